Source: an optimization exercise on an open RTL-to-GDS flow (aim: a short achievable clock period and few clock cycles per item). Production flows keep margins and buffers that such runs may drop.
The RTL was checked by simulation tests, not by an equivalence proof against the original design.
Runs are listed by start time; runs that overlapped did not see each other's results, and the first one shown may already differ from the original design.
The series may have gaps, and a smaller design here may also do less where the tests do not look.
No activity file was given, so power comes from the tool's default toggle rates.

**design/flow/config.mk**
```make
export PLATFORM = sky130hd
export DESIGN_NAME = rvPipeTop
export DESIGN_NICKNAME = rvPipeTop
export VERILOG_FILES = /design/flow/design.v
export SDC_FILE = /design/flow/constraint.sdc
export NUM_CORES = 4
export LEC_CHECK = 0
export CAP_MARGIN = 20
export CORE_MARGIN = 2
export CORE_UTILIZATION = 40
export SLEW_MARGIN = 20
```
**design/flow/constraint.sdc**
```tcl
create_clock -name core_clock -period 5.8 [get_ports {clk}]
set_input_delay 1.1600 -clock core_clock [delete_from_list [all_inputs] [get_ports {clk}]]
set_output_delay 1.1600 -clock core_clock [all_outputs]
set_load 0.01 [all_outputs]
```
**design/flow/design.v**
```verilog
package rvPkg;
    typedef logic [31:0] wordT;
    typedef logic [4:0] regAddrT;
    typedef logic [6:0] opcodeT;
    typedef logic [3:0] aluOpT;
    typedef logic [1:0] fwdSelT;
    localparam int regCount = 32;
    localparam opcodeT opReg   = 7'b0110011;
    localparam opcodeT opImm   = 7'b0010011;
    localparam opcodeT opLoad  = 7'b0000011;
    localparam opcodeT opStore = 7'b0100011;
    localparam aluOpT aluAnd = 4'b0000;
    localparam aluOpT aluOr  = 4'b0001;
    localparam aluOpT aluAdd = 4'b0010;
    localparam aluOpT aluSub = 4'b0110;
    localparam aluOpT aluSll = 4'b1110;
    localparam aluOpT aluSrl = 4'b1101;
    localparam aluOpT aluSra = 4'b1111;
    localparam fwdSelT fwdNone = 2'b00;
    localparam fwdSelT fwdWb   = 2'b01;
    localparam fwdSelT fwdMem  = 2'b10;
endpackage
`timescale 1ns/1ps
module fetchStage (
    input  logic        clk,
    input  logic        rstN,
    input  logic        stall,
    input  rvPkg::wordT instr,
    output rvPkg::wordT instrAddr,
    output rvPkg::wordT idInstr
);
    rvPkg::wordT pc;
    assign instrAddr = pc;
    always_ff @(posedge clk) begin
        if (!rstN) begin
            pc <= '0;
            idInstr <= '0;
        end else if (!stall) begin
            pc <= pc + 32'd4;
            idInstr <= instr;
        end
    end
endmodule
`timescale 1ns/1ps
module decodeStage (
    input  logic           clk,
    input  logic           rstN,
    input  rvPkg::wordT    idInstr,
    input  logic           wbRegWrite,
    input  rvPkg::regAddrT wbRd,
    input  rvPkg::wordT    wbValue,
    input  rvPkg::regAddrT exRd,
    input  logic           exMemRead,
    output logic           stall,
    output rvPkg::wordT    exOpA,
    output rvPkg::wordT    exOpB,
    output rvPkg::wordT    exImm,
    output rvPkg::regAddrT exRs1,
    output rvPkg::regAddrT exRs2,
    output rvPkg::regAddrT exRdOut,
    output rvPkg::aluOpT   exAluOp,
    output logic           exAluSrc,
    output logic           exMemReadOut,
    output logic           exMemWrite,
    output logic           exRegWrite
);
    rvPkg::wordT    regFile [rvPkg::regCount];
    rvPkg::opcodeT  opcode;
    logic [2:0]     funct3;
    rvPkg::regAddrT rs1;
    rvPkg::regAddrT rs2;
    rvPkg::regAddrT rd;
    rvPkg::wordT    imm;
    rvPkg::wordT    opA;
    rvPkg::wordT    opB;
    rvPkg::aluOpT   aluOp;
    logic           aluSrc;
    logic           memRead;
    logic           memWrite;
    logic           regWrite;
    logic           usesRs1;
    logic           usesRs2;
    assign opcode = idInstr[6:0];
    assign funct3 = idInstr[14:12];
    assign rs1    = idInstr[19:15];
    assign rs2    = idInstr[24:20];
    assign rd     = idInstr[11:7];
    always_comb begin
        aluSrc   = 1'b0;
        memRead  = 1'b0;
        memWrite = 1'b0;
        regWrite = 1'b0;
        usesRs1  = 1'b0;
        usesRs2  = 1'b0;
        aluOp    = rvPkg::aluAdd;
        case (opcode)
            rvPkg::opReg, rvPkg::opImm: begin
                regWrite = 1'b1;
                usesRs1  = 1'b1;
                usesRs2  = (opcode == rvPkg::opReg);
                aluSrc   = (opcode == rvPkg::opImm);
                case (funct3)
                    3'b000: aluOp = (opcode == rvPkg::opReg && idInstr[30]) ?
                                    rvPkg::aluSub : rvPkg::aluAdd;
                    3'b001: aluOp = rvPkg::aluSll;
                    3'b101: aluOp = idInstr[30] ? rvPkg::aluSra : rvPkg::aluSrl;
                    3'b110: aluOp = rvPkg::aluOr;
                    3'b111: aluOp = rvPkg::aluAnd;
                    default: aluOp = rvPkg::aluAdd;
                endcase
            end
            rvPkg::opLoad: begin
                regWrite = 1'b1;
                memRead  = 1'b1;
                aluSrc   = 1'b1;
                usesRs1  = 1'b1;
            end
            rvPkg::opStore: begin
                memWrite = 1'b1;
                aluSrc   = 1'b1;
                usesRs1  = 1'b1;
            end
            default: begin
            end
        endcase
    end
    always_comb begin
        if (opcode == rvPkg::opStore) begin
            imm = {{20{idInstr[31]}}, idInstr[31:25], idInstr[11:7]};
        end else begin
            imm = {{20{idInstr[31]}}, idInstr[31:20]};
        end
    end
    always_ff @(posedge clk) begin
        if (wbRegWrite && wbRd != '0) begin
            regFile[wbRd] <= wbValue;
        end
    end
    always_comb begin
        if (rs1 == '0) begin
            opA = '0;
        end else if (wbRegWrite && wbRd == rs1) begin
            opA = wbValue;
        end else begin
            opA = regFile[rs1];
        end
        if (rs2 == '0) begin
            opB = '0;
        end else if (wbRegWrite && wbRd == rs2) begin
            opB = wbValue;
        end else begin
            opB = regFile[rs2];
        end
    end
    assign stall = exMemRead && exRd != '0 &&
                   ((usesRs1 && exRd == rs1) || (usesRs2 && exRd == rs2));
    always_ff @(posedge clk) begin
        if (!rstN || stall) begin
            exMemReadOut <= 1'b0;
            exMemWrite   <= 1'b0;
            exRegWrite   <= 1'b0;
        end else begin
            exMemReadOut <= memRead;
            exMemWrite   <= memWrite;
            exRegWrite   <= regWrite;
        end
        exOpA    <= opA;
        exOpB    <= opB;
        exImm    <= imm;
        exRs1    <= rs1;
        exRs2    <= rs2;
        exRdOut  <= rd;
        exAluOp  <= aluOp;
        exAluSrc <= aluSrc;
    end
endmodule
`timescale 1ns/1ps
module executeStage (
    input  logic           clk,
    input  logic           rstN,
    input  rvPkg::wordT    exOpA,
    input  rvPkg::wordT    exOpB,
    input  rvPkg::wordT    exImm,
    input  rvPkg::regAddrT exRs1,
    input  rvPkg::regAddrT exRs2,
    input  rvPkg::regAddrT exRd,
    input  rvPkg::aluOpT   exAluOp,
    input  logic           exAluSrc,
    input  logic           exMemRead,
    input  logic           exMemWrite,
    input  logic           exRegWrite,
    input  rvPkg::regAddrT memRd,
    input  rvPkg::regAddrT wbRd,
    input  logic           memRegWrite,
    input  logic           wbRegWrite,
    input  rvPkg::wordT    memValue,
    input  rvPkg::wordT    wbValue,
    output rvPkg::wordT    memAluResult,
    output rvPkg::wordT    memStoreData,
    output rvPkg::regAddrT memRdOut,
    output rvPkg::regAddrT memRs2,
    output logic           memMemRead,
    output logic           memMemWrite,
    output logic           memRegWriteOut
);
    rvPkg::fwdSelT fwdA;
    rvPkg::fwdSelT fwdB;
    rvPkg::wordT   srcA;
    rvPkg::wordT   srcB;
    rvPkg::wordT   aluB;
    rvPkg::wordT   aluResult;
    always_comb begin
        if (memRegWrite && memRd != '0 && memRd == exRs1) begin
            fwdA = rvPkg::fwdMem;
        end else if (wbRegWrite && wbRd != '0 && wbRd == exRs1) begin
            fwdA = rvPkg::fwdWb;
        end else begin
            fwdA = rvPkg::fwdNone;
        end
        if (memRegWrite && memRd != '0 && memRd == exRs2) begin
            fwdB = rvPkg::fwdMem;
        end else if (wbRegWrite && wbRd != '0 && wbRd == exRs2) begin
            fwdB = rvPkg::fwdWb;
        end else begin
            fwdB = rvPkg::fwdNone;
        end
    end
    always_comb begin
        case (fwdA)
            rvPkg::fwdMem: srcA = memValue;
            rvPkg::fwdWb:  srcA = wbValue;
            default:       srcA = exOpA;
        endcase
        case (fwdB)
            rvPkg::fwdMem: srcB = memValue;
            rvPkg::fwdWb:  srcB = wbValue;
            default:       srcB = exOpB;
        endcase
    end
    assign aluB = exAluSrc ? exImm : srcB;
    always_comb begin
        case (exAluOp)
            rvPkg::aluAnd: aluResult = srcA & aluB;
            rvPkg::aluOr:  aluResult = srcA | aluB;
            rvPkg::aluSub: aluResult = srcA - aluB;
            rvPkg::aluSll: aluResult = srcA << aluB[4:0];
            rvPkg::aluSrl: aluResult = srcA >> aluB[4:0];
            rvPkg::aluSra: aluResult = $signed(srcA) >>> aluB[4:0];
            default:       aluResult = srcA + aluB;
        endcase
    end
    always_ff @(posedge clk) begin
        if (!rstN) begin
            memMemRead     <= 1'b0;
            memMemWrite    <= 1'b0;
            memRegWriteOut <= 1'b0;
        end else begin
            memMemRead     <= exMemRead;
            memMemWrite    <= exMemWrite;
            memRegWriteOut <= exRegWrite;
        end
        memAluResult <= aluResult;
        memStoreData <= srcB;
        memRdOut     <= exRd;
        memRs2       <= exRs2;
    end
endmodule
`timescale 1ns/1ps
module memWriteback #(
    parameter int dmemAddrBits = 6
) (
    input  logic           clk,
    input  logic           rstN,
    input  rvPkg::wordT    memAluResult,
    input  rvPkg::wordT    memStoreData,
    input  rvPkg::regAddrT memRd,
    input  rvPkg::regAddrT memRs2,
    input  logic           memMemRead,
    input  logic           memMemWrite,
    input  logic           memRegWrite,
    output rvPkg::wordT    memValue,
    output logic           wbRegWrite,
    output rvPkg::regAddrT wbRd,
    output rvPkg::wordT    wbValue,
    output logic           wbValid
);
    rvPkg::wordT             dmem [2**dmemAddrBits];
    logic [dmemAddrBits-1:0] dmemAddr;
    logic                    wbMemRead;
    logic                    storeFwd;
    rvPkg::wordT             storeData;
    rvPkg::wordT             readData;
    assign dmemAddr = memAluResult[dmemAddrBits+1:2];
    assign storeFwd  = memMemWrite && wbMemRead && wbRegWrite &&
                       wbRd != '0 && wbRd == memRs2;
    assign storeData = storeFwd ? wbValue : memStoreData;
    always_ff @(posedge clk) begin
        if (memMemWrite) begin
            dmem[dmemAddr] <= storeData;
        end
    end
    assign readData = dmem[dmemAddr];
    assign memValue = memAluResult;
    always_ff @(posedge clk) begin
        if (!rstN) begin
            wbRegWrite <= 1'b0;
            wbMemRead  <= 1'b0;
        end else begin
            wbRegWrite <= memRegWrite;
            wbMemRead  <= memMemRead;
        end
        wbRd    <= memRd;
        wbValue <= memMemRead ? readData : memAluResult;
    end
    assign wbValid = wbRegWrite && wbRd != '0;
endmodule
`timescale 1ns/1ps
module rvPipeTop #(
    parameter int dmemAddrBits = 6
) (
    input  logic           clk,
    input  logic           rstN,
    input  rvPkg::wordT    instr,
    output rvPkg::wordT    instrAddr,
    output logic           wbValid,
    output rvPkg::regAddrT wbRd,
    output rvPkg::wordT    wbData
);
    logic           stall;
    rvPkg::wordT    idInstr;
    rvPkg::wordT    exOpA;
    rvPkg::wordT    exOpB;
    rvPkg::wordT    exImm;
    rvPkg::regAddrT exRs1;
    rvPkg::regAddrT exRs2;
    rvPkg::regAddrT exRd;
    rvPkg::aluOpT   exAluOp;
    logic           exAluSrc;
    logic           exMemRead;
    logic           exMemWrite;
    logic           exRegWrite;
    rvPkg::wordT    memAluResult;
    rvPkg::wordT    memStoreData;
    rvPkg::regAddrT memRd;
    rvPkg::regAddrT memRs2;
    logic           memMemRead;
    logic           memMemWrite;
    logic           memRegWrite;
    rvPkg::wordT    memValue;
    logic           wbRegWrite;
    rvPkg::wordT    wbValue;
    assign wbData = wbValue;
    fetchStage i_fetchStage (
        .clk       (clk),
        .rstN      (rstN),
        .stall     (stall),
        .instr     (instr),
        .instrAddr (instrAddr),
        .idInstr   (idInstr)
    );
    decodeStage i_decodeStage (
        .clk          (clk),
        .rstN         (rstN),
        .idInstr      (idInstr),
        .wbRegWrite   (wbRegWrite),
        .wbRd         (wbRd),
        .wbValue      (wbValue),
        .exRd         (exRd),
        .exMemRead    (exMemRead),
        .stall        (stall),
        .exOpA        (exOpA),
        .exOpB        (exOpB),
        .exImm        (exImm),
        .exRs1        (exRs1),
        .exRs2        (exRs2),
        .exRdOut      (exRd),
        .exAluOp      (exAluOp),
        .exAluSrc     (exAluSrc),
        .exMemReadOut (exMemRead),
        .exMemWrite   (exMemWrite),
        .exRegWrite   (exRegWrite)
    );
    executeStage i_executeStage (
        .clk            (clk),
        .rstN           (rstN),
        .exOpA          (exOpA),
        .exOpB          (exOpB),
        .exImm          (exImm),
        .exRs1          (exRs1),
        .exRs2          (exRs2),
        .exRd           (exRd),
        .exAluOp        (exAluOp),
        .exAluSrc       (exAluSrc),
        .exMemRead      (exMemRead),
        .exMemWrite     (exMemWrite),
        .exRegWrite     (exRegWrite),
        .memRd          (memRd),
        .wbRd           (wbRd),
        .memRegWrite    (memRegWrite),
        .wbRegWrite     (wbRegWrite),
        .memValue       (memValue),
        .wbValue        (wbValue),
        .memAluResult   (memAluResult),
        .memStoreData   (memStoreData),
        .memRdOut       (memRd),
        .memRs2         (memRs2),
        .memMemRead     (memMemRead),
        .memMemWrite    (memMemWrite),
        .memRegWriteOut (memRegWrite)
    );
    memWriteback #(
        .dmemAddrBits (dmemAddrBits)
    ) i_memWriteback (
        .clk          (clk),
        .rstN         (rstN),
        .memAluResult (memAluResult),
        .memStoreData (memStoreData),
        .memRd        (memRd),
        .memRs2       (memRs2),
        .memMemRead   (memMemRead),
        .memMemWrite  (memMemWrite),
        .memRegWrite  (memRegWrite),
        .memValue     (memValue),
        .wbRegWrite   (wbRegWrite),
        .wbRd         (wbRd),
        .wbValue      (wbValue),
        .wbValid      (wbValid)
    );
endmodule
```
**design/flow/run.sh**
```bash
#!/bin/bash
# synth_recipe.tcl (not shown) runs the flow's synth.tcl, then flattens the netlist and writes it again
# the make line also repeats each setting of config.mk as NAME=value (left out here)
make -C /OpenROAD-flow-scripts/flow DESIGN_CONFIG=/design/flow/config.mk WORK_HOME=/design/flow/orfs CLKGATE_MAP_FILE= SYNTH_SCRIPT=/design/flow/synth_recipe.tcl finish
```
==> results.toml, run 1 <==
[outcome]
status = "no timing/DRC/antenna violations"

[clock_network]
hold_buffers = 0
cts_tree = "done"
clk_pin_slew_ns = 0.07
cts_buffer_depth = 4
h-tree-depth = 5
root_buffer = "clkbuf_16"
cts_made_buffers = 344
cts_sinks = 3349
clk-insertion-delay-late_ns = 0.97

[timing]
rsz0062_at_grt = "false"
finalSetupViolCount = 0
skew_ns = 0.111
fmax_mhz = 180
finalCritPeriodShare_pct = 96.0
maxSlewViolCount = 0
hold_slack_ns = 0.355
period_minus_slack_ns = 5.57
tightest_slew_ns = 1.31
layout_setup_ws_ns = 0.231
finalHoldViolCount = 0
relSlewSlack_pct = 12.0

[flow_run]
max_cap_violations = 0

[yosys]
async_reset_ff_share_pct = 0
syn_avg_cell_area_um2 = 16.9
yosysTopAreaCell = "edfxtp_1"
syn_inst = 8192
syn-cell-area_mm2 = 0.138
ys_types = 103
synth_seq_cells = 3349
yosysSeqAreaShare_pct = 70.8
ys.flop_type = "edfxtp_1"
yosys.area.top_type_share_pct = 66.8
synth_edf_count = 3072
yosys_warnings = 4
synth.area.top_cells = "edfxtp_1 67%, mux4_2 7.6%, dfxtp_1 4.0%"

[worst_setup_path]
cp.required_ns = 6.66
critical-path-top-cell-by-count = "buf_4"
cp-start-kind = "flop"
worst_path_max_delay_cell = "o311a_4"
max_stage_delay_ns = 0.37
cp-end-kind = "flop"
critPathMaxFanout = 6
path_class = "flop to flop"
worstPathArrival_ns = 6.43

[finish]
final_common_cell = "edfxtp_1"
nNetsFinal = 8667
fin_cells = 13400
drive_above_1_share_pct = 21.3
final_area_mm2 = 0.160
final_cell_mix = "3,072 x edfxtp_1, 564 x a22oi_1, 486 x buf_4"
area_growth_pct = 15.6

[drt]
drcViolationCount = 0
drtIter0Drc = 12500
via_count = 86500
via_per_inst = 6.43
dr.pass1.iters = 6
finalWirelength_mm = 475
wl_per_cell_um = 35.3
ant_nets = 0

[die]
initial_core_util_pct = 40.2
die_x_um = 592
die_h_um = 592
die_area_mm2 = 0.350
io_pins = 104
rows = 215
core_mm2 = 0.343

[place]
postPlaceCellArea_mm2 = 0.149
placed_cells = 12800
pre_cts_slack_ns = -0.0722
dp_hpwl_mm = 295
gp_congestion = 0.947
port_buffers = 101

[global_routing]
antenna_found_initial = 23
grt_start_max_net_pins = 94
gr-total-overflow = 0
grt_usage_pct = 26.5
grt_pass1_vias = 83600
grt_pass1_wl_mm = 662

[pwr]
leakagePower_nw = 50.4
p_per_area_mw_per_mm2 = 428
irDropWorstVdd_uv = 311
power_w = 0.0683

[min_path]
worstHoldPathType = "flop to flop"
worst paths after layout:
path,startpoint,end,slack (ns),cells after the start
setup / recovery,i_memWriteback.wbRd[4],i_executeStage.memAluResult[31],0.23,25
hold / removal,i_fetchStage.idInstr[27],i_decodeStage.exImm[7],0.36,0
setup reg to reg,i_memWriteback.wbRd[4],i_executeStage.memAluResult[31],0.23,25
hold reg to reg,i_fetchStage.idInstr[27],i_decodeStage.exImm[7],0.36,0
what timing repair did:
item,in CTS,in global routing
resized for setup,3,22
setup buffers,0,5
pin swaps,0,6
setup endpoints to repair,2,9
cloned,0,0
power breakdown:
group | internal [W] | switching, W | total (W)
logic | 0.00519 | 0.0123 | 0.0175
clock network | 0.0122 | 0.00946 | 0.0217
registers | 0.0285 | 0.000697 | 0.0292
total | 0.0459 | 0.0224 | 0.0683
sequential cells by signal, summed over array words and instances (netlist names), 4 cells and up:
signal                       cells
i_decodeStage.exAluOp            4
i_decodeStage.exImm             12
i_decodeStage.exOpA             32
i_decodeStage.exOpB             32
i_decodeStage.exRdOut            5
i_decodeStage.exRs1              5
i_decodeStage.exRs2              5
i_decodeStage.regFile         1024
i_executeStage.memAluResult     32
i_executeStage.memRdOut          5
i_executeStage.memRs2            5
i_executeStage.memStoreData     32
i_fetchStage.idInstr            32
i_fetchStage.pc                 30
i_memWriteback.dmem           2048
i_memWriteback.wbRd              5
i_memWriteback.wbValue          32
metrics by stage:
| step | utilization [%] | setup TNS, ns |
|---|---|---|
| final | 46.5 | 0 |
| after detailed placement | 43.3 | -0.0909 |
| after floorplan | - | 0 |
| after CTS | 46.4 | 0 |
| after global routing | 46.5 | 0 |
| after global placement | 43.2 | -0.649 |
kinds of logic (layout without fill, tap and decap cells):
family          count (synthesis)  count (layout)  synth area share, %
buf+inv                       655            1306                 1.86
simple gates                  964             964                 3.41
fa+ha+maj                      68              68                0.565
xor+xnor                      128             128                0.817
mux                           974             974                 11.4
compound gates               2053            2053                 11.1
other cells                     1              44              0.00271
flops                        3349            3349                 70.8
worst max-delay path: cells and delay by family (launching register included):
kind	cells	cell delay, ns
AOI/OAI and AO/OA	10	2.25
xor gates and xnor gates	2	0.29
adders and majority gates	1	0.33
buffers and inverters	4	0.63
DFF	1	0.34
muxes	1	0.26
and+or+nand+nor	7	1.39
cell type report:
type | instances | area [um2]
Sequential cell | 3349 | 97900
Antenna cell | 10 | 25.0
Inverter | 32 | 123
Clock inverter | 193 | 1760
Fill cell | 29100 | 184000
Tap cell | 4557 | 5700
Clock buffer | 433 | 9140
Multi-Input combinational cell | 4221 | 39200
Timing Repair Buffer | 648 | 5900
cells in the mapped netlist (85+ instances only):
cell type	instances
a211oi_1	86
a21oi_1	156
a221oi_1	283
a22o_1	237
a22oi_1	564
a31oi_1	282
buf_1	172
clkbuf_1	404
dfxtp_1	277
edfxtp_1	3072
mux2_2	134
mux2i_1	370
mux4_2	468
nand2_1	175
nor2_1	332
o21ai_0	85
xnor2_1	89
routing by layer:
| metal | global-route usage, % | wire length [um] | part of all wire (%) |
|---|---|---|---|
| met4 | 9.16 | 18100 | 3.8 |
| met1 | 37.2 | 190000 | 40 |
| met2 | 41.5 | 219000 | 46 |
| met3 | 5.04 | 48200 | 10 |
| met5 | 0 | 7 | 0.0015 |
Testbench counts, summed over its fixed seeds: cycles 16,452, items 15,920.
==> run 2: changes to the inputs <==
==> design/flow/design.v (replaced) <==
package rvPkg;
    typedef logic [31:0] wordT;
    typedef logic [4:0] regAddrT;
    typedef logic [6:0] opcodeT;
    localparam int regCount = 32;
    localparam int dmemWords = 64;
    localparam opcodeT opReg   = 7'b0110011;
    localparam opcodeT opImm   = 7'b0010011;
    localparam opcodeT opLoad  = 7'b0000011;
    localparam opcodeT opStore = 7'b0100011;
    typedef struct packed {
        logic add;
        logic sub;
        logic sll;
        logic sr;
        logic orOp;
        logic andOp;
    } resSelT;
endpackage
`timescale 1ns/1ps
module fetchStage (
    input  logic        clk,
    input  logic        rstN,
    input  logic        stall,
    input  rvPkg::wordT instr,
    output rvPkg::wordT instrAddr,
    output rvPkg::wordT idInstr,
    output logic        idValid
);
    rvPkg::wordT pc;
    rvPkg::wordT pcNext;
    assign instrAddr = pc;
    always_ff @(posedge clk) begin
        if (!rstN) begin
            pc      <= '0;
            pcNext  <= 32'd4;
            idValid <= 1'b0;
        end else if (!stall) begin
            pc      <= pcNext;
            pcNext  <= pcNext + 32'd4;
            idValid <= 1'b1;
        end
        if (!stall) begin
            idInstr <= instr;
        end
    end
endmodule
`timescale 1ns/1ps
module decodeStage (
    input  logic           clk,
    input  logic           rstN,
    input  rvPkg::wordT    idInstr,
    input  logic           idValid,
    input  logic           exWrites,
    input  logic           exLoad,
    input  rvPkg::regAddrT exRd,
    input  rvPkg::wordT    exResult,
    input  logic           memWrites,
    input  rvPkg::regAddrT memRd,
    input  rvPkg::wordT    memResult,
    output logic           stall,
    output rvPkg::wordT    exOpA,
    output rvPkg::wordT    exOpB,
    output rvPkg::wordT    exStoreData,
    output logic           exStoreFwd,
    output logic [7:0]     exMemOff,
    output rvPkg::resSelT  exSel,
    output logic           exSraOut,
    output logic           exWritesOut,
    output logic           exLoadOut,
    output logic           exStore,
    output rvPkg::regAddrT exRdOut
);
    rvPkg::wordT    regFile [1:rvPkg::regCount-1];
    rvPkg::opcodeT  opcode;
    logic [2:0]     funct3;
    rvPkg::regAddrT rs1;
    rvPkg::regAddrT rs2;
    rvPkg::regAddrT rd;
    rvPkg::wordT    immI;
    rvPkg::wordT    immS;
    rvPkg::wordT    rfA;
    rvPkg::wordT    rfB;
    rvPkg::wordT    srcA;
    rvPkg::wordT    srcB;
    rvPkg::resSelT  sel;
    logic           isReg;
    logic           isImm;
    logic           isLoad;
    logic           isStore;
    logic           writes;
    logic           loadHitA;
    logic           loadHitB;
    assign opcode = idInstr[6:0];
    assign funct3 = idInstr[14:12];
    assign rs1    = idInstr[19:15];
    assign rs2    = idInstr[24:20];
    assign rd     = idInstr[11:7];
    assign immI   = {{20{idInstr[31]}}, idInstr[31:20]};
    assign immS   = {{20{idInstr[31]}}, idInstr[31:25], idInstr[11:7]};
    assign isReg   = idValid && opcode == rvPkg::opReg;
    assign isImm   = idValid && opcode == rvPkg::opImm;
    assign isLoad  = idValid && opcode == rvPkg::opLoad;
    assign isStore = idValid && opcode == rvPkg::opStore;
    assign writes  = isReg || isImm || isLoad;
    always_comb begin
        sel = '0;
        case (funct3)
            3'b000: begin
                sel.sub = isReg && idInstr[30];
                sel.add = !(isReg && idInstr[30]);
            end
            3'b001:  sel.sll   = 1'b1;
            3'b101:  sel.sr    = 1'b1;
            3'b110:  sel.orOp  = 1'b1;
            3'b111:  sel.andOp = 1'b1;
            default: sel.add   = 1'b1;
        endcase
    end
    always_ff @(posedge clk) begin
        if (memWrites && memRd != '0) begin
            regFile[memRd] <= memResult;
        end
    end
    assign rfA = regFile[rs1];
    assign rfB = regFile[rs2];
    assign loadHitA = exLoad && exRd == rs1 && rs1 != '0;
    assign loadHitB = exLoad && exRd == rs2 && rs2 != '0;
    assign stall    = (loadHitA && (isReg || isImm || isLoad || isStore)) ||
                      (loadHitB && isReg);
    always_comb begin
        if (rs1 == '0) begin
            srcA = '0;
        end else if (exWrites && exRd == rs1) begin
            srcA = exResult;
        end else if (memWrites && memRd == rs1) begin
            srcA = memResult;
        end else begin
            srcA = rfA;
        end
        if (rs2 == '0) begin
            srcB = '0;
        end else if (exWrites && exRd == rs2) begin
            srcB = exResult;
        end else if (memWrites && memRd == rs2) begin
            srcB = memResult;
        end else begin
            srcB = rfB;
        end
    end
    always_ff @(posedge clk) begin
        if (!rstN || stall) begin
            exWritesOut <= 1'b0;
            exLoadOut   <= 1'b0;
            exStore     <= 1'b0;
        end else begin
            exWritesOut <= writes;
            exLoadOut   <= isLoad;
            exStore     <= isStore;
        end
        exOpA       <= srcA;
        exOpB       <= isReg ? srcB : immI;
        exStoreData <= srcB;
        exStoreFwd  <= loadHitB;
        exMemOff    <= isStore ? immS[7:0] : immI[7:0];
        exSel       <= sel;
        exSraOut    <= idInstr[30];
        exRdOut     <= rd;
    end
endmodule
`timescale 1ns/1ps
module executeStage (
    input  logic           clk,
    input  logic           rstN,
    input  rvPkg::wordT    exOpA,
    input  rvPkg::wordT    exOpB,
    input  rvPkg::wordT    exStoreData,
    input  logic           exStoreFwd,
    input  logic [7:0]     exMemOff,
    input  rvPkg::resSelT  exSel,
    input  logic           exSra,
    input  logic           exWrites,
    input  logic           exLoad,
    input  logic           exStore,
    input  rvPkg::regAddrT exRd,
    output rvPkg::wordT    exResult,
    output logic           memWrites,
    output logic           memLoad,
    output logic           memStore,
    output logic           memStoreFwd,
    output rvPkg::regAddrT memRd,
    output rvPkg::wordT    memAlu,
    output rvPkg::wordT    memStoreData,
    output logic [rvPkg::dmemWords-1:0] memRow
);
    rvPkg::wordT sum;
    rvPkg::wordT diff;
    rvPkg::wordT shl;
    rvPkg::wordT shr;
    logic [32:0] shrIn;
    logic [7:0]  a;
    logic [7:0]  b;
    logic [7:0]  p;
    logic [7:0]  g;
    logic [7:0]  o;
    logic        cin;
    logic [rvPkg::dmemWords-1:0] row;
    assign sum   = exOpA + exOpB;
    assign diff  = exOpA - exOpB;
    assign shl   = exOpA << exOpB[4:0];
    assign shrIn = {exSra && exOpA[31], exOpA};
    assign shr   = 32'($signed(shrIn) >>> exOpB[4:0]);
    assign exResult = ({32{exSel.add}}   & sum)
                    | ({32{exSel.sub}}   & diff)
                    | ({32{exSel.sll}}   & shl)
                    | ({32{exSel.sr}}    & shr)
                    | ({32{exSel.orOp}}  & (exOpA | exOpB))
                    | ({32{exSel.andOp}} & (exOpA & exOpB));
    assign a   = exOpA[7:0];
    assign b   = exMemOff;
    assign p   = a ^ b;
    assign g   = a & b;
    assign o   = a | b;
    assign cin = g[1] || (p[1] && g[0]);
    always_comb begin
        for (int k = 0; k < rvPkg::dmemWords; k++) begin
            logic [5:0] kb;
            logic       hit;
            kb  = 6'(k);
            hit = (p[2] ^ kb[0]) == cin;
            for (int i = 2; i < 7; i++) begin
                hit = hit && ((kb[i-2] ? g[i] : o[i]) == (p[i+1] ^ kb[i-1]));
            end
            row[k] = hit;
        end
    end
    always_ff @(posedge clk) begin
        if (!rstN) begin
            memWrites <= 1'b0;
            memLoad   <= 1'b0;
            memStore  <= 1'b0;
        end else begin
            memWrites <= exWrites;
            memLoad   <= exLoad;
            memStore  <= exStore;
        end
        memStoreFwd  <= exStoreFwd;
        memRd        <= exRd;
        memAlu       <= exResult;
        memStoreData <= exStoreData;
        memRow       <= row;
    end
endmodule
`timescale 1ns/1ps
module memWriteback (
    input  logic           clk,
    input  logic           rstN,
    input  logic           memWrites,
    input  logic           memLoad,
    input  logic           memStore,
    input  logic           memStoreFwd,
    input  rvPkg::regAddrT memRd,
    input  rvPkg::wordT    memAlu,
    input  rvPkg::wordT    memStoreData,
    input  logic [rvPkg::dmemWords-1:0] memRow,
    output rvPkg::wordT    memResult,
    output logic           wbValid,
    output rvPkg::regAddrT wbRd,
    output rvPkg::wordT    wbData
);
    rvPkg::wordT dmem [rvPkg::dmemWords];
    rvPkg::wordT loadData;
    rvPkg::wordT storeData;
    rvPkg::wordT wbValue;
    assign storeData = memStoreFwd ? wbValue : memStoreData;
    always_ff @(posedge clk) begin
        for (int k = 0; k < rvPkg::dmemWords; k++) begin
            if (memStore && memRow[k]) begin
                dmem[k] <= storeData;
            end
        end
    end
    always_comb begin
        loadData = '0;
        for (int k = 0; k < rvPkg::dmemWords; k++) begin
            loadData = loadData | ({32{memRow[k]}} & dmem[k]);
        end
    end
    assign memResult = memLoad ? loadData : memAlu;
    always_ff @(posedge clk) begin
        if (!rstN) begin
            wbValid <= 1'b0;
        end else begin
            wbValid <= memWrites && memRd != '0;
        end
        wbValue <= memResult;
        if (memWrites) begin
            wbRd   <= memRd;
            wbData <= memResult;
        end
    end
endmodule
`timescale 1ns/1ps
module rvPipeTop (
    input  logic           clk,
    input  logic           rstN,
    input  rvPkg::wordT    instr,
    output rvPkg::wordT    instrAddr,
    output logic           wbValid,
    output rvPkg::regAddrT wbRd,
    output rvPkg::wordT    wbData
);
    logic           stall;
    rvPkg::wordT    idInstr;
    logic           idValid;
    rvPkg::wordT    exOpA;
    rvPkg::wordT    exOpB;
    rvPkg::wordT    exStoreData;
    logic           exStoreFwd;
    logic [7:0]     exMemOff;
    rvPkg::resSelT  exSel;
    logic           exSra;
    logic           exWrites;
    logic           exLoad;
    logic           exStore;
    rvPkg::regAddrT exRd;
    rvPkg::wordT    exResult;
    logic           memWrites;
    logic           memLoad;
    logic           memStore;
    logic           memStoreFwd;
    rvPkg::regAddrT memRd;
    rvPkg::wordT    memAlu;
    rvPkg::wordT    memStoreData;
    logic [rvPkg::dmemWords-1:0] memRow;
    rvPkg::wordT    memResult;
    fetchStage i_fetchStage (
        .clk       (clk),
        .rstN      (rstN),
        .stall     (stall),
        .instr     (instr),
        .instrAddr (instrAddr),
        .idInstr   (idInstr),
        .idValid   (idValid)
    );
    decodeStage i_decodeStage (
        .clk         (clk),
        .rstN        (rstN),
        .idInstr     (idInstr),
        .idValid     (idValid),
        .exWrites    (exWrites),
        .exLoad      (exLoad),
        .exRd        (exRd),
        .exResult    (exResult),
        .memWrites   (memWrites),
        .memRd       (memRd),
        .memResult   (memResult),
        .stall       (stall),
        .exOpA       (exOpA),
        .exOpB       (exOpB),
        .exStoreData (exStoreData),
        .exStoreFwd  (exStoreFwd),
        .exMemOff    (exMemOff),
        .exSel       (exSel),
        .exSraOut    (exSra),
        .exWritesOut (exWrites),
        .exLoadOut   (exLoad),
        .exStore     (exStore),
        .exRdOut     (exRd)
    );
    executeStage i_executeStage (
        .clk          (clk),
        .rstN         (rstN),
        .exOpA        (exOpA),
        .exOpB        (exOpB),
        .exStoreData  (exStoreData),
        .exStoreFwd   (exStoreFwd),
        .exMemOff     (exMemOff),
        .exSel        (exSel),
        .exSra        (exSra),
        .exWrites     (exWrites),
        .exLoad       (exLoad),
        .exStore      (exStore),
        .exRd         (exRd),
        .exResult     (exResult),
        .memWrites    (memWrites),
        .memLoad      (memLoad),
        .memStore     (memStore),
        .memStoreFwd  (memStoreFwd),
        .memRd        (memRd),
        .memAlu       (memAlu),
        .memStoreData (memStoreData),
        .memRow       (memRow)
    );
    memWriteback i_memWriteback (
        .clk          (clk),
        .rstN         (rstN),
        .memWrites    (memWrites),
        .memLoad      (memLoad),
        .memStore     (memStore),
        .memStoreFwd  (memStoreFwd),
        .memRd        (memRd),
        .memAlu       (memAlu),
        .memStoreData (memStoreData),
        .memRow       (memRow),
        .memResult    (memResult),
        .wbValid      (wbValid),
        .wbRd         (wbRd),
        .wbData       (wbData)
    );
endmodule
--- a/design/flow/config.mk
+++ b/design/flow/config.mk
@@ -7,5 +7,8 @@
 export LEC_CHECK = 0
+export ABC_CLOCK_PERIOD_IN_PS = 2000
 export CAP_MARGIN = 20
 export CORE_MARGIN = 2
-export CORE_UTILIZATION = 40
+export CORE_UTILIZATION = 60
+export SETUP_SLACK_MARGIN = 3.0
 export SLEW_MARGIN = 20
+export TNS_END_PERCENT = 5
==> run 2 against run 1 <==
Combinational power decreased by 56%. Routed wire length up 26%. Cell count fell by 6.6%. The layout now fails its checks (capacitance limit, slew limit). Core utilization is 25 points higher. Critical endpoint is now i_decodeStage.exOpB[0]. Sequential share of layout area down 1.4 points. Sequential power about the same. Sequential cell count rose by 121. Clock power increased by 3%. Highest routed layer unchanged.
==> results.toml, run 2 <==
[outcome]
status = "finished with violations"
so.violations = "capacitance limit, slew limit"

[yosys]
yosysSeqAreaShare_pct = 71.0
ys.flop_type = "edfxtp_1"
netlist_top_cells_count = "3,109 x edfxtp_1, 645 x a22oi_1, 592 x mux4_2, 445 x clkbuf_1, 361 x dfxtp_1"
synth_edf_count = 3109
syn_avg_cell_area_um2 = 17.0
yosysTopAreaCell = "edfxtp_1"
syn_inst = 8309
synth_seq_cells = 3470
synth.area.top_cells = "edfxtp_1 66%, mux4_2 9.4%, dfxtp_1 5.1%"
yosys_warnings = 5
yosys.area.top_type_share_pct = 65.9
ys_types = 102
syn-cell-area_mm2 = 0.142
async_reset_ff_share_pct = 0
synth_most_common_cell = "edfxtp_1"

[drt]
ant_nets = 0
dr.pass1.iters = 14
wl_per_cell_um = 47.6
drtIter0Drc = 21500
via_count = 99300
finalWirelength_mm = 597
drcViolationCount = 0
via_per_inst = 7.91

[clock_network]
cts_sinks = 3470
root_buffer = "clkbuf_16"
cts_buffer_depth = 4
h-tree-depth = 5
clk-insertion-delay-late_ns = 1.04
clk_pin_slew_ns = 0.07
cts_made_buffers = 357
cts_tree = "done"
hold_buffers = 0

[die]
rows = 178
die_x_um = 490
io_pins = 104
die_h_um = 490
initial_core_util_pct = 60.3
core_mm2 = 0.235
die_area_mm2 = 0.240

[timing]
finalHoldViolCount = 0
finalCritPeriodShare_pct = 62.6
tightest_slew_ns = 1.62
finalSetupViolCount = 0
hold_slack_ns = 0.321
rsz0062_at_grt = "true"
relSlewSlack_pct = -8.37
finalSetupTns_ns = 0
maxSlewViolCount = 11
period_minus_slack_ns = 3.63
skew_ns = 0.134
fmax_mhz = 275

[min_path]
hold_path.startpoint = "i_decodeStage.exStoreData[4]"
worstHoldPathType = "flop to flop"

[global_routing]
grt_usage_pct = 49.3
grt_pass1_vias = 90700
grt_start_max_net_pins = 77
antenna_found_initial = 41
gr-total-overflow = 0
grt_pass1_wl_mm = 786

[place]
gp_congestion = 0.948
dp_hpwl_mm = 344
port_buffers = 101

[finish]
regMostFlops = "i_memWriteback.dmem"
reg.largest.list = "i_memWriteback.dmem (2048), i_decodeStage.regFile (992), i_executeStage.memRow (64)"
nNetsFinal = 9227
largest_reg_flops = 2048
final_cell_mix = "3,109 x edfxtp_1, 598 x buf_4, 594 x a22oi_1"
final_common_cell = "edfxtp_1"
drive_above_1_share_pct = 28.5
area_growth_pct = 19.1

[flow_run]
max_cap_violations = 1

[worst_setup_path]
crit_buf_inv = 1
critical_path.top_delay_family = "compound AO/OA/AOI/OAI gates"
crit_chain = "buf_4 > a22oi_1 > nand4_1 > nor4_2 > nand4_1 > o22ai_4 > a211oi_1 > a21o_1 > a22o_1"
path_class = "flop to flop"
cp-end-kind = "flop"
cp.required_ns = 6.58
critical-path-top-cell-by-count = "nand4_1"
cp-start-kind = "flop"
worstPathArrival_ns = 4.41
rr_startpoint = "i_executeStage.memRow[5]"
critPathMaxFanout = 5
worst_path_max_delay_cell = "o22ai_4"
max_stage_delay_ns = 0.61
crit_path_start = "i_executeStage.memRow[5]"

[pwr]
p_per_area_mw_per_mm2 = 350
p_int_w = 0.0436
seqPwrFrac_pct = 49.1
irDropWorstVdd_uv = 277
switching_share_pct = 26.1
pwr-share-clk_pct = 37.8
p_switching_w = 0.0154
leakagePower_nw = 55.4
p_comb_share_pct = 13.0
==> run 2: cell count changes after synthesis, sizes merged, moves of 72 or more <==
cell    change
a211oi    +184
a221oi    -105
a22oi      +82
a31oi     -268
dfxtp      +84
ha         +72
inv       +120
mux2i     -167
mux4      +124
nand4     +160
==> run 2: worst register-to-register path, cell delays in order, from the launching register on <==
cell,delay [ns]
dfxtp_4,0.44
buf_4,0.21
a22oi_1,0.28
nand4_1,0.21
nor4_2,0.58
nand4_1,0.40
o22ai_4,0.61
a211oi_1,0.19
a21o_1,0.21
a22o_1,0.25
==> run 2: power by group through the flow <==
stage               registers, W  logic [W]  clock network (W)
floorplan                 0.0290    0.00338                  0
CTS                       0.0289    0.00721             0.0222
detailed placement        0.0296    0.00563                  0
global route              0.0289    0.00778             0.0231
finish                    0.0290    0.00769             0.0223
global placement          0.0296    0.00555                  0
==> run 2: cells by family (layout without fill, tap and decap cells) <==
logic type,count (synthesis),after routing,share of synthesized area [%]
flops,3470,3470,71.0
compound gates,1827,1827,9.68
simple gates,1205,1211,4.24
mux,860,860,11.4
buf+inv,744,1780,2.12
fa+ha+maj,110,110,0.983
xor+xnor,92,92,0.569
other cells,1,51,0.00265
==> run 2: final timing paths <==
path / slack, ns / to / cells past startpoint
worst max-delay path: 2.17 / i_decodeStage.exOpB[0] / 9
worst min-delay path: 0.32 / i_executeStage.memStoreData[4] / 0
worst max register to register: 2.17 / i_decodeStage.exOpB[0] / 9
worst min register to register: 0.32 / i_executeStage.memStoreData[4] / 0
==> run 2: layer usage <==
metal / track usage [%] / routed length (um) / vias up
met3: 24.9 / 119000 / 2380
met1: 66.2 / 197000 / 49900
met5: 0 / 337 / -
met4: 26.4 / 43300 / 28
li1: - / - / 35900
met2: 65.5 / 237000 / 11100
==> run 2: area by class of cell <==
| type | count | area [um2] |
|---|---|---|
| antenna | 49 | 123 |
| clock buffer | 468 | 9640 |
| timing repair buffer | 981 | 10700 |
| inverter | 152 | 668 |
| clock inverter | 160 | 1390 |
| multi-input combinational | 4102 | 41100 |
| fill | 14600 | 66300 |
| sequential | 3470 | 101000 |
| tap | 3150 | 3940 |
| timing repair inverter | 19 | 143 |
==> run 2: what timing repair did <==
item,in CTS,in global routing
endpoints found under the setup margin,2939,2888
resized for setup,806,59
cloned,46,7
pin swaps,173,43
setup buffers,355,103
==> run 2: stage by stage <==
| stage | power (W) | setup WS (ns) | cell area [um2] | instances | util [%] |
|---|---|---|---|---|---|
| 3_5_place_dp | 0.0352 | 1.21 | 148000 | 11400 | 63.1 |
| 2_1_floorplan | 0.0324 | 2.28 | 142000 | 8310 | - |
| 5_1_grt | 0.0598 | 2.25 | 169000 | 12500 | 71.8 |
| 6_report | 0.0590 | 2.17 | 169000 | 12600 | 71.8 |
| 3_3_place_gp | 0.0352 | 1.26 | 148000 | 11400 | 63.0 |
| 4_1_cts | 0.0583 | 2.25 | 167000 | 12400 | 71.2 |
Testbench counts for the RTL of run 2, summed over its fixed seeds: cycles 16,452, items 15,920.
==> run 3: changes to the inputs <==
--- a/design/flow/design.v
+++ b/design/flow/design.v
@@ -21,13 +21,29 @@
 module fetchStage (
-    input  logic        clk,
-    input  logic        rstN,
-    input  logic        stall,
-    input  rvPkg::wordT instr,
-    output rvPkg::wordT instrAddr,
-    output rvPkg::wordT idInstr,
-    output logic        idValid
+    input  logic           clk,
+    input  logic           rstN,
+    input  rvPkg::wordT    instr,
+    input  logic           idIsLoad,
+    input  rvPkg::regAddrT idRd,
+    output logic           stall,
+    output rvPkg::wordT    instrAddr,
+    output rvPkg::wordT    idInstr,
+    output logic           idValid
 );
-    rvPkg::wordT pc;
-    rvPkg::wordT pcNext;
+    rvPkg::wordT    pc;
+    rvPkg::wordT    pcNext;
+    rvPkg::opcodeT  opcode;
+    rvPkg::regAddrT rs1;
+    rvPkg::regAddrT rs2;
+    logic           usesRs1;
+    logic           usesRs2;
+    logic           stallNext;
     assign instrAddr = pc;
+    assign opcode  = instr[6:0];
+    assign rs1     = instr[19:15];
+    assign rs2     = instr[24:20];
+    assign usesRs1 = opcode == rvPkg::opReg || opcode == rvPkg::opImm ||
+                     opcode == rvPkg::opLoad || opcode == rvPkg::opStore;
+    assign usesRs2 = opcode == rvPkg::opReg;
+    assign stallNext = !stall && idIsLoad && idRd != '0 &&
+                       ((usesRs1 && rs1 == idRd) || (usesRs2 && rs2 == idRd));
     always_ff @(posedge clk) begin
@@ -37,6 +53,10 @@
             idValid <= 1'b0;
-        end else if (!stall) begin
-            pc      <= pcNext;
-            pcNext  <= pcNext + 32'd4;
-            idValid <= 1'b1;
+            stall   <= 1'b0;
+        end else begin
+            stall <= stallNext;
+            if (!stall) begin
+                pc      <= pcNext;
+                pcNext  <= pcNext + 32'd4;
+                idValid <= 1'b1;
+            end
         end
@@ -51,2 +71,4 @@
     input  logic           rstN,
+    input  rvPkg::wordT    instr,
+    input  logic           stall,
     input  rvPkg::wordT    idInstr,
@@ -59,4 +81,11 @@
     input  rvPkg::regAddrT memRd,
-    input  rvPkg::wordT    memResult,
-    output logic           stall,
+    input  logic           memLoad,
+    input  rvPkg::wordT    memAlu,
+    input  rvPkg::wordT    memLoadA,
+    input  rvPkg::wordT    memLoadB,
+    output logic [1:0]     nextHitMem,
+    input  logic [rvPkg::regCount-1:1] wbWe,
+    input  rvPkg::wordT    wbValue,
+    output logic           idIsLoad,
+    output rvPkg::regAddrT idRd,
     output rvPkg::wordT    exOpA,
@@ -64,2 +93,4 @@
     output rvPkg::wordT    exStoreData,
+    output rvPkg::wordT    exShA,
+    output logic [4:0]     exShAmt,
     output logic           exStoreFwd,
@@ -73,7 +104,6 @@
 );
-    rvPkg::wordT    regFile [1:rvPkg::regCount-1];
+    localparam int nRegs = rvPkg::regCount;
+    rvPkg::wordT    regFile [1:nRegs-1];
     rvPkg::opcodeT  opcode;
     logic [2:0]     funct3;
-    rvPkg::regAddrT rs1;
-    rvPkg::regAddrT rs2;
     rvPkg::regAddrT rd;
@@ -81,4 +111,2 @@
     rvPkg::wordT    immS;
-    rvPkg::wordT    rfA;
-    rvPkg::wordT    rfB;
     rvPkg::wordT    srcA;
@@ -91,8 +119,12 @@
     logic           writes;
-    logic           loadHitA;
+    logic           isShift;
+    rvPkg::wordT    opB;
     logic           loadHitB;
+    logic [1:0]       hitEx;
+    logic [1:0]       hitMem;
+    logic [1:0]       hitWb;
+    logic [nRegs-1:1] rfSel   [2];
+    logic [nRegs-1:1] reg1h   [2];
     assign opcode = idInstr[6:0];
     assign funct3 = idInstr[14:12];
-    assign rs1    = idInstr[19:15];
-    assign rs2    = idInstr[24:20];
     assign rd     = idInstr[11:7];
@@ -105,2 +137,6 @@
     assign writes  = isReg || isImm || isLoad;
+    assign isShift = (isReg || isImm) && funct3[1:0] == 2'b01;
+    assign opB     = isReg ? srcB : immI;
+    assign idIsLoad = isLoad;
+    assign idRd     = rd;
     always_comb begin
@@ -119,33 +155,53 @@
     end
+    for (genvar f = 0; f < 2; f++) begin : g_src
+        rvPkg::regAddrT   rs;
+        logic             nz;
+        logic             newEx;
+        logic             newMem;
+        logic             newWb;
+        logic [nRegs-1:1] new1h;
+        assign rs     = (f == 0) ? instr[19:15] : instr[24:20];
+        assign nz     = rs != '0;
+        assign newEx  = nz && writes && rd == rs;
+        assign newMem = nz && !newEx && exWrites && exRd == rs;
+        assign newWb  = nz && !newEx && !newMem && memWrites && memRd == rs;
+        for (genvar r = 1; r < nRegs; r++) begin : g_1h
+            assign new1h[r] = rs == 5'(r);
+        end
+        assign nextHitMem[f] = stall ? hitEx[f] : newMem;
+        always_ff @(posedge clk) begin
+            if (stall) begin
+                hitEx[f]  <= 1'b0;
+                hitMem[f] <= hitEx[f];
+                hitWb[f]  <= hitMem[f];
+                rfSel[f]  <= rfSel[f] | (reg1h[f] & {(nRegs-1){hitWb[f]}});
+            end else begin
+                hitEx[f]  <= newEx;
+                hitMem[f] <= newMem;
+                hitWb[f]  <= newWb;
+                rfSel[f]  <= new1h & {(nRegs-1){!newEx && !newMem && !newWb}};
+                reg1h[f]  <= new1h;
+            end
+        end
+    end
     always_ff @(posedge clk) begin
-        if (memWrites && memRd != '0) begin
-            regFile[memRd] <= memResult;
+        for (int r = 1; r < nRegs; r++) begin
+            if (wbWe[r]) begin
+                regFile[r] <= wbValue;
+            end
         end
     end
-    assign rfA = regFile[rs1];
-    assign rfB = regFile[rs2];
-    assign loadHitA = exLoad && exRd == rs1 && rs1 != '0;
-    assign loadHitB = exLoad && exRd == rs2 && rs2 != '0;
-    assign stall    = (loadHitA && (isReg || isImm || isLoad || isStore)) ||
-                      (loadHitB && isReg);
     always_comb begin
-        if (rs1 == '0) begin
-            srcA = '0;
-        end else if (exWrites && exRd == rs1) begin
-            srcA = exResult;
-        end else if (memWrites && memRd == rs1) begin
-            srcA = memResult;
-        end else begin
-            srcA = rfA;
-        end
-        if (rs2 == '0) begin
-            srcB = '0;
-        end else if (exWrites && exRd == rs2) begin
-            srcB = exResult;
-        end else if (memWrites && memRd == rs2) begin
-            srcB = memResult;
-        end else begin
-            srcB = rfB;
+        srcA = ({32{hitEx[0]}}  & exResult)
+             | ({32{hitMem[0] && !memLoad}} & memAlu) | memLoadA
+             | ({32{hitWb[0]}}  & wbValue);
+        srcB = ({32{hitEx[1]}}  & exResult)
+             | ({32{hitMem[1] && !memLoad}} & memAlu) | memLoadB
+             | ({32{hitWb[1]}}  & wbValue);
+        for (int r = 1; r < nRegs; r++) begin
+            srcA = srcA | ({32{rfSel[0][r]}} & regFile[r]);
+            srcB = srcB | ({32{rfSel[1][r]}} & regFile[r]);
         end
     end
+    assign loadHitB = exLoad && hitEx[1];
     always_ff @(posedge clk) begin
@@ -161,3 +217,5 @@
         exOpA       <= srcA;
-        exOpB       <= isReg ? srcB : immI;
+        exOpB       <= opB;
+        exShA       <= isShift ? srcA : '0;
+        exShAmt     <= isShift ? opB[4:0] : '0;
         exStoreData <= srcB;
@@ -177,2 +235,4 @@
     input  rvPkg::wordT    exStoreData,
+    input  rvPkg::wordT    exShA,
+    input  logic [4:0]     exShAmt,
     input  logic           exStoreFwd,
@@ -193,3 +253,7 @@
     output rvPkg::wordT    memStoreData,
-    output logic [rvPkg::dmemWords-1:0] memRow
+    input  logic [1:0]     nextHitMem,
+    output logic [rvPkg::dmemWords-1:0] memRowSt,
+    output logic [rvPkg::dmemWords-1:0] memRowLd,
+    output logic [rvPkg::dmemWords-1:0] memRowA,
+    output logic [rvPkg::dmemWords-1:0] memRowB
 );
@@ -209,5 +273,5 @@
     assign diff  = exOpA - exOpB;
-    assign shl   = exOpA << exOpB[4:0];
-    assign shrIn = {exSra && exOpA[31], exOpA};
-    assign shr   = 32'($signed(shrIn) >>> exOpB[4:0]);
+    assign shl   = exShA << exShAmt;
+    assign shrIn = {exSra && exShA[31], exShA};
+    assign shr   = 32'($signed(shrIn) >>> exShAmt);
     assign exResult = ({32{exSel.add}}   & sum)
@@ -250,3 +314,6 @@
         memStoreData <= exStoreData;
-        memRow       <= row;
+        memRowSt     <= row & {rvPkg::dmemWords{exStore}};
+        memRowLd     <= row & {rvPkg::dmemWords{exLoad}};
+        memRowA      <= row & {rvPkg::dmemWords{exLoad && nextHitMem[0]}};
+        memRowB      <= row & {rvPkg::dmemWords{exLoad && nextHitMem[1]}};
     end
@@ -264,4 +331,10 @@
     input  rvPkg::wordT    memStoreData,
-    input  logic [rvPkg::dmemWords-1:0] memRow,
-    output rvPkg::wordT    memResult,
+    input  logic [rvPkg::dmemWords-1:0] memRowSt,
+    input  logic [rvPkg::dmemWords-1:0] memRowLd,
+    input  logic [rvPkg::dmemWords-1:0] memRowA,
+    input  logic [rvPkg::dmemWords-1:0] memRowB,
+    output rvPkg::wordT    memLoadA,
+    output rvPkg::wordT    memLoadB,
+    output logic [rvPkg::regCount-1:1] wbWe,
+    output rvPkg::wordT    wbValue,
     output logic           wbValid,
@@ -272,4 +345,4 @@
     rvPkg::wordT loadData;
+    rvPkg::wordT memResult;
     rvPkg::wordT storeData;
-    rvPkg::wordT wbValue;
     assign storeData = memStoreFwd ? wbValue : memStoreData;
@@ -277,3 +350,3 @@
         for (int k = 0; k < rvPkg::dmemWords; k++) begin
-            if (memStore && memRow[k]) begin
+            if (memRowSt[k]) begin
                 dmem[k] <= storeData;
@@ -284,18 +357,24 @@
         loadData = '0;
+        memLoadA = '0;
+        memLoadB = '0;
         for (int k = 0; k < rvPkg::dmemWords; k++) begin
-            loadData = loadData | ({32{memRow[k]}} & dmem[k]);
+            loadData = loadData | ({32{memRowLd[k]}} & dmem[k]);
+            memLoadA = memLoadA | ({32{memRowA[k]}} & dmem[k]);
+            memLoadB = memLoadB | ({32{memRowB[k]}} & dmem[k]);
         end
     end
-    assign memResult = memLoad ? loadData : memAlu;
+    assign memResult = loadData | ({32{!memLoad}} & memAlu);
     always_ff @(posedge clk) begin
         if (!rstN) begin
-            wbValid <= 1'b0;
+            wbValid  <= 1'b0;
+            wbWe     <= '0;
         end else begin
-            wbValid <= memWrites && memRd != '0;
+            wbValid  <= memWrites && memRd != '0;
+            for (int r = 1; r < rvPkg::regCount; r++) begin
+                wbWe[r] <= memWrites && memRd == 5'(r);
+            end
         end
         wbValue <= memResult;
-        if (memWrites) begin
-            wbRd   <= memRd;
-            wbData <= memResult;
-        end
+        wbRd   <= memRd;
+        wbData <= memWrites ? memResult : '0;
     end
@@ -318,2 +397,4 @@
     rvPkg::wordT    exStoreData;
+    rvPkg::wordT    exShA;
+    logic [4:0]     exShAmt;
     logic           exStoreFwd;
@@ -334,4 +415,13 @@
     rvPkg::wordT    memStoreData;
-    logic [rvPkg::dmemWords-1:0] memRow;
-    rvPkg::wordT    memResult;
+    logic [rvPkg::dmemWords-1:0] memRowSt;
+    logic [rvPkg::dmemWords-1:0] memRowLd;
+    logic [rvPkg::dmemWords-1:0] memRowA;
+    logic [rvPkg::dmemWords-1:0] memRowB;
+    rvPkg::wordT    memLoadA;
+    rvPkg::wordT    memLoadB;
+    logic [1:0]     nextHitMem;
+    logic           idIsLoad;
+    rvPkg::regAddrT idRd;
+    logic [rvPkg::regCount-1:1] wbWe;
+    rvPkg::wordT    wbValue;
     fetchStage i_fetchStage (
@@ -339,4 +429,6 @@
         .rstN      (rstN),
-        .stall     (stall),
         .instr     (instr),
+        .idIsLoad  (idIsLoad),
+        .idRd      (idRd),
+        .stall     (stall),
         .instrAddr (instrAddr),
@@ -348,2 +440,3 @@
         .rstN        (rstN),
+        .instr       (instr),
         .idInstr     (idInstr),
@@ -356,4 +449,12 @@
         .memRd       (memRd),
-        .memResult   (memResult),
+        .memLoad     (memLoad),
+        .memAlu      (memAlu),
+        .memLoadA    (memLoadA),
+        .memLoadB    (memLoadB),
+        .nextHitMem  (nextHitMem),
+        .wbWe        (wbWe),
+        .wbValue     (wbValue),
         .stall       (stall),
+        .idIsLoad    (idIsLoad),
+        .idRd        (idRd),
         .exOpA       (exOpA),
@@ -361,2 +462,4 @@
         .exStoreData (exStoreData),
+        .exShA       (exShA),
+        .exShAmt     (exShAmt),
         .exStoreFwd  (exStoreFwd),
@@ -376,2 +479,4 @@
         .exStoreData  (exStoreData),
+        .exShA        (exShA),
+        .exShAmt      (exShAmt),
         .exStoreFwd   (exStoreFwd),
@@ -392,3 +497,7 @@
         .memStoreData (memStoreData),
-        .memRow       (memRow)
+        .nextHitMem   (nextHitMem),
+        .memRowSt     (memRowSt),
+        .memRowLd     (memRowLd),
+        .memRowA      (memRowA),
+        .memRowB      (memRowB)
     );
@@ -404,4 +513,10 @@
         .memStoreData (memStoreData),
-        .memRow       (memRow),
-        .memResult    (memResult),
+        .memRowSt     (memRowSt),
+        .memRowLd     (memRowLd),
+        .memRowA      (memRowA),
+        .memRowB      (memRowB),
+        .memLoadA     (memLoadA),
+        .memLoadB     (memLoadB),
+        .wbWe         (wbWe),
+        .wbValue      (wbValue),
         .wbValid      (wbValid),
==> design/flow/flow/run.sh (new file) <==
#!/bin/bash
# The standard flow's own layout with two changes after the standard synthesis: the port
# buffers are buf_8 instead of what buffer_ports picks by default, and the
# resizer may change a cell's drive strength (MATCH_CELL_FOOTPRINT=0), which
# the platform's config otherwise forbids. Each step's output goes to a log
# of its own here; ORFS keeps its per-stage logs under orfs/logs.
set -euo pipefail

# the standard synthesis, unchanged
bash standard.sh synth > synth_run.log 2>&1

# the rest of the standard flow's layout, with the two extra make variables
sed -e "s|CLKGATE_MAP_FILE= |CLKGATE_MAP_FILE= MATCH_CELL_FOOTPRINT=0 'BUFFER_PORTS_ARGS=-buffer_cell sky130_fd_sc_hd__buf_8' |" \
    standard.sh > layout.sh
grep -q "MATCH_CELL_FOOTPRINT=0" layout.sh
bash layout.sh finish > layout_run.log 2>&1
test -s out/final.def
==> design/flow/standard.sh (new file) <==
#!/bin/bash
# synth_recipe.tcl (not shown) runs the flow's synth.tcl, then flattens the netlist and writes it again
# the make line also repeats each setting of config.mk as NAME=value (left out here)
make -C /OpenROAD-flow-scripts/flow DESIGN_CONFIG=/design/flow/config.mk WORK_HOME=/design/flow/orfs CLKGATE_MAP_FILE= SYNTH_SCRIPT=/design/flow/synth_recipe.tcl "${@:-finish}"
--- a/design/flow/config.mk
+++ b/design/flow/config.mk
@@ -7,3 +7,2 @@
 export LEC_CHECK = 0
-export ABC_CLOCK_PERIOD_IN_PS = 2000
 export CAP_MARGIN = 20
removed: design/flow/run.sh
==> run 3 against run 2 <==
The flow now stops in global routing (5_1_grt). Synthesized cell count rose by 47%. Area after synthesis increased by 18%.
==> results.toml, run 3 <==
[yosys]
synth.area.top_cells = "edfxtp_1 56%, dfxtp_1 8.5%, a221oi_1 7.2%"
synthMuxAreaShare_pct = 1.88
syn-cell-area_mm2 = 0.168
yosysSeqAreaShare_pct = 64.6
yosysTopAreaCell = "edfxtp_1"
synth_xor_area_share_pct = 0.517
async_reset_ff_share_pct = 0
synth_comb_area_leader = "compound AO/OA/AOI/OAI gates"
yosys.area.top_type_share_pct = 56.0
ys.flop_type = "edfxtp_1"
syn_inst = 12200
synth_compound_area_share_pct = 23.0
netlist_top_cells_count = "3,129 x edfxtp_1, 1,388 x a221oi_1, 1,372 x a22o_1, 1,253 x a22oi_1, 750 x clkbuf_1"
synth_simple_gate_area_share_pct = 6.55
yosys_warnings = 8
ys_types = 95
synth_edf_count = 3129
synth_fa_ha_area_share_pct = 0.822
synth_seq_cells = 3845
syn_avg_cell_area_um2 = 13.7
synth_most_common_cell = "edfxtp_1"

[die]
die_x_um = 533
rows = 194
initial_core_util_pct = 60.2
die_h_um = 533
io_pins = 104

[outcome]
status = "stopped before the end"
error = "[ERROR GRT-0116] Global routing finished with congestion. Check the congestion regions in the DRC Viewer."
haltStage = "global routing (5_1_grt)"

[global_routing]
grt_start_max_net_pins = 87
gr-total-overflow = 25200
grt_pass1_wl_mm = 2050
grt_usage_pct = 108
grt_pass1_vias = 189000

[clock_network]
h-tree-depth = 5
cts_sinks = 3845
cts_buffer_depth = 4
hold_buffers = 0
root_buffer = "clkbuf_16"
cts_made_buffers = 388

[place]
gp_congestion = 1.44
dp_hpwl_mm = 871
port_buffers = 101
[run 3: cell types whose count changed after synthesis, sizes merged, moves of 80 or more]
| cell | change |
|---|---|
| a211oi | -254 |
| a221oi | +1214 |
| a22o | +1205 |
| a22oi | +607 |
| buf | +80 |
| clkbuf | +305 |
| dfxtp | +355 |
| mux2i | -134 |
| mux4 | -516 |
| nand4 | +411 |
| nor2 | +88 |
| nor3 | +102 |
[run 3: power by group through the flow]
stage	Clock, W	Combinational (W)	Sequential [W]
after detailed placement	0	0.00459	0.0321
after floorplan	0	0.00191	0.0322
after CTS	0.0256	0.00509	0.0315
after global placement	0	0.00451	0.0320
[run 3: cell families after synthesis]
logic type,count (synthesis)
other cells,1
buf+inv,1151
mux,212
xor+xnor,99
flops,3845
simple gates,2090
compound gates,4732
fa+ha+maj,109
[run 3: metal layers]
layer,overflow,global-route usage [%]
met5,468,98.3
met4,3788,106
met3,3879,103
met2,11200,117
met1,5916,106
[run 3: how the worst max path moves through the flow]
stage / endpoint / slack [ns]
detailed placement: i_decodeStage.exShAmt[3] / 0.93
floorplan: i_decodeStage.rfSel[0][1] / 2.63
CTS: i_decodeStage.exOpB[11] / 2.35
global placement: i_decodeStage.exOpB[11] / 0.23
[run 3: what timing repair did]
action,CTS
cloned,1
gates resized for setup,361
setup buffers,176
pin swaps,87
endpoints found under the setup margin,1477
[run 3: per-stage QoR]
stage	instance area [um2]	instances	total power (W)	setup slack [ns]	utilization [%]
2_1_floorplan	168000	12200	0.0341	2.63	-
3_3_place_gp	178000	15800	0.0366	0.231	63.8
3_5_place_dp	178000	15800	0.0366	0.931	63.9
4_1_cts	194000	16800	0.0622	2.35	69.7
Testbench counts for the RTL of run 3, summed over its fixed seeds: cycles 16,452, items 15,920.
==> run 4: changes to the inputs <==
--- a/design/flow/design.v
+++ b/design/flow/design.v
@@ -113,2 +113,3 @@
     rvPkg::wordT    srcB;
+    rvPkg::wordT    srcBOld;
     rvPkg::resSelT  sel;
@@ -121,3 +122,3 @@
     rvPkg::wordT    opB;
-    logic           loadHitB;
+    logic           storeHitB;
     logic [1:0]       hitEx;
@@ -197,11 +198,11 @@
              | ({32{hitWb[0]}}  & wbValue);
-        srcB = ({32{hitEx[1]}}  & exResult)
-             | ({32{hitMem[1] && !memLoad}} & memAlu) | memLoadB
-             | ({32{hitWb[1]}}  & wbValue);
+        srcBOld = ({32{hitMem[1] && !memLoad}} & memAlu) | memLoadB
+                | ({32{hitWb[1]}}  & wbValue);
         for (int r = 1; r < nRegs; r++) begin
-            srcA = srcA | ({32{rfSel[0][r]}} & regFile[r]);
-            srcB = srcB | ({32{rfSel[1][r]}} & regFile[r]);
+            srcA    = srcA    | ({32{rfSel[0][r]}} & regFile[r]);
+            srcBOld = srcBOld | ({32{rfSel[1][r]}} & regFile[r]);
         end
+        srcB = ({32{hitEx[1]}} & exResult) | srcBOld;
     end
-    assign loadHitB = exLoad && hitEx[1];
+    assign storeHitB = hitEx[1];
     always_ff @(posedge clk) begin
@@ -220,4 +221,4 @@
         exShAmt     <= isShift ? opB[4:0] : '0;
-        exStoreData <= srcB;
-        exStoreFwd  <= loadHitB;
+        exStoreData <= srcBOld;
+        exStoreFwd  <= storeHitB;
         exMemOff    <= isStore ? immS[7:0] : immI[7:0];
--- a/design/flow/config.mk
+++ b/design/flow/config.mk
@@ -9,3 +9,3 @@
 export CORE_MARGIN = 2
-export CORE_UTILIZATION = 60
+export CORE_UTILIZATION = 45
 export SETUP_SLACK_MARGIN = 3.0
==> run 4 against run 3 <==
The run again fails in global routing (5_1_grt). Synthesized cell count up 0.35%. Area after synthesis about the same.
==> results.toml, run 4 <==
[outcome]
haltStage = "global routing (5_1_grt)"
status = "stopped before the end"
error = "[ERROR GRT-0116] Global routing finished with congestion. Check the congestion regions in the DRC Viewer."

[place]
dp_hpwl_mm = 998
pre_cts_slack_ns = 1.54
port_buffers = 101
gp_congestion = 1.28

[clock_network]
root_buffer = "clkbuf_16"
cts_buffer_depth = 4
cts_made_buffers = 412
h-tree-depth = 5
hold_buffers = 0
cts_sinks = 3845

[yosys]
syn_avg_cell_area_um2 = 13.7
syn_inst = 12300
yosysTopAreaCell = "edfxtp_1"
ys.flop_type = "edfxtp_1"
async_reset_ff_share_pct = 0
synth_edf_count = 3129
ys_types = 98
synth_seq_cells = 3845
yosys_warnings = 8
synth_most_common_cell = "edfxtp_1"
yosys.area.top_type_share_pct = 56.0
netlist_top_cells_count = "3,129 x edfxtp_1, 1,456 x a22oi_1, 1,293 x a221oi_1, 1,278 x a22o_1, 766 x clkbuf_1"
synth.area.top_cells = "edfxtp_1 56%, dfxtp_1 8.5%, a221oi_1 6.8%"
yosysSeqAreaShare_pct = 64.6
syn-cell-area_mm2 = 0.168

[global_routing]
grt_pass1_wl_mm = 2430
grt_usage_pct = 96.0
gr-total-overflow = 6012
grt_start_max_net_pins = 102
grt_pass1_vias = 203000

[die]
initial_core_util_pct = 45.1
die_x_um = 615
rows = 224
die_h_um = 615
io_pins = 104
-- run 4: cell count changes after synthesis, moves of 24 or more --
cell | before | now
nor3_1 | 129 | 155
nor2_1 | 429 | 395
nand4_1 | 619 | 590
a221oi_1 | 1388 | 1293
a21oi_1 | 182 | 211
nand2_1 | 298 | 243
inv_1 | 170 | 146
nand3_1 | 189 | 285
a22oi_1 | 1253 | 1456
a22o_1 | 1372 | 1278
-- run 4: stage by stage --
step	cell area (um2)	hold slack [ns]	cells	total power, W
floorplan	168000	0.310	12300	0.0341
global placement	179000	0.310	17100	0.0369
detailed placement	179000	0.312	17100	0.0369
CTS	202000	0.226	18300	0.0654
-- run 4: power by group through the flow --
stage               sequential (W)  clock [W]  combinational (W)
CTS                         0.0314     0.0285            0.00553
floorplan                   0.0322          0            0.00193
global placement            0.0320          0            0.00486
detailed placement          0.0320          0            0.00489
-- run 4: worst max path at each step --
| stage | to |
|---|---|
| CTS | i_decodeStage.exShAmt[3] |
| global placement | i_decodeStage.exShA[28] |
| detailed placement | i_decodeStage.exOpB[15] |
| floorplan | i_executeStage.memRowB[20] |
-- run 4: repair_timing --
item | 4_1_cts
pin swaps | 127
resized for setup | 779
endpoints found under the setup margin | 1215
gates cloned | 11
endpoints found under the hold margin | 0
setup buffers | 445
-- run 4: per-layer routing --
metal  GRT usage, %  GRT overflow
met3           94.4          1198
met1           95.7          1129
met5           88.2           174
met4           93.9          1489
met2           99.3          2022
-- run 4: logic make-up after synthesis --
group                    share of synthesized area (%)
multiplexers                                      1.80
XOR/XNOR                                         0.517
buffers and inverters                             2.62
AO/OA/AOI/OAI                                     23.0
adder cells (fa/ha/maj)                          0.822
flip-flops                                        64.6
other                                          0.00224
AND/OR/NAND/NOR                                   6.71
Testbench counts for the RTL of run 4, summed over its fixed seeds: cycles 16,452, items 15,920.
==> run 5: changes to the inputs <==
--- a/design/flow/design.v
+++ b/design/flow/design.v
@@ -81,7 +81,3 @@
     input  rvPkg::regAddrT memRd,
-    input  logic           memLoad,
-    input  rvPkg::wordT    memAlu,
-    input  rvPkg::wordT    memLoadA,
-    input  rvPkg::wordT    memLoadB,
-    output logic [1:0]     nextHitMem,
+    input  rvPkg::wordT    memResult,
     input  logic [rvPkg::regCount-1:1] wbWe,
@@ -113,3 +109,2 @@
     rvPkg::wordT    srcB;
-    rvPkg::wordT    srcBOld;
     rvPkg::resSelT  sel;
@@ -122,3 +117,3 @@
     rvPkg::wordT    opB;
-    logic           storeHitB;
+    logic           loadHitB;
     logic [1:0]       hitEx;
@@ -171,3 +166,2 @@
         end
-        assign nextHitMem[f] = stall ? hitEx[f] : newMem;
         always_ff @(posedge clk) begin
@@ -196,13 +190,13 @@
         srcA = ({32{hitEx[0]}}  & exResult)
-             | ({32{hitMem[0] && !memLoad}} & memAlu) | memLoadA
+             | ({32{hitMem[0]}} & memResult)
              | ({32{hitWb[0]}}  & wbValue);
-        srcBOld = ({32{hitMem[1] && !memLoad}} & memAlu) | memLoadB
-                | ({32{hitWb[1]}}  & wbValue);
+        srcB = ({32{hitEx[1]}}  & exResult)
+             | ({32{hitMem[1]}} & memResult)
+             | ({32{hitWb[1]}}  & wbValue);
         for (int r = 1; r < nRegs; r++) begin
-            srcA    = srcA    | ({32{rfSel[0][r]}} & regFile[r]);
-            srcBOld = srcBOld | ({32{rfSel[1][r]}} & regFile[r]);
+            srcA = srcA | ({32{rfSel[0][r]}} & regFile[r]);
+            srcB = srcB | ({32{rfSel[1][r]}} & regFile[r]);
         end
-        srcB = ({32{hitEx[1]}} & exResult) | srcBOld;
     end
-    assign storeHitB = hitEx[1];
+    assign loadHitB = exLoad && hitEx[1];
     always_ff @(posedge clk) begin
@@ -221,4 +215,4 @@
         exShAmt     <= isShift ? opB[4:0] : '0;
-        exStoreData <= srcBOld;
-        exStoreFwd  <= storeHitB;
+        exStoreData <= srcB;
+        exStoreFwd  <= loadHitB;
         exMemOff    <= isStore ? immS[7:0] : immI[7:0];
@@ -254,7 +248,3 @@
     output rvPkg::wordT    memStoreData,
-    input  logic [1:0]     nextHitMem,
-    output logic [rvPkg::dmemWords-1:0] memRowSt,
-    output logic [rvPkg::dmemWords-1:0] memRowLd,
-    output logic [rvPkg::dmemWords-1:0] memRowA,
-    output logic [rvPkg::dmemWords-1:0] memRowB
+    output logic [rvPkg::dmemWords-1:0] memRow
 );
@@ -315,6 +305,3 @@
         memStoreData <= exStoreData;
-        memRowSt     <= row & {rvPkg::dmemWords{exStore}};
-        memRowLd     <= row & {rvPkg::dmemWords{exLoad}};
-        memRowA      <= row & {rvPkg::dmemWords{exLoad && nextHitMem[0]}};
-        memRowB      <= row & {rvPkg::dmemWords{exLoad && nextHitMem[1]}};
+        memRow       <= row;
     end
@@ -332,8 +319,4 @@
     input  rvPkg::wordT    memStoreData,
-    input  logic [rvPkg::dmemWords-1:0] memRowSt,
-    input  logic [rvPkg::dmemWords-1:0] memRowLd,
-    input  logic [rvPkg::dmemWords-1:0] memRowA,
-    input  logic [rvPkg::dmemWords-1:0] memRowB,
-    output rvPkg::wordT    memLoadA,
-    output rvPkg::wordT    memLoadB,
+    input  logic [rvPkg::dmemWords-1:0] memRow,
+    output rvPkg::wordT    memResult,
     output logic [rvPkg::regCount-1:1] wbWe,
@@ -346,3 +329,2 @@
     rvPkg::wordT loadData;
-    rvPkg::wordT memResult;
     rvPkg::wordT storeData;
@@ -351,3 +333,3 @@
         for (int k = 0; k < rvPkg::dmemWords; k++) begin
-            if (memRowSt[k]) begin
+            if (memStore && memRow[k]) begin
                 dmem[k] <= storeData;
@@ -358,11 +340,7 @@
         loadData = '0;
-        memLoadA = '0;
-        memLoadB = '0;
         for (int k = 0; k < rvPkg::dmemWords; k++) begin
-            loadData = loadData | ({32{memRowLd[k]}} & dmem[k]);
-            memLoadA = memLoadA | ({32{memRowA[k]}} & dmem[k]);
-            memLoadB = memLoadB | ({32{memRowB[k]}} & dmem[k]);
+            loadData = loadData | ({32{memRow[k]}} & dmem[k]);
         end
     end
-    assign memResult = loadData | ({32{!memLoad}} & memAlu);
+    assign memResult = memLoad ? loadData : memAlu;
     always_ff @(posedge clk) begin
@@ -416,9 +394,4 @@
     rvPkg::wordT    memStoreData;
-    logic [rvPkg::dmemWords-1:0] memRowSt;
-    logic [rvPkg::dmemWords-1:0] memRowLd;
-    logic [rvPkg::dmemWords-1:0] memRowA;
-    logic [rvPkg::dmemWords-1:0] memRowB;
-    rvPkg::wordT    memLoadA;
-    rvPkg::wordT    memLoadB;
-    logic [1:0]     nextHitMem;
+    logic [rvPkg::dmemWords-1:0] memRow;
+    rvPkg::wordT    memResult;
     logic           idIsLoad;
@@ -450,7 +423,3 @@
         .memRd       (memRd),
-        .memLoad     (memLoad),
-        .memAlu      (memAlu),
-        .memLoadA    (memLoadA),
-        .memLoadB    (memLoadB),
-        .nextHitMem  (nextHitMem),
+        .memResult   (memResult),
         .wbWe        (wbWe),
@@ -498,7 +467,3 @@
         .memStoreData (memStoreData),
-        .nextHitMem   (nextHitMem),
-        .memRowSt     (memRowSt),
-        .memRowLd     (memRowLd),
-        .memRowA      (memRowA),
-        .memRowB      (memRowB)
+        .memRow       (memRow)
     );
@@ -514,8 +479,4 @@
         .memStoreData (memStoreData),
-        .memRowSt     (memRowSt),
-        .memRowLd     (memRowLd),
-        .memRowA      (memRowA),
-        .memRowB      (memRowB),
-        .memLoadA     (memLoadA),
-        .memLoadB     (memLoadB),
+        .memRow       (memRow),
+        .memResult    (memResult),
         .wbWe         (wbWe),
==> design/flow/flow/run.sh (replaced) <==
#!/bin/bash
# The standard flow's own layout with three changes after the standard synthesis: the
# port buffers are buf_8 instead of what buffer_ports picks by default, the
# resizer may change a cell's drive strength (MATCH_CELL_FOOTPRINT=0), which
# the platform's config otherwise forbids, and slew and capacitance are
# repaired once more at the end of global routing (flow/post_grt.tcl). Each
# step's output goes to a log of its own here; ORFS keeps its per-stage logs
# under orfs/logs.
set -euo pipefail

# the standard synthesis, unchanged
bash standard.sh synth > synth_run.log 2>&1

export POST_GLOBAL_ROUTE_TCL="$PWD/flow/post_grt.tcl"

# the rest of the standard flow's layout, with the extra make variables
sed -e "s|CLKGATE_MAP_FILE= |CLKGATE_MAP_FILE= MATCH_CELL_FOOTPRINT=0 'BUFFER_PORTS_ARGS=-buffer_cell sky130_fd_sc_hd__buf_8' 'POST_GLOBAL_ROUTE_TCL=$POST_GLOBAL_ROUTE_TCL' |" \
    standard.sh > layout.sh
grep -q "MATCH_CELL_FOOTPRINT=0" layout.sh
bash layout.sh finish > layout_run.log 2>&1
test -s out/final.def
==> design/flow/flow/post_grt.tcl (new file) <==
# Runs at the end of global routing, before 5_1_grt.odb is written. Timing
# repair (gate cloning in particular) can leave a net over the slew or
# capacitance limit; fix those again, legalize what moved and reroute it.
if {[catch {
  estimate_parasitics -global_routing
  repair_design -slew_margin 30 -cap_margin 30 -verbose
  global_route -start_incremental
  detailed_placement
  global_route -end_incremental
  estimate_parasitics -global_routing
  report_check_types -max_slew -max_capacitance -violators
} err]} {
  puts "post_grt.tcl: $err"
}
--- a/design/flow/config.mk
+++ b/design/flow/config.mk
@@ -7,3 +7,3 @@
 export LEC_CHECK = 0
-export CAP_MARGIN = 20
+export CAP_MARGIN = 30
 export CORE_MARGIN = 2
@@ -11,3 +11,3 @@
 export SETUP_SLACK_MARGIN = 3.0
-export SLEW_MARGIN = 20
+export SLEW_MARGIN = 30
 export TNS_END_PERCENT = 5
==> run 5 against run 4 <==
Now clean on timing, DRC and antenna. Area after synthesis is 16% lower. Synthesized cell count is 26% lower.
==> results.toml, run 5 <==
[clock_network]
cts_sinks = 3654
clk-insertion-delay-late_ns = 1.03
cts_buffer_depth = 4
post_cts_buffers = 189
cts_tree = "done"
cts_resized = 551
root_buffer = "clkbuf_16"
clk_pin_slew_ns = 0.06
h-tree-depth = 5
cts_made_buffers = 374
hold_buffers = 0

[worst_setup_path]
crit_buf_inv = 3
cp-start-kind = "flop"
r2r_cells = 10
rr_startpoint = "i_executeStage.memRow[60]"
path_depth = 10
r2r_end = "i_decodeStage.exShA[21]"
critPathMaxFanout = 12
max_stage_delay_ns = 0.42
crit_path_start = "i_executeStage.memRow[60]"
crit_chain = "buf_6 > a22o_1 > a221oi_4 > nand4_1 > nor4_4 > a21oi_1 > buf_6 > a2111oi_2 > buf_4 > o22ai_1"
worst_path_max_delay_cell = "a2111oi_2"
cp-end-kind = "flop"
critical-path-top-cell-by-count = "buf_6"
rrSetupSlack_ns = 2.32
path_class = "flop to flop"
cp.required_ns = 6.60
worstPathArrival_ns = 4.28
worstSetupEndpoint = "i_decodeStage.exShA[21]"
critical_path.top_delay_family = "compound AO/OA/AOI/OAI gates"

[yosys]
synth_most_common_cell = "edfxtp_1"
yosysTopAreaCell = "edfxtp_1"
async_reset_ff_share_pct = 0
synth_seq_cells = 3654
ys_types = 89
ys.flop_type = "edfxtp_1"
synth_edf_count = 3129
synth.area.top_cells = "edfxtp_1 67%, dfxtp_1 7.4%, a22oi_1 6.4%"
yosys_warnings = 8
syn_inst = 9076
syn-cell-area_mm2 = 0.141
syn_avg_cell_area_um2 = 15.5
netlist_top_cells_count = "3,129 x edfxtp_1, 1,210 x a22oi_1, 525 x dfxtp_1, 444 x clkbuf_1, 411 x a221oi_1"
yosysSeqAreaShare_pct = 74.0
yosys.area.top_type_share_pct = 66.6

[finish]
regMostFlops = "i_memWriteback.dmem"
reg.largest.list = "i_memWriteback.dmem (2048), i_decodeStage.regFile (992), i_executeStage.memRow (64)"
final_area_mm2 = 0.169
area_growth_pct = 19.8
final_cell_mix = "3,129 x edfxtp_1, 1,181 x a22oi_1, 588 x buf_4"
largest_reg_flops = 2048
nNetsFinal = 9890
drive_above_1_share_pct = 22.0
final_common_cell = "edfxtp_1"

[pwr]
irDropWorstVdd_uv = 267
p_switching_w = 0.0169
p_int_w = 0.0459
seqPwrFrac_pct = 48.9
switching_share_pct = 26.9
p_per_area_mw_per_mm2 = 372
p_comb_share_pct = 11.7
pwr-share-clk_pct = 39.4
power_w = 0.0628
leakagePower_nw = 55.4

[place]
port_buffers = 101
gp_congestion = 0.996
pre_cts_slack_ns = 1.18
postPlaceCellArea_mm2 = 0.150
dp_hpwl_mm = 412

[min_path]
worstHoldPathType = "flop to flop"

[timing]
finalHoldViolCount = 0
fmax_mhz = 287
layout_setup_ws_ns = 2.32
finalSetupViolCount = 0
period_minus_slack_ns = 3.48
finalCritPeriodShare_pct = 60.0
tightest_slew_ns = 1.18
relSlewSlack_pct = 21.6
skew_ns = 0.0718
maxSlewViolCount = 0

[die]
die_area_mm2 = 0.318
die_x_um = 564
core_mm2 = 0.312
rows = 205
die_h_um = 564
initial_core_util_pct = 45.2
io_pins = 104

[drt]
dr_wl_met2_mm = 285
top_layer = "met5"
drcViolationCount = 0
wl_met3_mm = 117
dr.pass1.iters = 8
drtIter0Drc = 24000
via_per_inst = 7.54
wl_per_cell_um = 49.0
finalWirelength_mm = 700
drt-met1-wl_mm = 224
via_count = 108000
ant_nets = 0

[global_routing]
grt_pass1_wl_mm = 912
grt_pass1_vias = 99700
grt_usage_pct = 42.9
antenna_found_initial = 50
grt_start_max_net_pins = 106
gr-total-overflow = 0

[flow_run]
max_cap_violations = 0

[outcome]
status = "no timing/DRC/antenna violations"
==> run 5: power groups by stage <==
stage | clock network [W] | logic (W) | registers, W
final | 0.0247 | 0.00736 | 0.0307
after CTS | 0.0246 | 0.00653 | 0.0307
after detailed placement | 0 | 0.00570 | 0.0313
after global placement | 0 | 0.00562 | 0.0313
after floorplan | 0 | 0.00245 | 0.0309
==> run 5: worst min path at each step <==
stage	endpoint	cells after the start	slack, ns	startpoint
finish	i_executeStage.memStoreData[11]	0	0.30	i_decodeStage.exStoreData[11]
CTS	i_executeStage.memStoreData[13]	0	0.30	i_decodeStage.exStoreData[13]
detailed placement	i_executeStage.memStoreData[11]	0	0.31	i_decodeStage.exStoreData[11]
global placement	i_executeStage.memStoreData[9]	0	0.31	i_decodeStage.exStoreData[9]
floorplan	i_executeStage.memStoreData[0]	0	0.31	i_decodeStage.exStoreData[0]
==> run 5: through the flow <==
stage | setup TNS [ns] | instances | hold WS (ns) | util [%]
finish | 0 | 14300 | 0.297 | 54.2
floorplan | 0 | 9077 | 0.310 | -
detailed placement | 0 | 13200 | 0.312 | 48.1
global placement | -3.90 | 13200 | 0.310 | 48.0
CTS | 0 | 14100 | 0.301 | 53.4
==> run 5: metal layers <==
metal  vias up  track usage (%)
li1      38900                -
met1     53300             52.2
met2     12000             60.6
met3      3445             16.6
met4        32             34.4
met5         -            0.655
==> run 5: cell type report <==
cell class / instances / area, um2
multi-input cells: 4709 / 37000
inverters: 139 / 561
flip-flops and latches: 3654 / 105000
clock inverters: 187 / 2000
repair inverters: 1 / 5.00
clock buffers: 513 / 10400
repair buffers: 868 / 8830
diodes: 59 / 148
fillers: 25100 / 143000
well taps: 4140 / 5180
==> run 5: cell families (layout without fill, tap and decap cells) <==
group	after synthesis	count (layout)	share of synthesized area, %
other	1	61	0.00266
multiplexers	207	207	1.91
adder cells (fa/ha/maj)	109	109	0.977
flip-flops	3654	3654	74.0
AND/OR/NAND/NOR	1559	1559	5.66
buffers and inverters	714	1708	1.96
XOR/XNOR	98	98	0.608
AO/OA/AOI/OAI	2734	2734	14.9
Testbench counts for the RTL of run 5, summed over its fixed seeds: cycles 16,452, items 15,920.

==> re-timing with driven ports <==
Ports are ideal in the flow. The routed layouts listed here were re-timed in OpenROAD. Step 1 sets driving cells, clkbuf_16 on the clock port and buf_2 on the other inputs (assumed; they add their load-dependent delay and slew). Step 2 moves the port delays by t, midway between the first and last clock arrival at a register: inputs arrive t later, outputs are due t later. That takes back most of the time a late clock gives input paths. a / b / c = ideal / step 1 / step 2; a / b = the first two.
| run | t, ns | slack for setup (ns) | cell pins on the clock port's net |
|---|---|---|---|
| run 1 | 1.018 | 0.231 / 0.231 / 0.231 | 1 |
| run 2 | 1.068 | 2.170 / 2.170 / 2.170 | 1 |
| run 5 | 1.098 | 2.317 / 2.317 / 2.317 | 1 |
